From an optimization exercise on the open Yosys and OpenROAD flow, aimed at small area; shortcuts taken in it are not production practice. Function was checked by simulation only, so behaviour that the tests miss may differ from the original. The runs stand in the order in which they began. Some may have run side by side, so a run need not build on the results above it, and the first need not be the original design. Some runs may be left out. An edit can pass the tests and still lose a function that they never use. Power figures rest on the tool's default switching activity, not on a simulated workload. The flow treats the clock pin as an ideal source, which a real chip does not have.

$ cat design/flow/run.sh
#!/bin/bash
# synth_recipe.tcl (not shown) runs the flow's synth.tcl, then flattens the netlist and writes it again
# the make line also repeats each setting of config.mk as NAME=value (left out here)
make -C /OpenROAD-flow-scripts/flow DESIGN_CONFIG=/design/flow/config.mk WORK_HOME=/design/flow/orfs CLKGATE_MAP_FILE= SYNTH_SCRIPT=/design/flow/synth_recipe.tcl finish
$ cat design/flow/config.mk
export PLATFORM = sky130hd
export DESIGN_NAME = mips_pipe_top
export DESIGN_NICKNAME = mips_pipe_top
export VERILOG_FILES = /design/flow/design.v
export SDC_FILE = /design/flow/constraint.sdc
export NUM_CORES = 4
export LEC_CHECK = 0
export CAP_MARGIN = 20
export CORE_MARGIN = 2
export CORE_UTILIZATION = 40
export SETUP_SLACK_MARGIN = 0.3
export SLEW_MARGIN = 20
$ cat design/flow/constraint.sdc
create_clock -name core_clock -period 10.0 [get_ports {clk}]
set_input_delay 2.0000 -clock core_clock [delete_from_list [all_inputs] [get_ports {clk}]]
set_output_delay 2.0000 -clock core_clock [all_outputs]
set_load 0.01 [all_outputs]
$ cat design/flow/design.v
`timescale 1ns/1ns
`default_nettype none
module alu (
	input logic [2:0] op,
	input logic [31:0] a,
	input logic [31:0] b,
	output logic [31:0] y
);
	localparam logic [2:0] ALU_ADD = 3'd0;
	localparam logic [2:0] ALU_SUB = 3'd1;
	localparam logic [2:0] ALU_AND = 3'd2;
	localparam logic [2:0] ALU_OR = 3'd3;
	localparam logic [2:0] ALU_SLT = 3'd4;
	logic lt;
	always_comb begin
		lt = $signed(a) < $signed(b);
	end
	always_comb begin
		case (op)
			ALU_ADD: begin
				y = a + b;
			end
			ALU_SUB: begin
				y = a - b;
			end
			ALU_AND: begin
				y = a & b;
			end
			ALU_OR: begin
				y = a | b;
			end
			ALU_SLT: begin
				y = {{31{1'b0}}, lt};
			end
			default: begin
				y = '0;
			end
		endcase
	end
endmodule
`default_nettype wire
`timescale 1ns/1ns
`default_nettype none
module hazard_unit (
	input logic [4:0] rs_d,
	input logic [4:0] rt_d,
	input logic branch_d,
	input logic [4:0] rs_e,
	input logic [4:0] rt_e,
	input logic [4:0] writereg_e,
	input logic regwrite_e,
	input logic [4:0] writereg_m,
	input logic regwrite_m,
	input logic [4:0] writereg_w,
	input logic regwrite_w,
	output logic fwd_a_d,
	output logic fwd_b_d,
	output logic [1:0] fwd_a_e,
	output logic [1:0] fwd_b_e,
	output logic stall_d,
	output logic flush_e
);
	localparam logic [1:0] FWD_NONE = 2'b00;
	localparam logic [1:0] FWD_FROM_W = 2'b01;
	localparam logic [1:0] FWD_FROM_M = 2'b10;
	logic hit_rs_m, hit_rt_m, hit_rs_w, hit_rt_w, hit_ers_m, hit_ert_m, hit_ers_w, hit_ert_w;
	logic dep_rs_e;
	logic dep_rt_e;
	always_comb begin
		fwd_a_d = (rs_d != '0) && regwrite_m && (rs_d == writereg_m);
		fwd_b_d = (rt_d != '0) && regwrite_m && (rt_d == writereg_m);
	end
	always_comb begin
		hit_ers_m = (rs_e != '0) && regwrite_m && (rs_e == writereg_m);
		hit_ers_w = (rs_e != '0) && regwrite_w && (rs_e == writereg_w);
		hit_ert_m = (rt_e != '0) && regwrite_m && (rt_e == writereg_m);
		hit_ert_w = (rt_e != '0) && regwrite_w && (rt_e == writereg_w);
		fwd_a_e = hit_ers_m ? FWD_FROM_M : (hit_ers_w ? FWD_FROM_W : FWD_NONE);
		fwd_b_e = hit_ert_m ? FWD_FROM_M : (hit_ert_w ? FWD_FROM_W : FWD_NONE);
	end
	always_comb begin
		dep_rs_e = (rs_d != '0) && regwrite_e && (rs_d == writereg_e);
		dep_rt_e = (rt_d != '0) && regwrite_e && (rt_d == writereg_e);
		stall_d = branch_d && (dep_rs_e || dep_rt_e);
		flush_e = stall_d;
	end
endmodule
`default_nettype wire
`timescale 1ns/1ns
`default_nettype none
module reg_file (
	input logic clk,
	input logic arst_n,
	input logic [4:0] ra1,
	input logic [4:0] ra2,
	input logic we,
	input logic [4:0] wa,
	input logic [31:0] wd,
	output logic [31:0] rd1,
	output logic [31:0] rd2
);
	logic [31:0] regs [0:31];
	always_ff @(posedge clk or negedge arst_n) begin
		if (!arst_n) begin
			for (int i = 0; i < 32; i++) begin
				regs[i] <= '0;
			end
		end else if (we && (wa != '0)) begin
			regs[wa] <= wd;
		end
	end
	always_comb begin
		if (ra1 == '0) begin
			rd1 = '0;
		end else if (we && (wa == ra1)) begin
			rd1 = wd;
		end else begin
			rd1 = regs[ra1];
		end
		if (ra2 == '0) begin
			rd2 = '0;
		end else if (we && (wa == ra2)) begin
			rd2 = wd;
		end else begin
			rd2 = regs[ra2];
		end
	end
endmodule
`default_nettype wire
`timescale 1ns/1ns
`default_nettype none
module instr_decode (
	input logic [31:0] instr,
	output logic [4:0] rs,
	output logic [4:0] rt,
	output logic [4:0] rd_dest,
	output logic [31:0] imm,
	output logic [2:0] alu_op,
	output logic alu_src_imm,
	output logic reg_write,
	output logic branch
);
	localparam logic [5:0] OP_RTYPE = 6'h00;
	localparam logic [5:0] OP_BEQ = 6'h04;
	localparam logic [5:0] OP_ADDI = 6'h08;
	localparam logic [2:0] ALU_ADD = 3'd0;
	localparam logic [2:0] ALU_SUB = 3'd1;
	localparam logic [2:0] ALU_AND = 3'd2;
	localparam logic [2:0] ALU_OR = 3'd3;
	localparam logic [2:0] ALU_SLT = 3'd4;
	localparam logic [5:0] FN_ADD = 6'h20;
	localparam logic [5:0] FN_SUB = 6'h22;
	localparam logic [5:0] FN_AND = 6'h24;
	localparam logic [5:0] FN_OR = 6'h25;
	localparam logic [5:0] FN_SLT = 6'h2a;
	logic [5:0] opcode;
	logic [5:0] funct;
	always_comb begin
		opcode = instr[31:26];
		funct = instr[5:0];
		rs = instr[25:21];
		rt = instr[20:16];
		imm = {{16{instr[15]}}, instr[15:0]};
	end
	always_comb begin
		rd_dest = instr[15:11];
		alu_op = ALU_ADD;
		alu_src_imm = 1'b0;
		reg_write = 1'b0;
		branch = 1'b0;
		case (opcode)
			OP_RTYPE: begin
				reg_write = 1'b1;
				case (funct)
					FN_ADD: alu_op = ALU_ADD;
					FN_SUB: alu_op = ALU_SUB;
					FN_AND: alu_op = ALU_AND;
					FN_OR: alu_op = ALU_OR;
					FN_SLT: alu_op = ALU_SLT;
					default: reg_write = 1'b0;
				endcase
			end
			OP_ADDI: begin
				rd_dest = instr[20:16];
				alu_src_imm = 1'b1;
				reg_write = 1'b1;
			end
			OP_BEQ: begin
				alu_op = ALU_SUB;
				branch = 1'b1;
			end
			default: begin
				reg_write = 1'b0;
			end
		endcase
	end
endmodule
`default_nettype wire
`timescale 1ns/1ns
`default_nettype none
module pipe_reg #(
	parameter int W = 1
) (
	input logic clk,
	input logic arst_n,
	input logic hold,
	input logic flush,
	input logic d_valid,
	input logic [W-1:0] d,
	output logic q_valid,
	output logic [W-1:0] q
);
	always_ff @(posedge clk or negedge arst_n) begin
		if (!arst_n) begin
			q_valid <= 1'b0;
		end else if (flush) begin
			q_valid <= 1'b0;
		end else if (!hold) begin
			q_valid <= d_valid;
		end
	end
	always_ff @(posedge clk) begin
		if (!hold) begin
			q <= d;
		end
	end
endmodule
`default_nettype wire
`timescale 1ns/1ns
`default_nettype none
module mips_pipe_top (
	input logic clk,
	input logic arst_n,
	input logic instr_req,
	input logic [31:0] instr,
	output logic instr_ack,
	output logic br_valid,
	output logic br_taken,
	output logic wb_valid,
	output logic [4:0] wb_reg,
	output logic [31:0] wb_data
);
	localparam logic [1:0] FWD_FROM_W = 2'b01;
	localparam logic [1:0] FWD_FROM_M = 2'b10;
	localparam int ID_EX_W = 32 + 32 + 32 + 5 + 5 + 5 + 3 + 1 + 1;
	localparam int EX_MEM_W = 32 + 5 + 1;
	logic [31:0] instr_f;
	logic valid_f;
	logic take_f;
	logic [4:0] rs_d, rt_d, dst_d;
	logic [31:0] imm_d, rd1_d, rd2_d, cmp_a_d, cmp_b_d;
	logic [2:0] alu_op_d;
	logic alu_src_imm_d, reg_write_d, is_beq_d, branch_d;
	logic fwd_a_d, fwd_b_d, stall_d, flush_e;
	logic [ID_EX_W-1:0] id_ex_d, id_ex_q;
	logic [EX_MEM_W-1:0] ex_mem_d, ex_mem_q;
	logic [EX_MEM_W-1:0] mem_wb_d, mem_wb_q;
	logic ex_valid, mem_valid, wb_stage_valid;
	logic regwrite_e, regwrite_m, regwrite_w;
	logic [1:0] fwd_a_e, fwd_b_e;
	logic [31:0] src_a_e, src_b_e, alu_b_e, alu_y_e;
	logic [31:0] a_e, b_e, imm_e;
	logic [4:0] rs_e, rt_e, dst_e;
	logic [2:0] alu_op_e;
	logic alu_src_imm_e, reg_write_e;
	logic [31:0] result_m, result_w;
	logic [4:0] dst_m, dst_w;
	logic reg_write_m, reg_write_w;
	assign take_f = instr_req && !instr_ack && !stall_d;
	always_ff @(posedge clk or negedge arst_n) begin
		if (!arst_n) begin
			instr_ack <= 1'b0;
			valid_f <= 1'b0;
		end else begin
			if (take_f) begin
				instr_ack <= 1'b1;
			end else if (!instr_req) begin
				instr_ack <= 1'b0;
			end
			if (take_f) begin
				valid_f <= 1'b1;
			end else if (!stall_d) begin
				valid_f <= 1'b0;
			end
		end
	end
	always_ff @(posedge clk) begin
		if (take_f) begin
			instr_f <= instr;
		end
	end
	instr_decode u_dec (
		.instr(instr_f), .rs(rs_d), .rt(rt_d), .rd_dest(dst_d), .imm(imm_d),
		.alu_op(alu_op_d), .alu_src_imm(alu_src_imm_d), .reg_write(reg_write_d),
		.branch(is_beq_d)
	);
	reg_file u_rf (
		.clk(clk), .arst_n(arst_n), .ra1(rs_d), .ra2(rt_d),
		.we(regwrite_w), .wa(dst_w), .wd(result_w),
		.rd1(rd1_d), .rd2(rd2_d)
	);
	assign {a_e, b_e, imm_e, rs_e, rt_e, dst_e, alu_op_e, alu_src_imm_e, reg_write_e} = id_ex_q;
	assign {result_m, dst_m, reg_write_m} = ex_mem_q;
	assign {result_w, dst_w, reg_write_w} = mem_wb_q;
	assign branch_d = valid_f && is_beq_d;
	assign regwrite_e = ex_valid && reg_write_e;
	assign regwrite_m = mem_valid && reg_write_m;
	assign regwrite_w = wb_stage_valid && reg_write_w;
	hazard_unit u_haz (
		.rs_d(rs_d), .rt_d(rt_d), .branch_d(branch_d),
		.rs_e(rs_e), .rt_e(rt_e),
		.writereg_e(dst_e), .regwrite_e(regwrite_e),
		.writereg_m(dst_m), .regwrite_m(regwrite_m),
		.writereg_w(dst_w), .regwrite_w(regwrite_w),
		.fwd_a_d(fwd_a_d), .fwd_b_d(fwd_b_d), .fwd_a_e(fwd_a_e), .fwd_b_e(fwd_b_e),
		.stall_d(stall_d), .flush_e(flush_e)
	);
	assign cmp_a_d = fwd_a_d ? result_m : rd1_d;
	assign cmp_b_d = fwd_b_d ? result_m : rd2_d;
	assign br_valid = branch_d && !stall_d;
	assign br_taken = (cmp_a_d == cmp_b_d);
	assign id_ex_d = {rd1_d, rd2_d, imm_d, rs_d, rt_d, dst_d, alu_op_d, alu_src_imm_d,
		reg_write_d};
	pipe_reg #(.W(ID_EX_W)) u_id_ex (
		.clk(clk), .arst_n(arst_n), .hold(1'b0), .flush(flush_e),
		.d_valid(valid_f), .d(id_ex_d), .q_valid(ex_valid), .q(id_ex_q)
	);
	always_comb begin
		case (fwd_a_e)
			FWD_FROM_M: src_a_e = result_m;
			FWD_FROM_W: src_a_e = result_w;
			default: src_a_e = a_e;
		endcase
		case (fwd_b_e)
			FWD_FROM_M: src_b_e = result_m;
			FWD_FROM_W: src_b_e = result_w;
			default: src_b_e = b_e;
		endcase
		alu_b_e = alu_src_imm_e ? imm_e : src_b_e;
	end
	alu u_alu (.op(alu_op_e), .a(src_a_e), .b(alu_b_e), .y(alu_y_e));
	assign ex_mem_d = {alu_y_e, dst_e, reg_write_e};
	pipe_reg #(.W(EX_MEM_W)) u_ex_mem (
		.clk(clk), .arst_n(arst_n), .hold(1'b0), .flush(1'b0),
		.d_valid(ex_valid), .d(ex_mem_d), .q_valid(mem_valid), .q(ex_mem_q)
	);
	assign mem_wb_d = {result_m, dst_m, reg_write_m};
	pipe_reg #(.W(EX_MEM_W)) u_mem_wb (
		.clk(clk), .arst_n(arst_n), .hold(1'b0), .flush(1'b0),
		.d_valid(mem_valid), .d(mem_wb_d), .q_valid(wb_stage_valid), .q(mem_wb_q)
	);
	assign wb_valid = regwrite_w && (dst_w != '0);
	assign wb_reg = dst_w;
	assign wb_data = result_w;
endmodule
`default_nettype wire
==> results of run 1 <==
==> worst reg2reg max path, stage by stage, from the launching register on <==
cell      delay [ns]
dfxtp_1         0.77
xnor2_1         0.20
nand4_1         0.14
nor4_2          0.53
buf_4           0.59
mux2i_1         0.16
o21ai_0         0.83
ha_1            0.49
nor3_1          0.38
inv_1           0.07
a211oi_1        0.30
a211oi_1        0.16
o21ai_0         0.69
nand3_1         0.20
a32oi_1         0.50
and3_1          0.26
o21ai_0         0.07
and3_1          0.23
o221ai_1        0.17
==> layer usage <==
metal  GRT usage [%]  part of all wire (%)  vias to the layer above
met4            29.0                   9.5                       16
li1                -                     -                    23200
met3            16.2                    14                     1763
met1            47.6                    36                    30100
met2            54.2                    40                     5429
met5               0                 0.033                        -
==> power breakdown <==
group          switching, uW  internal [uW]  total (uW)
clock                   2250           3080        5330
sequential              52.7           4920        4970
combinational            517            156         674
total                   2820           8160       11000
==> sequential cells by signal (all words and copies together), names as in the netlist <==
signal,flops
instr_ack,1
u_rf.regs,992
u_id_ex.q,100
u_mem_wb.q,38
u_mem_wb.q_valid,1
valid_f,1
u_ex_mem.q,38
instr_f,32
u_id_ex.q_valid,1
u_ex_mem.q_valid,1
==> area by class of cell <==
type	count	area [um^2]	area share, %
diodes	13	32.5	0.0438
repair buffers	348	3080	4.15
clock buffers	187	3880	5.23
clock inverters	60	795	1.07
multi-input cells	4219	33600	45.3
well taps	2175	2720	3.67
inverters	165	619	0.835
flip-flops and latches	1205	29400	39.7
==> stage by stage <==
stage | std cells | hold slack (ns)
finish | 8372 | 0.350
global route | 8360 | 0.357
CTS | 8356 | 0.357
detailed placement | 8109 | 0.337
global placement | 8106 | 0.336
floorplan | 6187 | 0.323
==> kinds of logic after synthesis <==
logic type                 after synthesis  synth area share (%)
and+or+nand+nor                       1615                  13.7
adders and majority gates              102                  1.97
muxes                                 1066                  18.2
AOI/OAI and AO/OA                     1376                  15.7
buffers and inverters                  763                  4.64
xor gates and xnor gates                60                 0.804
DFF                                   1205                  45.0
==> synth_stat cells (48+ instances only) <==
cell,n
a2111oi_0,99
a211oi_1,56
a21oi_1,103
a221oi_1,69
a22o_1,58
a22oi_1,454
and3_1,409
buf_2,98
clkbuf_1,452
dfrtp_1,997
dfxtp_1,176
ha_1,100
inv_1,165
mux2_2,991
mux2i_1,75
nand2_1,167
nand3_1,282
nand4_1,161
nor2_1,256
nor3_1,48
o21ai_0,176
==> worst paths after layout <==
path,from,end,slack (ns),cells after the start
min in group asynchronous,arst_n,u_rf.regs[21][17]$_DFFE_PN0P_,1.22,1
worst max register to register,u_mem_wb.q[4]$_DFF_P_,u_ex_mem.q[37]$_DFF_P_,3.18,18
worst min register to register,instr_f[7]$_DFFE_PP_,u_id_ex.q[27]$_DFF_P_,0.35,0
worst min-delay path,instr_f[7]$_DFFE_PP_,u_id_ex.q[27]$_DFF_P_,0.35,0
worst max-delay path,instr_f[22]$_DFFE_PP_,br_taken,0.33,13
max in group asynchronous,arst_n,u_rf.regs[18][13]$_DFFE_PN0P_,6.61,3
==> out/metrics.yaml, run 1 <==
cp_max_fo: 20
crit_buf_inv: 2
crit_family: "simple AND/OR/NAND/NOR gates"
num_rows: 148
async_reset_ff_share_pct: 82.7
syn_area_um2: 65400
drc: 0
leakage_uw: 0.0341
initial_core_util_pct: 40.2
slowest_delay_ns: 1.20
start_kind: "flop"
cts_tree: "done"
place_area_um2: 69400
numCtsBuffers: 136
worstSetupPathType: "reg -> out"
rsz0062_at_grt: "no"
max_freq_ghz: 0.103
avgSynthCellArea_um2: 10.6
final.setup_skew_ns: 0.0359
endpoint_kind: "output pin"
postCtsHoldBufs: 0
viasPerCell: 7.22
fin_area_um2: 74200
postCtsSetupRepairBufs: 0
wire_per_inst_um: 39.9
grt_max_degree: 173
die-area_um2: 167000
holdCritPathClass: "reg -> reg"
gp_congestion: 1.04
setup_ws_ns: 0.326
grt_pass1_vias: 56900
worst_slew_pin_slew_ns: 1.35
tns_ns: 0
ys_ff_latch: 1205
final_util_pct: 45.6
status: "no timing/DRC/antenna violations"
nets: 6212
synthTopCellsByArea: "dfrtp_1 38%, mux2_2 17%, dfxtp_1 5.4%"
drive_above_1_share_pct: 27.3
clock_latency_ns: 0.85
syn_inst: 6187
syn_to_final_growth_pct: 13.5
synthDistinctLibCells: 85
vias: 60500
grt_pass1_wl_mm: 459
cts_sinks: 1205
maxCapViolations: 0
clk_pin_slew_ns: 0.06
place_ws_ns: 1.61
maxSlewHeadroom_pct: 9.41
grt_use_total_pct: 38.9
yosysTopAreaCellShare_pct: 38.2
finalCriticalPeriod_ns: 9.67
timing.final.crit_share_pct: 96.7
drtAntennaViolNets: 0
drtIter0Drc: 11400
final_cell_mix: "997 x dfrtp_1, 991 x mux2_2, 454 x a22oi_1"
routed_wl_mm: 334
crit_chain: "or3b_1 -> nor2_4 -> buf_4 -> a32oi_1 -> and3_1 -> and4_1 -> or2_1 -> o221a_2 -> o21ai_0 -> nand4_1 -> nor4_1 -> and4_1 -> clkdlybuf4s50_1"
totalPowerFinal_uw: 11000
port_buffers: 75
cp_common_cell: "and4_1"
power_density_nw_per_um2: 148
synthesis.nets: 6324
cts_htree_levels: 4
cts_resized: 0
io_pins: 76
crit_required_ns: 8.00
ys.flop_type: "dfrtp_1"
finalHoldViolCount: 0
overflow: 0
nFillCells: 15200
dpl.hpwl_mm: 212
drv_slew: 0
core-area_um2: 163000
irDropWorstVdd_v: 0.000191
dr.pass1.iters: 9
die_x_um: 408
antenna_found_initial: 24
cp.arrival_ns: 7.67
yosysTopAreaCell: "dfrtp_1"
cts-root-buf: "clkbuf_16"
die_h_um: 408
cts.path.max_buffers: 3
yosysSeqAreaShare_pct: 45.0
synth_edf_count: 32
yosys_warnings: 8
critPathSlowestCell: "edfxtp_1"
final_common_cell: "dfrtp_1"
setup_violations: 0
==> run 2: changes to the inputs <==
==> design/flow/design.v (replaced) <==
`timescale 1ns/1ns
`default_nettype none
module alu (
	input logic [3:0] a,
	input logic [3:0] b,
	input logic cin,
	input logic sub,
	input logic [1:0] sel,
	output logic [3:0] y,
	output logic cout,
	output logic eq,
	output logic lt
);
	localparam logic [1:0] SEL_SUM = 2'd0;
	localparam logic [1:0] SEL_AND = 2'd1;
	localparam logic [1:0] SEL_OR = 2'd2;
	logic [3:0] bb, p, g, s;
	logic [4:0] c;
	always_comb begin
		bb = sub ? ~b : b;
		p = a ^ bb;
		g = a & bb;
		c[0] = cin;
		for (int i = 0; i < 4; i++) begin
			c[i+1] = g[i] | (p[i] & c[i]);
		end
		s = p ^ c[3:0];
		cout = c[4];
		eq = &p;
		lt = p[3] ^ c[4];
		case (sel)
			SEL_SUM: y = s;
			SEL_AND: y = a & b;
			SEL_OR: y = a | b;
			default: y = 4'b0000;
		endcase
	end
endmodule
`default_nettype wire
`timescale 1ns/1ns
`default_nettype none
module reg_file (
	input logic clk,
	input logic clr,
	input logic [4:0] ra1,
	input logic [4:0] ra2,
	input logic we,
	input logic [4:0] wa,
	input logic [3:0] wd,
	output logic [3:0] rd1,
	output logic [3:0] rd2
);
	logic [31:0] ring [1:31];
	logic [3:0] head [0:31];
	assign head[0] = 4'b0000;
	genvar r, j;
	generate
		for (r = 1; r < 32; r++) begin : g_reg
			logic wr;
			assign wr = clr | (we && (wa == r));
			for (j = 0; j < 4; j++) begin : g_lane
				assign head[r][j] = ring[r][j*8];
				always_ff @(posedge clk) begin
					ring[r][j*8+7] <= wr ? (wd[j] & ~clr) : ring[r][j*8];
					ring[r][j*8+6:j*8] <= ring[r][j*8+7:j*8+1];
				end
			end
		end
	endgenerate
	assign rd1 = head[ra1];
	assign rd2 = head[ra2];
endmodule
`default_nettype wire
`timescale 1ns/1ns
`default_nettype none
module instr_decode (
	input logic [31:0] instr,
	output logic [4:0] dst,
	output logic writes,
	output logic is_beq,
	output logic is_slt,
	output logic use_imm,
	output logic sub,
	output logic [1:0] sel
);
	localparam logic [5:0] OP_RTYPE = 6'h00;
	localparam logic [5:0] OP_BEQ = 6'h04;
	localparam logic [5:0] OP_ADDI = 6'h08;
	localparam logic [5:0] FN_ADD = 6'h20;
	localparam logic [5:0] FN_SUB = 6'h22;
	localparam logic [5:0] FN_AND = 6'h24;
	localparam logic [5:0] FN_OR = 6'h25;
	localparam logic [5:0] FN_SLT = 6'h2a;
	always_comb begin
		dst = instr[15:11];
		writes = 1'b0;
		is_beq = 1'b0;
		is_slt = 1'b0;
		use_imm = 1'b0;
		sub = 1'b0;
		sel = 2'd0;
		case (instr[31:26])
			OP_RTYPE: begin
				writes = 1'b1;
				case (instr[5:0])
					FN_ADD: sel = 2'd0;
					FN_SUB: sub = 1'b1;
					FN_AND: sel = 2'd1;
					FN_OR: sel = 2'd2;
					FN_SLT: begin
						sub = 1'b1;
						sel = 2'd3;
						is_slt = 1'b1;
					end
					default: writes = 1'b0;
				endcase
			end
			OP_ADDI: begin
				dst = instr[20:16];
				use_imm = 1'b1;
				writes = 1'b1;
			end
			OP_BEQ: begin
				sub = 1'b1;
				is_beq = 1'b1;
			end
			default: begin
			end
		endcase
	end
endmodule
`default_nettype wire
`timescale 1ns/1ns
`default_nettype none
module mips_pipe_top (
	input logic clk,
	input logic arst_n,
	input logic instr_req,
	input logic [31:0] instr,
	output logic instr_ack,
	output logic br_valid,
	output logic br_taken,
	output logic wb_valid,
	output logic [4:0] wb_reg,
	output logic [31:0] wb_data
);
	logic [2:0] ph;
	logic clr, proc, req_q, slt_fix, lt_q, cy_q, eq_q;
	logic [31:0] res_q;
	logic [4:0] dst_q;
	logic [4:0] dst;
	logic writes, is_beq, is_slt, use_imm, sub;
	logic [1:0] sel;
	logic start, active, finish, we;
	logic [3:0] rd1, rd2, imm4, b4, y4, wd;
	logic cin, cout, eq4, lt4;
	instr_decode u_dec (
		.instr(instr), .dst(dst), .writes(writes), .is_beq(is_beq), .is_slt(is_slt),
		.use_imm(use_imm), .sub(sub), .sel(sel)
	);
	assign start = (ph == 3'd0) && req_q && !instr_ack && !clr;
	assign active = (ph == 3'd0) ? start : proc;
	assign finish = active && (ph == 3'd7);
	always_comb begin
		case (ph)
			3'd0: imm4 = instr[3:0];
			3'd1: imm4 = instr[7:4];
			3'd2: imm4 = instr[11:8];
			3'd3: imm4 = instr[15:12];
			default: imm4 = {4{instr[15]}};
		endcase
	end
	reg_file u_rf (
		.clk(clk), .clr(clr), .ra1(instr[25:21]), .ra2(instr[20:16]),
		.we(we), .wa(dst_q), .wd(wd), .rd1(rd1), .rd2(rd2)
	);
	assign b4 = use_imm ? imm4 : rd2;
	assign cin = (ph == 3'd0) ? sub : cy_q;
	alu u_alu (
		.a(rd1), .b(b4), .cin(cin), .sub(sub), .sel(sel),
		.y(y4), .cout(cout), .eq(eq4), .lt(lt4)
	);
	assign we = (active && writes) || slt_fix;
	assign wd = slt_fix ? {3'b000, lt_q} : y4;
	always_ff @(posedge clk or negedge arst_n) begin
		if (!arst_n) begin
			ph <= 3'd0;
			clr <= 1'b1;
			proc <= 1'b0;
			instr_ack <= 1'b0;
			wb_valid <= 1'b0;
			br_valid <= 1'b0;
			slt_fix <= 1'b0;
		end else begin
			ph <= ph + 3'd1;
			if (ph == 3'd7) begin
				clr <= 1'b0;
			end
			proc <= active && (ph != 3'd7);
			instr_ack <= finish || (instr_ack && instr_req);
			wb_valid <= finish && writes && (dst != 5'd0);
			br_valid <= finish && is_beq;
			slt_fix <= finish && is_slt;
		end
	end
	always_ff @(posedge clk) begin
		req_q <= instr_req;
		dst_q <= dst;
		cy_q <= cout;
		lt_q <= lt4;
		eq_q <= ((ph == 3'd0) || eq_q) && eq4;
		res_q <= {y4, res_q[31:4]};
	end
	assign br_taken = eq_q;
	assign wb_reg = dst_q;
	assign wb_data = {res_q[31:1], res_q[0] | (slt_fix & lt_q)};
endmodule
`default_nettype wire
==> out/metrics.yaml, run 2 <==
status: "no timing/DRC/antenna violations"
critPathCapture: "u_rf.ring[6][31]$_DFF_P_"
clk_pin_slew_ns: 0.06  # about the same
irDropWorstVdd_v: 0.000123  # -36%
wl_met3_mm: 4.71  # -90%
drv_slew: 0  # unchanged
wl_met2_mm: 32.1  # -76%
synthTopCellsByArea: "dfxtp_1 75%, o32ai_2 1.7%, nand3_1 1.7%"
ys_ff_latch: 1042  # -14%
grt_pass1_vias: 15500  # -73%
finalHoldViolCount: 0  # unchanged
cts_tree: "done"
rsz0062_at_grt: "no"
syn_inst: 2086  # -66%
synth_edf_count: 0  # -100%
tns_ns: 0  # unchanged
yosys_warnings: 6  # -2
highest_layer: "met5"
synthesis.nets: 2136  # -66%
syn_to_final_growth_pct: 16.6
critical_path.startpoint: "instr[17]"
gp_congestion: 0.932  # -10%
synthDistinctLibCells: 86  # +1.2%
postCtsHoldBufs: 0  # unchanged
crit_family: "adder cells"
numCtsBuffers: 95  # -30%
maxSlewHeadroom_pct: 31.1  # +22 points
clock_latency_ns: 0.66  # -0.19 ns
cp_common_cell: "fa_1"
num_rows: 96  # -35%
viasPerCell: 5.02  # -31%
die_x_um: 267  # -35%
cts-root-buf: "clkbuf_16"
reg_top3: "u_rf.ring (992), res_q (32), dst_q (5)"
max_freq_ghz: 0.133  # +29%
slowest_delay_ns: 0.94  # -0.26 ns
crit_buf_inv: 3  # +1
crit_cells: 18  # +5
dr.pass1.iters: 7  # -2
die_h_um: 267  # -35%
drive_above_1_share_pct: 12.4  # -15 points
crit_chain: "clkdlybuf4s50_1 -> buf_4 -> nor4bb_1 -> a32oi_1 -> o2111ai_1 -> or4_1 -> a21oi_1 -> xnor2_1 -> inv_1 -> fa_1 -> fa_1 -> fa_1 -> fa_1 -> nor2_1 -> nand2_2 -> nor2_1 -> a31oi_1 -> o21ai_0"
largest_reg_flops: 992  # unchanged
cts_resized: 0  # unchanged
critPathSlowestCell: "clkdlybuf4s50_1"
worstSetupPathType: "in -> reg"
place_ws_ns: 1.86  # +0.256 ns
yosysMostFrequentCell: "dfxtp_1"
reg2reg_to: "u_rf.ring[6][31]$_DFF_P_"
ys.flop_type: "dfxtp_1"
grt_max_degree: 48  # -72%
nets: 2202  # -65%
setup_violations: 0  # unchanged
yosys-top-cells-count: "1,033 x dfxtp_1, 94 x nand3_1, 91 x nor2_1"
cp.arrival_ns: 8.00  # +0.33 ns
setup_ws_ns: 2.48  # +2.16 ns
crit_required_ns: 10.49  # +2.49 ns
r2r_slack_ns: 4.29  # +1.11 ns
drtIter0Drc: 1364  # -88%
dpl.hpwl_mm: 51.1  # -76%
cts_htree_levels: 3  # -1
avgSynthCellArea_um2: 13.3  # +25%
cts.path.max_buffers: 3  # unchanged
port_buffers: 75  # unchanged
syn_area_um2: 27700  # -58%
antenna_found_initial: 2  # -92%
yosysTopAreaCell: "dfxtp_1"
r2r_cells: 18  # unchanged
async_reset_ff_share_pct: 0.864  # -82 points
timing.final.crit_share_pct: 75.2  # -22 points
final.setup_skew_ns: 0.0234  # -0.0125 ns
wire_per_inst_um: 23.3  # -42%
io_pins: 76  # unchanged
diodes: 0  # -13
maxCapViolations: 0  # unchanged
finalCriticalPeriod_ns: 7.52  # -2.16 ns
reg2reg_from: "ph[0]$_DFF_PN0_"
grt_use_total_pct: 20.7  # -18 points
worst_slew_pin_slew_ns: 1.03  # -0.316 ns
grt_pass1_wl_mm: 106  # -77%
drc: 0  # unchanged
overflow: 0  # unchanged
yosysSeqAreaShare_pct: 75.6  # +31 points
die-area_um2: 71300  # -57%
final_cell_mix: "1,032 x dfxtp_1, 99 x clkbuf_16, 94 x nand3_1"
routed_wl_mm: 73.6  # -78%
postCtsSetupRepairBufs: 0  # unchanged
totalPowerFinal_uw: 8140  # -26%
leakage_uw: 0.0125  # -63%
cp_max_fo: 31  # +55%
holdCritPathClass: "reg -> reg"
initial_core_util_pct: 40.3  # +0.12 points
core-area_um2: 68600  # -58%
cts_sinks: 1042  # -14%
final_common_cell: "dfxtp_1"
drtAntennaViolNets: 0  # unchanged
start_kind: "input port"
vias: 15900  # -74%
endpoint_kind: "flop"
wirelength_met1_mm: 33.9  # -72%
power_density_nw_per_um2: 252  # +71%
max_flop_register: "u_rf.ring"
yosysTopAreaCellShare_pct: 74.7  # +37 points
[run 2: cells by family (layout without fill, tap and decap cells)]
family	count (synthesis)	in the layout	share of synthesized area, %
compound gates	333	333	9.04
flops	1042	1042	75.6
xor+xnor	4	4	0.127
simple gates	453	453	8.85
fa+ha+maj	15	15	0.814
buf+inv	187	331	3.59
mux	52	52	2.02
[run 2: layout make-up]
cell class                 count  area (um^2)
multi-input combinational    857         5780
inverter                      58          218
sequential                  1042        20900
clock inverter                35          390
timing repair buffer          98          921
tap                          931         1160
fill                        6031        36300
clock buffer                 140         2870
[run 2: worst min path at each step]
stage | start | endpoint | slack (ns) | depth (start not counted)
3_5_place_dp | u_rf.ring[11][17]$_DFF_P_ | u_rf.ring[11][16]$_DFF_P_ | 0.31 | 0
6_report | u_rf.ring[15][10]$_DFF_P_ | u_rf.ring[15][9]$_DFF_P_ | 0.31 | 0
3_3_place_gp | u_rf.ring[7][27]$_DFF_P_ | u_rf.ring[7][26]$_DFF_P_ | 0.31 | 0
4_1_cts | u_rf.ring[15][10]$_DFF_P_ | u_rf.ring[15][9]$_DFF_P_ | 0.31 | 0
2_1_floorplan | u_rf.ring[10][1]$_DFF_P_ | u_rf.ring[10][0]$_DFF_P_ | 0.31 | 0
5_1_grt | u_rf.ring[15][10]$_DFF_P_ | u_rf.ring[15][9]$_DFF_P_ | 0.32 | 0
[run 2: where the power goes]
group / leakage, uW / internal (uW) / switching (uW)
clock: 0.00161 / 2160 / 1490
sequential: 0.00846 / 4180 / 15.6
combinational: 0.00241 / 110 / 187
[run 2: metal layers]
metal | global-route usage (%) | up-vias
li1 | - | 7313
met1 | 28.8 | 7778
met2 | 31.4 | 604
met3 | 4.23 | 157
met4 | 8.72 | 2
met5 | 0 | -
[run 2: metrics by stage]
step | area, um^2 | hold slack (ns) | utilization [%] | instances
3_3_place_gp | 29000 | 0.310 | 42.2 | 2985
3_5_place_dp | 29000 | 0.312 | 42.3 | 2986
4_1_cts | 32300 | 0.310 | 47.0 | 3161
2_1_floorplan | 27700 | 0.310 | - | 2086
6_report | 32300 | 0.311 | 47.0 | 3161
5_1_grt | 32300 | 0.319 | 47.0 | 3161
==> run 3: changes to the inputs <==
==> design/flow/design.v (replaced) <==
`timescale 1ns/1ns
`default_nettype none
module alu (
	input logic [1:0] a,
	input logic [1:0] b,
	input logic cin,
	input logic sub,
	input logic [1:0] sel,
	output logic [1:0] y,
	output logic cout,
	output logic eq,
	output logic lt
);
	localparam logic [1:0] SEL_SUM = 2'd0;
	localparam logic [1:0] SEL_AND = 2'd1;
	localparam logic [1:0] SEL_OR = 2'd2;
	logic [1:0] bb, p, g, s;
	logic [2:0] c;
	always_comb begin
		bb = sub ? ~b : b;
		p = a ^ bb;
		g = a & bb;
		c[0] = cin;
		for (int i = 0; i < 2; i++) begin
			c[i+1] = g[i] | (p[i] & c[i]);
		end
		s = p ^ c[1:0];
		cout = c[2];
		eq = &p;
		lt = p[1] ^ c[2];
		case (sel)
			SEL_SUM: y = s;
			SEL_AND: y = a & b;
			SEL_OR: y = a | b;
			default: y = 2'b00;
		endcase
	end
endmodule
`default_nettype wire
`timescale 1ns/1ns
`default_nettype none
module reg_file (
	input logic clk,
	input logic clr,
	input logic [4:0] ra,
	input logic we,
	input logic [4:0] wa,
	input logic [1:0] wd,
	output logic [1:0] rd
);
	logic [31:0] ring [1:31];
	logic [1:0] head [0:31];
	assign head[0] = 2'b00;
	genvar r, j;
	generate
		for (r = 1; r < 32; r++) begin : g_reg
			logic wr;
			assign wr = clr | (we && (wa == r));
			for (j = 0; j < 2; j++) begin : g_lane
				assign head[r][j] = ring[r][j*16];
				always_ff @(posedge clk) begin
					ring[r][j*16+15] <= wr ? (wd[j] & ~clr) : ring[r][j*16];
					ring[r][j*16+14:j*16] <= ring[r][j*16+15:j*16+1];
				end
			end
		end
	endgenerate
	assign rd = head[ra];
endmodule
`default_nettype wire
`timescale 1ns/1ns
`default_nettype none
module instr_decode (
	input logic [31:0] instr,
	output logic [2:0] cls
);
	localparam logic [5:0] OP_RTYPE = 6'h00;
	localparam logic [5:0] OP_BEQ = 6'h04;
	localparam logic [5:0] OP_ADDI = 6'h08;
	localparam logic [5:0] FN_ADD = 6'h20;
	localparam logic [5:0] FN_SUB = 6'h22;
	localparam logic [5:0] FN_AND = 6'h24;
	localparam logic [5:0] FN_OR = 6'h25;
	localparam logic [5:0] FN_SLT = 6'h2a;
	always_comb begin
		cls = 3'd0;
		case (instr[31:26])
			OP_RTYPE: begin
				case (instr[5:0])
					FN_ADD: cls = 3'd1;
					FN_SUB: cls = 3'd3;
					FN_AND: cls = 3'd4;
					FN_OR: cls = 3'd5;
					FN_SLT: cls = 3'd6;
					default: cls = 3'd0;
				endcase
			end
			OP_ADDI: cls = 3'd2;
			OP_BEQ: cls = 3'd7;
			default: cls = 3'd0;
		endcase
	end
endmodule
`default_nettype wire
`timescale 1ns/1ns
`default_nettype none
module mips_pipe_top (
	input logic clk,
	input logic arst_n,
	input logic instr_req,
	input logic [31:0] instr,
	output logic instr_ack,
	output logic br_valid,
	output logic br_taken,
	output logic wb_valid,
	output logic [4:0] wb_reg,
	output logic [31:0] wb_data
);
	localparam logic [2:0] C_NONE = 3'd0;
	localparam logic [2:0] C_ADD = 3'd1;
	localparam logic [2:0] C_ADDI = 3'd2;
	localparam logic [2:0] C_SUB = 3'd3;
	localparam logic [2:0] C_AND = 3'd4;
	localparam logic [2:0] C_OR = 3'd5;
	localparam logic [2:0] C_SLT = 3'd6;
	localparam logic [2:0] C_BEQ = 3'd7;
	logic [3:0] ph;
	logic clr, t1, t2, fix, lt_q, cy_q, eq_q, sgn;
	logic [28:0] res_hi;
	logic [2:0] res_lo;
	logic [31:0] res_q;
	assign res_q = {res_hi, res_lo};
	logic [4:0] fix_dst;
	logic [2:0] cls_in, cls;
	logic [4:0] rs, rt, dst;
	logic last, take, run, is_addi, writes, sub;
	logic [1:0] sel;
	logic [4:0] ra, wa;
	logic [1:0] rdp, a2, y2, wd, in2;
	logic cin, cout, eq2, lt2;
	instr_decode u_dec (.instr(instr), .cls(cls_in));
	assign last = (ph == 4'd15);
	assign take = last && instr_req && !instr_ack;
	always_ff @(posedge clk) begin
		if (take) begin
			cls <= cls_in;
			rs <= instr[25:21];
			rt <= instr[20:16];
			dst <= (instr[31:26] == 6'h08) ? instr[20:16] : instr[15:11];
			sgn <= instr[15];
		end
	end
	assign is_addi = (cls == C_ADDI);
	assign writes = (cls != C_NONE) && (cls != C_BEQ);
	assign sub = (cls == C_SUB) || (cls == C_SLT) || (cls == C_BEQ);
	always_comb begin
		case (cls)
			C_AND: sel = 2'd1;
			C_OR: sel = 2'd2;
			C_SLT: sel = 2'd3;
			default: sel = 2'd0;
		endcase
	end
	assign run = t2;
	assign ra = (t1 || is_addi) ? rs : rt;
	assign wa = fix ? fix_dst : dst;
	reg_file u_rf (
		.clk(clk), .clr(clr), .ra(ra), .we((run && writes) || fix), .wa(wa), .wd(wd), .rd(rdp)
	);
	logic [1:0] rdf;
	assign rdf = {rdp[1], rdp[0] | (fix && lt_q && (ra == fix_dst))};
	assign a2 = (is_addi && ph[3]) ? {2{sgn}} : res_q[1:0];
	assign cin = (ph == 4'd0) ? sub : cy_q;
	alu u_alu (
		.a(a2), .b(rdf), .cin(cin), .sub(sub), .sel(sel),
		.y(y2), .cout(cout), .eq(eq2), .lt(lt2)
	);
	assign wd = fix ? {1'b0, lt_q} : y2;
	assign in2 = t2 ? y2 : (is_addi ? res_q[1:0] : rdf);
	always_ff @(posedge clk or negedge arst_n) begin
		if (!arst_n) begin
			ph <= 4'd0;
			clr <= 1'b1;
			t1 <= 1'b0;
			t2 <= 1'b0;
			fix <= 1'b0;
			instr_ack <= 1'b0;
		end else begin
			ph <= ph + 4'd1;
			if (last) begin
				clr <= 1'b0;
			end
			if (last) begin
				t1 <= take;
				t2 <= t1;
			end
			fix <= last && t2 && (cls == C_SLT) && (dst != 5'd0);
			if (take || (last && !instr_req)) begin
				instr_ack <= take;
			end
		end
	end
	always_ff @(posedge clk) begin
		res_hi[28:13] <= {in2, res_q[31:18]};
		{res_hi[12:0], res_lo} <= take ? instr[15:0] : res_q[17:2];
		fix_dst <= dst;
		cy_q <= cout;
		lt_q <= lt2;
		eq_q <= ((ph == 4'd0) || eq_q) && eq2;
	end
	assign wb_valid = last && run && writes && (dst != 5'd0);
	assign wb_reg = dst;
	assign wb_data = {y2, res_hi, res_lo[2] | ((cls == C_SLT) && lt2)};
	assign br_valid = last && t2 && (cls == C_BEQ);
	assign br_taken = eq_q && eq2;
endmodule
`default_nettype wire
==> design/flow/flow/run.sh (new file) <==
#!/bin/bash
# Own layout flow: the standard layout (standard.sh), changed in two places.
#  - synthesis maps with an area-recovering ABC script (flow/abc_area.script)
#    instead of ORFS's abc_area.script, which buffers and upsizes;
#    everything else in synth_recipe.tcl is kept, so registers and names are
#    the standard synthesis's.
#  - clock tree synthesis inserts no dummy loads.
#  - the input and output port buffers are buf_1 cells.
# The make output goes to standard_flow.log, ORFS's own logs to orfs/logs.
set -euo pipefail
W=$PWD
F=$W/flow
{
	head -n 1 "$W/synth_recipe.tcl"
	echo "proc abc {args} { set i [lsearch \$args -script]; set args [lreplace \$args [expr {\$i+1}] [expr {\$i+1}] $F/abc_area.script]; yosys abc {*}\$args }"
	tail -n +2 "$W/synth_recipe.tcl"
} > "$W/own_synth.tcl"
bash "$W/standard.sh" "SYNTH_SCRIPT=$W/own_synth.tcl" \
	"CTS_ARGS=-sink_clustering_enable -repair_clock_nets -sink_clustering_size 30 -sink_clustering_max_diameter 100 -dont_use_dummy_load" \
	"BUFFER_PORTS_ARGS=-buffer_cell sky130_fd_sc_hd__buf_1" \
	finish > "$W/standard_flow.log" 2>&1
==> design/flow/flow/abc_area.script (new file) <==
strash
dch
map -a
strash
dch
map -a
topo
==> design/flow/standard.sh (new file) <==
#!/bin/bash
# synth_recipe.tcl (not shown) runs the flow's synth.tcl, then flattens the netlist and writes it again
# the make line also repeats each setting of config.mk as NAME=value (left out here)
make -C /OpenROAD-flow-scripts/flow DESIGN_CONFIG=/design/flow/config.mk WORK_HOME=/design/flow/orfs CLKGATE_MAP_FILE= SYNTH_SCRIPT=/design/flow/synth_recipe.tcl "${@:-finish}"
--- a/design/flow/config.mk
+++ b/design/flow/config.mk
@@ -5,8 +5,11 @@
 export SDC_FILE = /design/flow/constraint.sdc
 export NUM_CORES = 4
 export LEC_CHECK = 0
+export ABC_AREA = 1
 export CAP_MARGIN = 20
 export CORE_MARGIN = 2
-export CORE_UTILIZATION = 40
+export CORE_UTILIZATION = 60
+export CTS_CLUSTER_DIAMETER = 100
+export CTS_CLUSTER_SIZE = 30
 export SETUP_SLACK_MARGIN = 0.3
 export SLEW_MARGIN = 20
removed: design/flow/run.sh
==> out/metrics.yaml, run 3 <==
die_x_um: 203  # -24%
worst_slew_pin_slew_ns: 0.980  # -0.0500 ns
maxSlewHeadroom_pct: 34.4  # +3.3 points
synth_compound_area_share_pct: 3.49  # -5.6 points
worstSetupPathType: "reg -> out"
worst_hold_slack_ns: 0.284  # -0.0270 ns
max_flop_register: "u_rf.ring"
postCtsSetupRepairBufs: 0  # unchanged
dpl.hpwl_mm: 24.2  # -53%
r2r_cells: 24  # +6
async_reset_ff_share_pct: 0.849  # -0.015 points
crit_buf_inv: 6  # +3
yosysMostFrequentCell: "dfxtp_1"
routed_wl_mm: 37.8  # -49%
io_pins: 76  # unchanged
yosysTopAreaCellShare_pct: 86.5  # +12 points
maxCapViolations: 0  # unchanged
overflow: 0  # unchanged
slowest_delay_ns: 0.57  # -0.37 ns
crit_cells: 22  # +4
viasPerCell: 4.60  # -8.3%
crit_required_ns: 8.00  # -2.49 ns
yosys-top-cells-count: "1,032 x dfxtp_1, 147 x nand2_1, 77 x o21ai_0"
grt_use_total_pct: 18.9  # -1.9 points
setup_violations: 0  # unchanged
nets: 1729  # -21%
crit_family: "simple AND/OR/NAND/NOR gates"
synthXorXnorAreaFrac_pct: 0.257  # +0.13 points
cts.path.max_buffers: 3  # unchanged
whs_path_depth: 0  # unchanged
diodes: 0  # unchanged
cts_resized: 0  # unchanged
irDropWorstVdd_v: 0.000205  # +67%
grt_pass1_vias: 10100  # -35%
gp_congestion: 0.848  # -9.0%
yosysTopAreaCell: "dfxtp_1"
clk_pin_slew_ns: 0.11  # +0.05 ns
synthTopCellsByArea: "dfxtp_1 87%, edfxtp_1 2.4%, nand2_1 2.3%"
initial_core_util_pct: 60.5  # +20 points
timing.final.crit_share_pct: 80.9  # +5.7 points
cts_htree_levels: 2  # -1
yosysSeqAreaShare_pct: 89.9  # +14 points
die-area_um2: 41400  # -42%
reg_top3: "u_rf.ring (992), res_hi (29)"
synthDistinctLibCells: 29  # -66%
syn_to_final_growth_pct: 8.44
postCtsHoldBufs: 0  # unchanged
synth_edf_count: 19  # +19
final_cell_mix: "1,032 x dfxtp_1, 147 x nand2_1, 77 x o21ai_0"
dr.pass1.iters: 4  # -3
yosys_warnings: 6  # unchanged
cp_common_cell: "clkinv_1"
drc: 0  # unchanged
grt_pass1_wl_mm: 57.6  # -46%
final_common_cell: "dfxtp_1"
synthesis.nets: 1606  # -25%
finalCriticalPeriod_ns: 8.09  # +0.568 ns
status: "no timing/DRC/antenna violations"
core-area_um2: 39500  # -42%
synth_mux_area_share_pct: 0.189  # -1.8 points
largest_reg_flops: 992  # unchanged
port_buffers: 75  # unchanged
clock_latency_ns: 0.56  # -0.10 ns
ys.flop_type: "dfxtp_1"
tns_ns: 0  # unchanged
antenna_found_initial: 0  # -2
finalHoldViolCount: 0  # unchanged
endpoint_kind: "output pin"
num_rows: 73  # -24%
die_h_um: 203  # -24%
drv_slew: 0  # unchanged
crit_chain: "nor2_1 -> nand2_1 -> clkinv_1 -> nor2_1 -> clkinv_1 -> or2_2 -> o21ai_0 -> clkinv_1 -> nor2_1 -> clkinv_1 -> nor2_1 -> a22oi_1 -> o211ai_1 -> a21oi_1 -> nand4_1 -> xor2_1 -> fa_1 -> clkinv_1 -> fa_1 -> a22oi_1 -> nand2_1 -> buf_1"
wire_per_inst_um: 17.1  # -26%
critPathSlowestCell: "nor2_1"
drtAntennaViolNets: 0  # unchanged
synth_comb_area_leader: "simple AND/OR/NAND/NOR gates"
max_freq_ghz: 0.124  # -7.0%
start_kind: "flop"
drive_above_1_share_pct: 3.56  # -8.8 points
avgSynthCellArea_um2: 15.3  # +15%
drtIter0Drc: 672  # -51%
grt_max_degree: 44  # -8.3%
vias: 10200  # -36%
cts_tree: "done"
power_density_nw_per_um2: 237  # -5.9%
holdCritPathClass: "reg -> reg"
synth-adder-area-share_pct: 0.461  # -0.35 points
totalPowerFinal_uw: 6150  # -24%
cp.arrival_ns: 6.09  # -1.91 ns
ys_ff_latch: 1060  # +1.7%
rsz0062_at_grt: "no"
final.setup_skew_ns: 0.0426  # +0.0192 ns
syn_area_um2: 23900  # -14%
syn_inst: 1564  # -25%
cp_max_fo: 8  # -74%
cts-root-buf: "clkbuf_16"
leakage_uw: 0.0101  # -19%
synthSimpleGateAreaFrac_pct: 4.64  # -4.2 points
cts_sinks: 1060  # +1.7%
numCtsBuffers: 41  # -57%
-- run 3: where the power goes --
part | switching, uW | internal [uW] | leakage, uW
Sequential | 3.50 | 4240 | 0.00859
Combinational | 32.8 | 12.8 | 0.000999
Clock | 1120 | 743 | 0.000505
Total | 1160 | 4990 | 0.0101
-- run 3: area by class of cell --
cell class | instances | area, um^2
Sequential cell | 1060 | 21500
Fill cell | 2816 | 13600
Multi-Input combinational cell | 435 | 2170
Clock buffer | 41 | 1030
Tap cell | 525 | 657
Timing Repair Buffer | 80 | 319
Inverter | 69 | 259
-- run 3: path summary, 6_finish.rpt --
check | start | end | slack, ns
max reg2reg | cls[0]$_DFFE_PP_ | u_rf.ring[2][31]$_DFF_P_ | 3.62
max | cls[0]$_DFFE_PP_ | wb_data[31] | 1.91
min in group asynchronous | arst_n | fix$_DFF_PN0_ | 1.37
max in group asynchronous | arst_n | t2$_DFFE_PN0N_ | 8.23
min | u_rf.ring[11][12]$_DFF_P_ | u_rf.ring[11][11]$_DFF_P_ | 0.28
min reg2reg | u_rf.ring[11][12]$_DFF_P_ | u_rf.ring[11][11]$_DFF_P_ | 0.28
-- run 3: cell families after synthesis --
logic type,Yosys count
multiplexers,4
buffers and inverters,69
XOR/XNOR,7
AO/OA/AOI/OAI,147
AND/OR/NAND/NOR,270
flip-flops,1060
adder cells (fa/ha/maj),7
-- run 3: per-layer routing --
layer	wire length [um]	share of wire [%]	GRT usage, %	up-vias
met5	0	0	0	-
met4	983	2.6	6.20	0
met3	1250	3.3	3.08	64
met2	17200	46	30.3	121
met1	18400	49	26.4	4796
li1	-	-	-	5185
-- run 3: stage by stage --
step | setup slack [ns] | std cells | cell area (um^2) | utilization (%)
final | 1.91 | 2210 | 25900 | 65.6
after global routing | 1.37 | 2210 | 25900 | 65.6
after CTS | 1.92 | 2210 | 25900 | 65.6
after detailed placement | 2.57 | 2169 | 24900 | 63.0
after global placement | 2.68 | 2169 | 24900 | 63.0
after floorplan | 3.88 | 1564 | 23900 | -
==> run 4: changes to the inputs <==
--- a/design/flow/design.v
+++ b/design/flow/design.v
@@ -125,7 +125,7 @@
 	localparam logic [2:0] C_SLT = 3'd6;
 	localparam logic [2:0] C_BEQ = 3'd7;
 	logic [3:0] ph;
-	logic clr, t1, t2, fix, lt_q, cy_q, eq_q, sgn;
+	logic clr, t1, t2, fix, lt_q, cy_q, eq_q;
 	logic [28:0] res_hi;
 	logic [2:0] res_lo;
 	logic [31:0] res_q;
@@ -145,9 +145,8 @@
 		if (take) begin
 			cls <= cls_in;
 			rs <= instr[25:21];
-			rt <= instr[20:16];
-			dst <= (instr[31:26] == 6'h08) ? instr[20:16] : instr[15:11];
-			sgn <= instr[15];
+			rt <= {instr[20:17], (cls_in == C_ADDI) ? instr[15] : instr[16]};
+			dst <= (cls_in == C_ADDI) ? instr[20:16] : instr[15:11];
 		end
 	end
 	assign is_addi = (cls == C_ADDI);
@@ -163,13 +162,13 @@
 	end
 	assign run = t2;
 	assign ra = (t1 || is_addi) ? rs : rt;
-	assign wa = fix ? fix_dst : dst;
+	assign wa = fix_dst;
 	reg_file u_rf (
 		.clk(clk), .clr(clr), .ra(ra), .we((run && writes) || fix), .wa(wa), .wd(wd), .rd(rdp)
 	);
 	logic [1:0] rdf;
 	assign rdf = {rdp[1], rdp[0] | (fix && lt_q && (ra == fix_dst))};
-	assign a2 = (is_addi && ph[3]) ? {2{sgn}} : res_q[1:0];
+	assign a2 = (is_addi && ph[3]) ? {2{rt[0]}} : res_q[1:0];
 	assign cin = (ph == 4'd0) ? sub : cy_q;
 	alu u_alu (
 		.a(a2), .b(rdf), .cin(cin), .sub(sub), .sel(sel),
--- a/design/flow/flow/run.sh
+++ b/design/flow/flow/run.sh
@@ -16,6 +16,6 @@
 	tail -n +2 "$W/synth_recipe.tcl"
 } > "$W/own_synth.tcl"
 bash "$W/standard.sh" "SYNTH_SCRIPT=$W/own_synth.tcl" \
-	"CTS_ARGS=-sink_clustering_enable -repair_clock_nets -sink_clustering_size 30 -sink_clustering_max_diameter 100 -dont_use_dummy_load" \
+	"CTS_ARGS=-sink_clustering_enable -repair_clock_nets -sink_clustering_size 34 -sink_clustering_max_diameter 80 -dont_use_dummy_load" \
 	"BUFFER_PORTS_ARGS=-buffer_cell sky130_fd_sc_hd__buf_1" \
 	finish > "$W/standard_flow.log" 2>&1
--- a/design/flow/config.mk
+++ b/design/flow/config.mk
@@ -8,8 +8,8 @@
 export ABC_AREA = 1
 export CAP_MARGIN = 20
 export CORE_MARGIN = 2
-export CORE_UTILIZATION = 60
-export CTS_CLUSTER_DIAMETER = 100
-export CTS_CLUSTER_SIZE = 30
+export CORE_UTILIZATION = 80
+export CTS_CLUSTER_DIAMETER = 80
+export CTS_CLUSTER_SIZE = 34
 export SETUP_SLACK_MARGIN = 0.3
 export SLEW_MARGIN = 20
==> out/metrics.yaml, run 4 <==
yosysTopAreaCell: "dfxtp_1"
dpl.hpwl_mm: 31.7  # +31%
numCtsBuffers: 37  # -9.8%
synth_comb_area_leader: "simple AND/OR/NAND/NOR gates"
ys.flop_type: "dfxtp_1"
gp_congestion: 0.872  # +2.8%
yosysSeqAreaShare_pct: 90.3  # +0.40 points
cts.path.max_buffers: 3  # unchanged
port_buffers: 75  # unchanged
die_h_um: 176  # -13%
syn_area_um2: 23700  # -0.59%
synthXorXnorAreaFrac_pct: 0.221  # -0.035 points
stop_stage: "clock tree synthesis"
io_pins: 76  # unchanged
synthDistinctLibCells: 32  # +10%
cts_sinks: 1059  # -0.094%
cts_htree_levels: 2  # unchanged
synth_compound_area_share_pct: 3.81  # +0.32 points
yosysTopAreaCellShare_pct: 87.1  # +0.51 points
async_reset_ff_share_pct: 0.850  # about the same
postCtsHoldBufs: 0  # unchanged
synthesis.nets: 1578  # -1.7%
num_rows: 63  # -14%
postCtsSetupRepairBufs: 0  # unchanged
synth-adder-area-share_pct: 0.464  # +0.0027 points
initial_core_util_pct: 80.7  # +20 points
yosysMostFrequentCell: "dfxtp_1"
cts_resized: 0  # unchanged
status: "did not finish"
synthTopCellsByArea: "dfxtp_1 87%, edfxtp_1 2.3%, nand2_1 2.1%"
avgSynthCellArea_um2: 15.5  # +1.2%
die_x_um: 176  # -13%
toolErrorMsg: "[ERROR DPL-0033] detailed placement checks failed during check placement."
synthSimpleGateAreaFrac_pct: 4.13  # -0.51 points
synth_mux_area_share_pct: 0.190  # +0.0011 points
cts-root-buf: "clkbuf_16"
synth_edf_count: 18  # -1
syn_inst: 1536  # -1.8%
ys_ff_latch: 1059  # -0.094%
yosys-top-cells-count: "1,032 x dfxtp_1, 134 x nand2_1, 76 x o21ai_0"
yosys_warnings: 6  # unchanged
## run 4: power by group through the flow
stage	sequential, uW	combinational (uW)	clock, uW
after global placement	4340	61.6	0
after detailed placement	4340	66.9	0
after floorplan	4340	30.2	0
## run 4: metrics by stage
| stage | utilization [%] | setup slack [ns] | hold WS (ns) | instance area, um^2 | instances |
|---|---|---|---|---|---|
| global placement | 83.5 | 3.10 | 0.310 | 24600 | 2007 |
| detailed placement | 83.5 | 2.63 | 0.312 | 24600 | 2007 |
| floorplan | - | 3.75 | 0.310 | 23700 | 1536 |
## run 4: kinds of logic after synthesis
logic type      Yosys count
compound gates          161
xor+xnor                  6
fa+ha+maj                 7
buf+inv                  57
flops                  1059
mux                       4
simple gates            242
## run 4: worst max-delay path by stage
stage	slack [ns]	end	cells after the start	start
floorplan	3.75	wb_data[31]	17	cls[0]$_DFFE_PP_
detailed placement	2.63	wb_data[31]	19	cls[0]$_DFFE_PP_
global placement	3.10	wb_data[31]	19	cls[0]$_DFFE_PP_
==> run 5: changes to the inputs <==
--- a/design/flow/config.mk
+++ b/design/flow/config.mk
@@ -8,7 +8,7 @@
 export ABC_AREA = 1
 export CAP_MARGIN = 20
 export CORE_MARGIN = 2
-export CORE_UTILIZATION = 80
+export CORE_UTILIZATION = 70
 export CTS_CLUSTER_DIAMETER = 80
 export CTS_CLUSTER_SIZE = 34
 export SETUP_SLACK_MARGIN = 0.3
==> out/metrics.yaml, run 5 <==
status: "no timing/DRC/antenna violations"
synthesis.nets: 1578  # unchanged
die_x_um: 188  # +6.7%
core-area_um2: 33400
synthXorXnorAreaFrac_pct: 0.221  # unchanged
setup_ws_ns: 2.35
yosysSeqAreaShare_pct: 90.3  # unchanged
r2r_slack_ns: 4.08
max_freq_ghz: 0.131
grtUsageMet2_pct: 42.4
nets: 1699
drv_slew: 0
avgSynthCellArea_um2: 15.5  # unchanged
critPathSlowestCell: "nor2_1"
cts_tree: "done"
antenna_found_initial: 0
crit_buf_inv: 5
io_pins: 76  # unchanged
rsz0062_at_grt: "no"
die_h_um: 188  # +6.7%
yosysTopAreaCell: "dfxtp_1"
leakage_uw: 0.00996
syn_area_um2: 23700  # unchanged
synthDistinctLibCells: 32  # unchanged
viasPerCell: 5.02
async_reset_ff_share_pct: 0.850  # unchanged
synth_edf_count: 18  # unchanged
ys.flop_type: "dfxtp_1"
wire_per_inst_um: 20.2
finalCriticalPeriod_ns: 7.65
irDropWorstVdd_v: 0.000202
worstHoldEndpoint: "u_rf.ring[2][8]$_DFF_P_"
reg2reg_from: "cls[0]$_DFFE_PP_"
reg2reg_to: "u_rf.ring[1][31]$_DFF_P_"
cts-root-buf: "clkbuf_16"
port_buffers: 75  # unchanged
drtIter0Drc: 725
syn_to_final_growth_pct: 7.72
maxSlewHeadroom_pct: 30.4
whs_path_depth: 0
max_flop_register: "u_rf.ring"
crit_chain: "nor2_1 -> nand2_1 -> clkinv_1 -> nor2_1 -> o21ai_0 -> clkinv_1 -> nor2_1 -> clkinv_1 -> nor2_1 -> nand2_1 -> a21oi_1 -> nor4_1 -> nand3_1 -> xor2_1 -> fa_1 -> clkinv_1 -> fa_1 -> o221ai_1 -> buf_1"
grt_pass1_vias: 11100
worstSetupPathType: "reg -> out"
yosys_warnings: 6  # unchanged
dpl.hpwl_mm: 26.7  # -16%
syn_inst: 1536  # unchanged
die-area_um2: 35400
synthTopCellsByArea: "dfxtp_1 87%, edfxtp_1 2.3%, nand2_1 2.1%"
finalHoldViolCount: 0
dr.pass1.iters: 5
holdCritPathClass: "reg -> reg"
synth-adder-area-share_pct: 0.464  # unchanged
crit_family: "simple AND/OR/NAND/NOR gates"
top_usage_layer: "met2"
worst_slew_pin_slew_ns: 1.04
diodes: 0
cp.arrival_ns: 5.65
cts_resized: 0  # unchanged
setup_violations: 0
yosysMostFrequentCell: "dfxtp_1"
gp_congestion: 0.879  # +0.73%
drtAntennaViolNets: 0
power_density_nw_per_um2: 239
start_kind: "flop"
maxCapViolations: 0
cp_max_fo: 8
numCtsBuffers: 37  # unchanged
largest_reg_flops: 992
final_common_cell: "dfxtp_1"
yosys-top-cells-count: "1,032 x dfxtp_1, 134 x nand2_1, 76 x o21ai_0"
final_cell_mix: "1,032 x dfxtp_1, 134 x nand2_1, 76 x o21ai_0"
use_met3_pct: 3.35
place_ws_ns: 3.01  # +0.380 ns
tns_ns: 0
postCtsSetupRepairBufs: 0  # unchanged
initial_core_util_pct: 71.0  # -9.8 points
vias: 10500
routed_wl_mm: 42.4
r2r_cells: 21
drive_above_1_share_pct: 3.32
cts_sinks: 1059  # unchanged
synth_comb_area_leader: "simple AND/OR/NAND/NOR gates"
yosysTopAreaCellShare_pct: 87.1  # unchanged
overflow: 0
timing.final.crit_share_pct: 76.5
drc: 0
final.setup_skew_ns: 0.0821
globalRouteMet1Util_pct: 32.2
endpoint_kind: "output pin"
num_rows: 67  # +6.3%
cts.path.max_buffers: 3  # unchanged
grt_pass1_wl_mm: 64.3
synth_compound_area_share_pct: 3.81  # unchanged
grt_use_total_pct: 24.4
clk_pin_slew_ns: 0.11
ys_ff_latch: 1059  # unchanged
slowest_delay_ns: 0.62
crit_required_ns: 8.00
clock_latency_ns: 0.57
reg_top3: "u_rf.ring (992), res_hi (29)"
min_from: "u_rf.ring[2][9]$_DFF_P_"
postCtsHoldBufs: 0  # unchanged
synth_mux_area_share_pct: 0.190  # unchanged
grt_max_degree: 42
cts_htree_levels: 2  # unchanged
synthSimpleGateAreaFrac_pct: 4.13  # unchanged
==> run 5: cell counts after synthesis <==
Identical to the previous run, type by type.
==> run 5: report_power, final <==
group / switching, uW / leakage, uW / internal [uW]
sequential: 6.44 / 0.00859 / 4240
clock: 1120 / 0.000456 / 676
combinational: 48.5 / 0.000914 / 17.2
total: 1170 / 0.00996 / 4930
==> run 5: metal layers <==
metal	vias to the layer above	part of all wire, %
met5	-	0
met4	0	2.9
met3	84	4.0
met2	290	49
met1	5057	44
li1	5117	-
==> run 5: cell type report <==
class / count / area, um^2
clock buffer: 37 / 926
fill: 1785 / 7880
inverter: 57 / 214
multi-input combinational: 420 / 2100
sequential: 1059 / 21400
tap: 448 / 561
timing repair buffer: 82 / 334
==> run 5: cells by family (layout without fill, tap and decap cells) <==
family,count (synthesis),count (layout)
flip-flops,1059,1059
buffers and inverters,57,176
adder cells (fa/ha/maj),7,7
AND/OR/NAND/NOR,242,242
multiplexers,4,4
AO/OA/AOI/OAI,161,161
XOR/XNOR,6,6
==> run 5: worst max path at each step <==
stage | start | end | slack [ns] | cells past startpoint
floorplan | cls[0]$_DFFE_PP_ | wb_data[31] | 3.75 | 17
global placement | cls[0]$_DFFE_PP_ | wb_data[31] | 3.14 | 20
detailed placement | cls[0]$_DFFE_PP_ | wb_data[31] | 3.01 | 19
CTS | cls[0]$_DFFE_PP_ | wb_data[31] | 2.41 | 19
global route | cls[0]$_DFFE_PP_ | wb_data[31] | 1.74 | 19
finish | cls[0]$_DFFE_PP_ | wb_data[31] | 2.35 | 19
==> run 5: stage by stage <==
step,instance area [um^2],utilization (%),hold slack [ns],std cells,total power [uW]
2_1_floorplan,23700,-,0.310,1536,4370
3_3_place_gp,24600,73.7,0.309,2066,4400
3_5_place_dp,24600,73.7,0.312,2066,4400
4_1_cts,25600,76.4,0.273,2103,6120
5_1_grt,25600,76.4,0.264,2103,6260
6_report,25600,76.4,0.275,2103,6100
==> run 5: worst reg2reg max path: cells and delay by family (launching register included) <==
kind	cells	cell delay [ns]
flip-flops	1	0.48
AO/OA/AOI/OAI	4	1.52
AND/OR/NAND/NOR	9	2.06
XOR/XNOR	1	0.15
adder cells (fa/ha/maj)	2	0.82
buffers and inverters	5	0.76
==> run 6: changes to the inputs <==
--- a/design/flow/design.v
+++ b/design/flow/design.v
@@ -49,23 +49,34 @@
 	output logic [1:0] rd
 );
 	logic [31:0] ring [1:31];
-	logic [1:0] head [0:31];
-	assign head[0] = 2'b00;
+	logic [31:1] rsel, wsel;
+	logic [1:0] wdc;
+	logic [3:0] rhi, whi;
+	logic [7:0] rlo, wlo;
+	assign rhi = 4'b0001 << ra[4:3];
+	assign rlo = 8'b00000001 << ra[2:0];
+	assign whi = {4{we}} & (4'b0001 << wa[4:3]);
+	assign wlo = 8'b00000001 << wa[2:0];
+	assign wdc = wd & {2{~clr}};
 	genvar r, j;
 	generate
 		for (r = 1; r < 32; r++) begin : g_reg
-			logic wr;
-			assign wr = clr | (we && (wa == r));
+			assign rsel[r] = rhi[r / 8] & rlo[r % 8];
+			assign wsel[r] = clr | (whi[r / 8] & wlo[r % 8]);
 			for (j = 0; j < 2; j++) begin : g_lane
-				assign head[r][j] = ring[r][j*16];
 				always_ff @(posedge clk) begin
-					ring[r][j*16+15] <= wr ? (wd[j] & ~clr) : ring[r][j*16];
+					ring[r][j*16+15] <= (wdc[j] & wsel[r]) | (ring[r][j*16] & ~wsel[r]);
 					ring[r][j*16+14:j*16] <= ring[r][j*16+15:j*16+1];
 				end
 			end
 		end
 	endgenerate
-	assign rd = head[ra];
+	always_comb begin
+		rd = 2'b00;
+		for (int i = 1; i < 32; i++) begin
+			rd = rd | ({ring[i][16], ring[i][0]} & {2{rsel[i]}});
+		end
+	end
 endmodule
 `default_nettype wire
 `timescale 1ns/1ns
==> out/metrics.yaml, run 6 <==
status: "no timing/DRC/antenna violations"
worstSetupPathType: "reg -> out"
gp_congestion: 0.889  # +1.2%
ys.flop_type: "dfxtp_1"
finalHoldViolCount: 0  # unchanged
power_density_nw_per_um2: 238  # -0.18%
crit_buf_inv: 3  # -2
rsz0062_at_grt: "no"
clock_latency_ns: 0.57  # about the same
final-seq-area_um2: 21400  # unchanged
reg2reg_from: "cls[2]$_DFFE_PP_"
grt_use_total_pct: 24.2  # -0.19 points
wire_per_inst_um: 20.2  # +0.12%
crit_family: "compound AO/OA/AOI/OAI gates"
die_h_um: 188  # about the same
initial_core_util_pct: 70.9  # -0.090 points
die-area_um2: 35300  # -0.12%
vias: 10500  # -0.72%
dr.pass1.iters: 5  # unchanged
yosys-top-cells-count: "1,032 x dfxtp_1, 142 x nand2_1, 74 x o21ai_0"
routed_wl_mm: 42.3  # -0.36%
yosysMostFrequentCell: "dfxtp_1"
syn_inst: 1530  # -0.39%
synthesis.nets: 1572  # -0.38%
grt_pass1_vias: 10900  # -2.4%
endpoint_kind: "output pin"
slowest_delay_ns: 0.55  # -0.07 ns
worst_hold_slack_ns: 0.292  # +0.0169 ns
final_util_pct: 76.3  # -0.15 points
grt_max_degree: 40  # -4.8%
synthTopCellsByArea: "dfxtp_1 87%, edfxtp_1 2.3%, nand2_1 2.2%"
syn_area_um2: 23700  # -0.13%
critPathCapture: "wb_data[31]"
crit_chain: "nor2_1 -> nand2_1 -> clkinv_1 -> nor2_1 -> o21ai_0 -> clkinv_1 -> nand2_1 -> nor2_1 -> a22o_2 -> a211oi_1 -> nand4_1 -> a21oi_1 -> o311ai_0 -> a221oi_1 -> nand4_1 -> xor2_1 -> fa_1 -> fa_1 -> a22oi_1 -> nand2_1 -> buf_1"
holdCritPathClass: "reg -> reg"
start_kind: "flop"
r2r_cells: 22  # +4.8%
reg2reg_to: "u_rf.ring[3][15]$_DFF_P_"
synthDistinctLibCells: 34  # +6.3%
overflow: 0  # unchanged
yosysTopAreaCellShare_pct: 87.2  # +0.11 points
irDropWorstVdd_v: 0.000221  # +9.5%
place_area_um2: 24600  # -0.20%
cts_sinks: 1059  # unchanged
maxSlewHeadroom_pct: 20.6  # -9.8 points
dpl.hpwl_mm: 26.9  # +0.66%
critPathSlowestCell: "o21ai_0"
worst_slew_pin_slew_ns: 1.19  # +0.145 ns
nets: 1689  # -0.59%
multi_input_area_um2: 2110  # +0.36%
viasPerCell: 5.00  # -0.25%
maxCapViolations: 0  # unchanged
drtAntennaViolNets: 0  # unchanged
postCtsHoldBufs: 0  # unchanged
syn_to_final_growth_pct: 7.65  # about the same
drv_slew: 0  # unchanged
drc: 0  # unchanged
drtIter0Drc: 676  # -6.8%
antenna_found_initial: 0  # unchanged
avgSynthCellArea_um2: 15.5  # +0.27%
synth_edf_count: 18  # unchanged
port_buffers: 75  # unchanged
cp_max_fo: 10  # +2
fin_area_um2: 25500  # -0.19%
ys_ff_latch: 1059  # unchanged
tns_ns: 0  # unchanged
cp.arrival_ns: 5.91  # +0.26 ns
final.setup_skew_ns: 0.0682  # -0.0139 ns
die_x_um: 188  # about the same
yosysTopAreaCell: "dfxtp_1"
cts_tree: "done"
leakage_uw: 0.00994  # -0.19%
setup_violations: 0  # unchanged
yosysSeqAreaShare_pct: 90.4  # +0.11 points
core-area_um2: 33400  # unchanged
critical_path.startpoint: "cls[2]$_DFFE_PP_"
drive_above_1_share_pct: 3.22  # -0.10 points
diodes: 0  # unchanged
cts_htree_levels: 2  # unchanged
nFillCells: 1811  # +1.5%
crit_required_ns: 8.00  # about the same
num_rows: 67  # unchanged
finalCriticalPeriod_ns: 7.91  # +0.264 ns
clk_pin_slew_ns: 0.12  # about the same
grt_pass1_wl_mm: 63.5  # -1.1%
r2r_slack_ns: 3.60  # -0.48 ns
yosys_warnings: 5  # -1
crit_cells: 21  # +2
final_cell_mix: "1,032 x dfxtp_1, 142 x nand2_1, 75 x buf_1"
reg_top3: "u_rf.ring (992), res_hi (29)"
numCtsBuffers: 37  # unchanged
timing.final.crit_share_pct: 79.1  # +2.6 points
io_pins: 76  # unchanged
max_freq_ghz: 0.126  # -3.3%
postCtsSetupRepairBufs: 0  # unchanged
cts.path.max_buffers: 3  # unchanged
cts-root-buf: "clkbuf_16"
cts_resized: 0  # unchanged
final_common_cell: "dfxtp_1"
largest_reg_flops: 992  # unchanged
async_reset_ff_share_pct: 0.850  # unchanged
max_flop_register: "u_rf.ring"
-- run 6: cell count changes after synthesis, sizes merged, moves of 4 or more --
| cell | delta |
|---|---|
| a21oi | -4 |
| a221oi | +4 |
| a31oi | -4 |
| clkinv | -7 |
| nand2 | +8 |
| nand3 | -12 |
| nor2 | +10 |
-- run 6: cell families (layout without fill, tap and decap cells) --
family | after synthesis | count (layout) | share of synthesized area, %
adder cells (fa/ha/maj) | 7 | 7 | 0.465
AO/OA/AOI/OAI | 156 | 156 | 3.76
AND/OR/NAND/NOR | 250 | 250 | 4.25
XOR/XNOR | 4 | 4 | 0.148
flip-flops | 1059 | 1059 | 90.4
buffers and inverters | 50 | 165 | 0.792
multiplexers | 4 | 4 | 0.190
-- run 6: worst min path at each step --
stage                               from                   endpoint  cells after the start
2_1_floorplan   u_rf.ring[10][1]$_DFF_P_   u_rf.ring[10][0]$_DFF_P_                      0
3_3_place_gp   u_rf.ring[20][13]$_DFF_P_  u_rf.ring[20][12]$_DFF_P_                      0
3_5_place_dp     u_rf.ring[4][1]$_DFF_P_    u_rf.ring[4][0]$_DFF_P_                      0
4_1_cts         u_rf.ring[27][6]$_DFF_P_   u_rf.ring[27][5]$_DFF_P_                      0
5_1_grt        u_rf.ring[24][19]$_DFF_P_  u_rf.ring[24][18]$_DFF_P_                      0
6_report        u_rf.ring[27][6]$_DFF_P_   u_rf.ring[27][5]$_DFF_P_                      0
-- run 6: cell type report --
type / count / share of cell area [%]
clock buffers: 37 / 3.63
inverters: 50 / 0.736
multi-input cells: 421 / 8.28
flip-flops and latches: 1059 / 84.0
well taps: 448 / 2.20
repair buffers: 78 / 1.19
-- run 6: worst register-to-register path, cell delays in order (launching register included) --
cell and delay, ns:
edfxtp_1 0.46, nor2_1 0.27, nand2_1 0.15, clkinv_1 0.10
nor2_1 0.12, o21ai_0 0.55, clkinv_1 0.34, nand2_1 0.23
nor2_1 0.09, a22o_2 0.26, a211oi_1 0.17, nand4_1 0.13
a21oi_1 0.19, o311ai_0 0.17, a221oi_1 0.26, nand4_1 0.31
xor2_1 0.32, fa_1 0.46, a32o_1 0.21, nor2_1 0.22
nor2_1 0.11, o21ai_4 0.75, o21ai_0 0.36
-- run 6: per-layer routing --
metal	vias up	part of all wire (%)	GRT usage, %
li1	5080	-	-
met1	5008	45	32.6
met2	298	48	40.7
met3	86	4.5	3.69
met4	0	3.2	8.00
met5	-	0	0
-- run 6: power by group --
part / total, uW / switching, uW / internal, uW
Sequential: 4240 / 4.31 / 4230
Combinational: 47.0 / 34.5 / 12.6
Clock: 1800 / 1120 / 676
-- run 6: per-stage QoR --
step,power (uW),worst slack [ns],std cells
final,6080,2.09,2093
after floorplan,4350,3.72,1530
after global routing,6240,1.48,2093
after detailed placement,4380,2.64,2056
after CTS,6100,2.07,2093
after global placement,4380,2.77,2056
==> run 7: changes to the inputs <==
==> design/flow/flow/abc_area.script (replaced) <==
strash
dch -f
map -a
strash
dch -f
map -a
strash
dch -f
map -a
topo
==> out/metrics.yaml, run 7 <==
postCtsHoldBufs: 0  # unchanged
grt_use_total_pct: 25.4  # +1.2 points
avgSynthCellArea_um2: 15.5  # +0.28%
cts_sinks: 1059  # unchanged
clk_pin_slew_ns: 0.12  # about the same
multi_input_area_um2: 2100  # -0.41%
finalCriticalPeriod_ns: 7.71  # -0.201 ns
grt_pass1_wl_mm: 66.3  # +4.3%
synth_edf_count: 18  # unchanged
yosys-top-cells-count: "1,032 x dfxtp_1, 139 x nand2_1, 77 x o21ai_0"
synthTopCellsByArea: "dfxtp_1 87%, edfxtp_1 2.3%, nand2_1 2.2%"
grt_pass1_vias: 11300  # +3.8%
diodes: 0  # unchanged
yosys_warnings: 5  # unchanged
postCtsSetupRepairBufs: 0  # unchanged
yosysTopAreaCell: "dfxtp_1"
core-area_um2: 33400  # unchanged
yosysMostFrequentCell: "dfxtp_1"
antenna_found_initial: 1  # +1
die_x_um: 188  # about the same
ys.flop_type: "dfxtp_1"
drtAntennaViolNets: 0  # unchanged
start_kind: "flop"
fin_area_um2: 25500  # about the same
dpl.hpwl_mm: 27.3  # +1.7%
drc: 0  # unchanged
holdCritPathClass: "reg -> reg"
maxSlewHeadroom_pct: 25.0  # +4.5 points
grt_max_degree: 41  # +2.5%
cts_resized: 0  # unchanged
cts_htree_levels: 2  # unchanged
maxCapViolations: 0  # unchanged
synthDistinctLibCells: 28  # -18%
drtIter0Drc: 689  # +1.9%
final_cell_mix: "1,032 x dfxtp_1, 139 x nand2_1, 76 x o21ai_0"
cts_tree: "done"
wire_per_inst_um: 21.1  # +4.6%
routed_wl_mm: 44.1  # +4.4%
place_area_um2: 24600  # about the same
final_common_cell: "dfxtp_1"
port_buffers: 75  # unchanged
max_flop_register: "u_rf.ring"
numCtsBuffers: 37  # unchanged
cts-root-buf: "clkbuf_16"
leakage_uw: 0.00994  # about the same
dr.pass1.iters: 6  # +1
tns_ns: 0  # unchanged
timing.final.crit_share_pct: 77.1  # -2.0 points
finalHoldViolCount: 0  # unchanged
gp_congestion: 0.842  # -5.3%
syn_inst: 1525  # -0.33%
drv_slew: 0  # unchanged
initial_core_util_pct: 70.8  # about the same
num_rows: 67  # unchanged
die_h_um: 188  # about the same
synthesis.nets: 1567  # -0.32%
vias: 10600  # +1.7%
largest_reg_flops: 992  # unchanged
final.setup_skew_ns: 0.104  # +0.0361 ns
yosysSeqAreaShare_pct: 90.4  # about the same
endpoint_kind: "output pin"
crit_required_ns: 8.00  # about the same
drive_above_1_share_pct: 3.11  # -0.11 points
reg_top3: "u_rf.ring (992), res_hi (29)"
rsz0062_at_grt: "no"
max_freq_ghz: 0.130  # +2.6%
yosysTopAreaCellShare_pct: 87.2  # about the same
clock_latency_ns: 0.57  # about the same
syn_area_um2: 23700  # about the same
io_pins: 76  # unchanged
worstSetupPathType: "reg -> out"
r2r_slack_ns: 3.79  # +0.19 ns
status: "no timing/DRC/antenna violations"
setup_violations: 0  # unchanged
ys_ff_latch: 1059  # unchanged
overflow: 0  # unchanged
final-seq-area_um2: 21400  # unchanged
power_density_nw_per_um2: 239  # +0.22%
nets: 1684  # -0.30%
async_reset_ff_share_pct: 0.850  # unchanged
viasPerCell: 5.10  # +1.9%
irDropWorstVdd_v: 0.000254  # +15%
nFillCells: 1769  # -2.3%
die-area_um2: 35300  # about the same
cp_max_fo: 10  # unchanged
cts.path.max_buffers: 3  # unchanged
cp.arrival_ns: 5.71  # -0.20 ns
syn_to_final_growth_pct: 7.60  # about the same
worst_slew_pin_slew_ns: 1.12  # -0.0710 ns
run 7: cell type report:
| cell class | count | area share, % |
|---|---|---|
| timing repair buffer | 78 | 1.19 |
| sequential | 1059 | 84.0 |
| clock buffer | 37 | 3.63 |
| inverter | 46 | 0.677 |
| tap | 448 | 2.20 |
| multi-input combinational | 420 | 8.25 |
run 7: path summary, 6_finish.rpt:
check	start	endpoint	cells after the start
max in group asynchronous	arst_n	ph[0]$_DFF_PN0_	1
min reg2reg	u_rf.ring[15][17]$_DFF_P_	u_rf.ring[15][16]$_DFF_P_	0
max	cls[2]$_DFFE_PP_	wb_data[31]	17
min in group asynchronous	arst_n	ph[2]$_DFF_PN0_	1
max reg2reg	cls[2]$_DFFE_PP_	u_rf.ring[24][15]$_DFF_P_	18
min	u_rf.ring[15][17]$_DFF_P_	u_rf.ring[15][16]$_DFF_P_	0
run 7: worst max-delay path, stage by stage (launching register included):
cell       delay, ns
edfxtp_1        0.44
nor2_1          0.24
nand2_1         0.15
clkinv_1        0.10
nor2_1          0.13
o21ai_0         0.64
clkinv_1        0.28
nand2_1         0.25
nor2_1          0.09
a22o_2          0.29
a2111oi_0       0.61
nand3_1         0.36
xor2_1          0.26
fa_1            0.47
fa_1            0.46
a22oi_1         0.17
nand2_1         0.11
buf_1           0.14
run 7: stage by stage:
stage	util, %	hold WS (ns)	setup slack [ns]	instances	total power (uW)
detailed placement	73.4	0.312	2.90	2051	4370
floorplan	-	0.310	4.05	1525	4350
global route	76.2	0.219	1.76	2088	6250
global placement	73.4	0.310	2.83	2051	4370
CTS	76.2	0.221	2.29	2088	6110
finish	76.2	0.225	2.29	2088	6090
run 7: power by group:
| part | internal (uW) | total, uW | switching, uW |
|---|---|---|---|
| Sequential | 4230 | 4240 | 4.29 |
| Clock | 676 | 1810 | 1130 |
| Combinational | 11.4 | 42.8 | 31.4 |
| Total | 4920 | 6090 | 1170 |
run 7: cells by family after synthesis:
group,Yosys count,synth area share (%)
AND/OR/NAND/NOR,245,4.17
AO/OA/AOI/OAI,160,3.86
buffers and inverters,46,0.729
multiplexers,4,0.190
adder cells (fa/ha/maj),7,0.465
flip-flops,1059,90.4
XOR/XNOR,4,0.148
run 7: layer usage:
layer | track usage (%) | share of wire, %
met5 | 0 | 0
met4 | 10.2 | 4.2
met3 | 3.56 | 4.3
met2 | 43.3 | 48
met1 | 33.1 | 44
==> run 8: changes to the inputs <==
--- a/design/flow/design.v
+++ b/design/flow/design.v
@@ -21,9 +21,8 @@
 		p = a ^ bb;
 		g = a & bb;
 		c[0] = cin;
-		for (int i = 0; i < 2; i++) begin
-			c[i+1] = g[i] | (p[i] & c[i]);
-		end
+		c[1] = g[0] | (p[0] & c[0]);
+		c[2] = g[1] | (p[1] & c[1]);
 		s = p ^ c[1:0];
 		cout = c[2];
 		eq = &p;
==> out/metrics.yaml, run 8 <==
max_flop_register: "u_rf.ring"
max_freq_ghz: 0.130  # unchanged
dr.pass1.iters: 6  # unchanged
synth_edf_count: 18  # unchanged
viasPerCell: 5.10  # unchanged
antenna_found_initial: 1  # unchanged
grt_pass1_wl_mm: 66.3  # unchanged
routed_wl_mm: 44.1  # unchanged
power_density_nw_per_um2: 239  # unchanged
drtAntennaViolNets: 0  # unchanged
dpl.hpwl_mm: 27.3  # unchanged
drv_slew: 0  # unchanged
cts_sinks: 1059  # unchanged
cp.arrival_ns: 5.71  # about the same
syn_inst: 1525  # unchanged
diodes: 0  # unchanged
die_x_um: 188  # unchanged
cts-root-buf: "clkbuf_16"
grt_pass1_vias: 11300  # unchanged
holdCritPathClass: "reg -> reg"
synthDistinctLibCells: 28  # unchanged
leakage_uw: 0.00994  # unchanged
grt_use_total_pct: 25.4  # unchanged
yosysSeqAreaShare_pct: 90.4  # unchanged
critPathSlowestCell: "o21ai_0"
numCtsBuffers: 37  # unchanged
slowest_delay_ns: 0.64  # about the same
num_rows: 67  # unchanged
worst_slew_pin_slew_ns: 1.12  # unchanged
postCtsHoldBufs: 0  # unchanged
drc: 0  # unchanged
irDropWorstVdd_v: 0.000254  # unchanged
die-area_um2: 35300  # unchanged
ys.flop_type: "dfxtp_1"
synthTopCellsByArea: "dfxtp_1 87%, edfxtp_1 2.3%, nand2_1 2.2%"
cts_htree_levels: 2  # unchanged
initial_core_util_pct: 70.8  # unchanged
yosys-top-cells-count: "1,032 x dfxtp_1, 139 x nand2_1, 77 x o21ai_0"
vias: 10600  # unchanged
core-area_um2: 33400  # unchanged
yosysMostFrequentCell: "dfxtp_1"
status: "no timing/DRC/antenna violations"
crit_chain: "nor2_1 -> nand2_1 -> clkinv_1 -> nor2_1 -> o21ai_0 -> clkinv_1 -> nand2_1 -> nor2_1 -> a22o_2 -> a2111oi_0 -> nand3_1 -> xor2_1 -> fa_1 -> fa_1 -> a22oi_1 -> nand2_1 -> buf_1"
clk_pin_slew_ns: 0.12  # about the same
drtIter0Drc: 689  # unchanged
syn_to_final_growth_pct: 7.60  # unchanged
setup_violations: 0  # unchanged
cts_resized: 0  # unchanged
start_kind: "flop"
wire_per_inst_um: 21.1  # unchanged
yosysTopAreaCellShare_pct: 87.2  # unchanged
totalPowerFinal_uw: 6090  # unchanged
grt_max_degree: 41  # unchanged
timing.final.crit_share_pct: 77.1  # unchanged
yosysTopAreaCell: "dfxtp_1"
reg_top3: "u_rf.ring (992), res_hi (29)"
drive_above_1_share_pct: 3.11  # unchanged
final_cell_mix: "1,032 x dfxtp_1, 139 x nand2_1, 76 x o21ai_0"
cp_max_fo: 10  # unchanged
yosys_warnings: 5  # unchanged
overflow: 0  # unchanged
final.setup_skew_ns: 0.104  # unchanged
cts_tree: "done"
io_pins: 76  # unchanged
cts.path.max_buffers: 3  # unchanged
syn_area_um2: 23700  # unchanged
async_reset_ff_share_pct: 0.850  # unchanged
finalHoldViolCount: 0  # unchanged
rsz0062_at_grt: "no"
nets: 1684  # unchanged
crit_required_ns: 8.00  # about the same
endpoint_kind: "output pin"
nFillCells: 1769  # unchanged
tns_ns: 0  # unchanged
ys_ff_latch: 1059  # unchanged
die_h_um: 188  # unchanged
finalCriticalPeriod_ns: 7.71  # unchanged
maxCapViolations: 0  # unchanged
gp_congestion: 0.842  # unchanged
clock_latency_ns: 0.57  # about the same
worst_hold_slack_ns: 0.225  # unchanged
worstSetupPathType: "reg -> out"
postCtsSetupRepairBufs: 0  # unchanged
port_buffers: 75  # unchanged
maxSlewHeadroom_pct: 25.0  # unchanged
largest_reg_flops: 992  # unchanged
final_common_cell: "dfxtp_1"
synthesis.nets: 1567  # unchanged
avgSynthCellArea_um2: 15.5  # unchanged
## run 8: cell counts in the layout (fill, tap and decap cells not counted)
No cell type changed its count.
## run 8: worst paths after layout
check                                               start                         to  slack, ns  cells past startpoint
worst max-delay path                     cls[2]$_DFFE_PP_                wb_data[31]       2.29                     17
worst min-delay path            u_rf.ring[15][17]$_DFF_P_  u_rf.ring[15][16]$_DFF_P_       0.23                      0
worst max register to register           cls[2]$_DFFE_PP_  u_rf.ring[24][15]$_DFF_P_       3.79                     18
worst min register to register  u_rf.ring[15][17]$_DFF_P_  u_rf.ring[15][16]$_DFF_P_       0.23                      0
max in group asynchronous                          arst_n            ph[0]$_DFF_PN0_       8.24                      1
min in group asynchronous                          arst_n            ph[2]$_DFF_PN0_       1.39                      1
## run 8: cell families (layout without fill, tap and decap cells)
family	Yosys count	in the layout	share of synthesized area [%]
AOI/OAI and AO/OA	160	160	3.86
muxes	4	4	0.190
adders and majority gates	7	7	0.465
DFF	1059	1059	90.4
buffers and inverters	46	161	0.729
xor gates and xnor gates	4	4	0.148
and+or+nand+nor	245	245	4.17
## run 8: stage by stage
step / setup WS, ns / util (%) / cells / area, um^2
2_1_floorplan: 4.05 / - / 1525 / 23700
3_3_place_gp: 2.83 / 73.4 / 2051 / 24600
3_5_place_dp: 2.90 / 73.4 / 2051 / 24600
4_1_cts: 2.29 / 76.2 / 2088 / 25500
5_1_grt: 1.76 / 76.2 / 2088 / 25500
6_report: 2.29 / 76.2 / 2088 / 25500
## run 8: where the power goes
part           internal [uW]  switching (uW)  total (uW)
Sequential              4230            4.29        4240
Combinational           11.4            31.4        42.8
Clock                    676            1130        1810
## run 8: per-layer routing
| metal | share of wire (%) | vias to the layer above | wire length (um) | global-route usage, % |
|---|---|---|---|---|
| met5 | 0 | - | 0 | 0 |
| met1 | 44 | 5140 | 19200 | 33.1 |
| met3 | 4.3 | 111 | 1890 | 3.56 |
| li1 | - | 5078 | - | - |
| met2 | 48 | 319 | 21200 | 43.3 |
| met4 | 4.2 | 0 | 1870 | 10.2 |
## run 8: cell type report
| class | instances | area [um^2] | area share [%] |
|---|---|---|---|
| clock buffer | 37 | 926 | 3.63 |
| inverter | 46 | 173 | 0.677 |
| multi-input combinational | 420 | 2100 | 8.25 |
| sequential | 1059 | 21400 | 84.0 |
| tap | 448 | 561 | 2.20 |
| timing repair buffer | 78 | 304 | 1.19 |
## run 8: critical path: cells and delay by family (launching register included)
family	cells	cell delay [ns]
flip-flops	1	0.44
buffers and inverters	3	0.52
AND/OR/NAND/NOR	7	1.33
XOR/XNOR	1	0.26
AO/OA/AOI/OAI	4	1.71
adder cells (fa/ha/maj)	2	0.93

[afterwards: timing with drivers on the ports]
Ports are ideal in the flow. The routed layouts listed here were re-timed in OpenROAD. Step 1: set_driving_cell puts a clkbuf_16 on clk and a buf_2 on each other input, an assumption about the parent block. Step 2 moves the port delays by t, midway between the first and last clock arrival at a register: inputs arrive t later, outputs are due t later. That takes back most of the time a late clock gives input paths. Three values: ideal ports, drivers, drivers and shift; two values: the first two.
run | t, ns | setup WS [ns] | cell pins on the clock port's net
run 1 | 0.920 | 0.326 / 0.238 / 1.158 | 1
run 2 | 0.706 | 2.483 / 2.494 / 1.788 | 1
run 3 | 0.612 | 1.915 / 1.858 / 2.470 | 1
run 5 | 0.579 | 2.355 / 2.301 / 2.880 | 1
run 6 | 0.591 | 2.091 / 2.038 / 2.629 | 1
run 7 | 0.577 | 2.292 / 2.236 / 2.813 | 1
run 8 | 0.577 | 2.292 / 2.236 / 2.813 | 1
After both steps setup and hold are still met in every run listed. The setup slack of run 2, which loses most, moves by +0.011 ns with the drivers and by -0.695 ns with both steps.
